Source: an optimization exercise on an open RTL-to-GDS flow (aim: small area and a short achievable clock period). Production flows keep margins and buffers that such runs may drop.
Only simulation tests tie the RTL to the original design; equivalence was not proved.
Runs are listed by start time; runs that overlapped did not see each other's results, and the first one shown may already differ from the original design.
Not every run is shown, and edits may drop behaviour that the tests do not exercise.
Power figures rest on the tool's default switching activity, not on a simulated workload.

## config.mk

```make
export PLATFORM = sky130hd
export DESIGN_NAME = seccpu_port_responder
export DESIGN_NICKNAME = seccpu_port_responder
export VERILOG_FILES = /design/flow/design.v
export SDC_FILE = /design/flow/constraint.sdc
export NUM_CORES = 4
export LEC_CHECK = 0
export CAP_MARGIN = 20
export CORE_MARGIN = 2
export CORE_UTILIZATION = 40
export SLEW_MARGIN = 20
export SYNTH_MEMORY_MAX_BITS = 4096
```

## run.sh

```bash
#!/bin/bash
# synth_recipe.tcl (not shown) runs the flow's synth.tcl, then flattens the netlist and writes it again
# the make line also repeats each setting of config.mk as NAME=value (left out here)
make -C /OpenROAD-flow-scripts/flow DESIGN_CONFIG=/design/flow/config.mk WORK_HOME=/design/flow/orfs CLKGATE_MAP_FILE= SYNTH_SCRIPT=/design/flow/synth_recipe.tcl finish
```

## constraint.sdc

```tcl
create_clock -name core_clock -period 6.0 [get_ports {clk}]
set_input_delay 1.2000 -clock core_clock [delete_from_list [all_inputs] [get_ports {clk}]]
set_output_delay 1.2000 -clock core_clock [all_outputs]
set_load 0.01 [all_outputs]
```

## design.v

```verilog
module seccpu_port_timer #(
   parameter int WIDTH = 16
) (
   input  logic             clk,
   input  logic             reset,
   input  logic             en,
   input  logic             ar,
   input  logic [WIDTH-1:0] load_value,
   input  logic             en_rise,
   input  logic             en_clear_wr,
   output logic [WIDTH-1:0] count,
   output logic             expire,
   output logic             en_auto_clear
);
   logic [WIDTH-1:0] count_reg;
   logic             step;
   assign step          = en && !en_clear_wr;
   assign expire        = step && (count_reg == '0);
   assign en_auto_clear = expire && !ar;
   assign count         = count_reg;
   always_ff @(posedge clk or posedge reset) begin
      if (reset) begin
         count_reg <= '0;
      end else if (en_rise) begin
         count_reg <= load_value;
      end else if (step) begin
         if (count_reg == '0) begin
            if (ar) count_reg <= load_value;
         end else begin
            count_reg <= count_reg - 1'b1;
         end
      end
   end
endmodule
module seccpu_port_responder #(
   parameter int                    DATA_DEPTH = 9,
   parameter int                    DATA_WIDTH = 16,
   parameter int                    RAM_WORDS  = 256,
   parameter logic [DATA_WIDTH-1:0] ID_VALUE   = 16'h5EC1
) (
   input  logic                  clk,
   input  logic                  reset,
   input  logic [DATA_DEPTH-1:0] data_address,
   input  logic                  read_strobe,
   input  logic                  write_strobe,
   input  logic [DATA_WIDTH-1:0] data_wr,
   output logic [DATA_WIDTH-1:0] data_rd,
   output logic                  intr
);
   localparam logic [8:0] ADDR_CTRL    = 9'h1F0;
   localparam logic [8:0] ADDR_TLOAD   = 9'h1F1;
   localparam logic [8:0] ADDR_TCOUNT  = 9'h1F2;
   localparam logic [8:0] ADDR_STATUS  = 9'h1F3;
   localparam logic [8:0] ADDR_SCRATCH = 9'h1F4;
   localparam logic [8:0] ADDR_ERRADDR = 9'h1F5;
   localparam logic [8:0] ADDR_ID      = 9'h1F7;
   localparam int CTRL_EN  = 0;
   localparam int CTRL_AR  = 1;
   localparam int CTRL_TIE = 2;
   localparam int CTRL_BIE = 3;
   localparam int STAT_TEV  = 0;
   localparam int STAT_BERR = 1;
   localparam logic [3:0] SEL_UNMAPPED = 4'd0;
   localparam logic [3:0] SEL_RAM      = 4'd1;
   localparam logic [3:0] SEL_CTRL     = 4'd2;
   localparam logic [3:0] SEL_TLOAD    = 4'd3;
   localparam logic [3:0] SEL_TCOUNT   = 4'd4;
   localparam logic [3:0] SEL_STATUS   = 4'd5;
   localparam logic [3:0] SEL_SCRATCH  = 4'd6;
   localparam logic [3:0] SEL_ERRADDR  = 4'd7;
   localparam logic [3:0] SEL_ID       = 4'd8;
   localparam int                    RAM_AW    = $clog2(RAM_WORDS);
   localparam logic [DATA_DEPTH-1:0] RAM_LIMIT = DATA_DEPTH'(RAM_WORDS);
   logic [3:0]            sel;
   logic [RAM_AW-1:0]     ram_idx;
   logic                  rd_ok, wr_ok, berr_set, ctrl_wr, status_wr;
   logic                  en_rise, en_clear_wr, tev_set, en_auto_clear;
   logic [3:0]            ctrl_reg, ctrl_next;
   logic [1:0]            status_reg, status_next;
   logic [DATA_WIDTH-1:0] tload_reg, scratch_reg, erraddr_reg, tcount;
   logic [DATA_WIDTH-1:0] reg_rdata, data_rd_reg;
   logic                  intr_reg;
   logic [DATA_WIDTH-1:0] ram [RAM_WORDS];
   always_comb begin
      sel = SEL_UNMAPPED;
      if (data_address < RAM_LIMIT) begin
         sel = SEL_RAM;
      end else begin
         case (data_address)
            DATA_DEPTH'(ADDR_CTRL):    sel = SEL_CTRL;
            DATA_DEPTH'(ADDR_TLOAD):   sel = SEL_TLOAD;
            DATA_DEPTH'(ADDR_TCOUNT):  sel = SEL_TCOUNT;
            DATA_DEPTH'(ADDR_STATUS):  sel = SEL_STATUS;
            DATA_DEPTH'(ADDR_SCRATCH): sel = SEL_SCRATCH;
            DATA_DEPTH'(ADDR_ERRADDR): sel = SEL_ERRADDR;
            DATA_DEPTH'(ADDR_ID):      sel = SEL_ID;
            default:                   sel = SEL_UNMAPPED;
         endcase
      end
   end
   assign ram_idx   = data_address[RAM_AW-1:0];
   assign rd_ok     = read_strobe && !write_strobe;
   assign wr_ok     = write_strobe && !read_strobe && (sel != SEL_UNMAPPED);
   assign berr_set  = (read_strobe || write_strobe) &&
                      ((sel == SEL_UNMAPPED) || (read_strobe && write_strobe));
   assign ctrl_wr   = wr_ok && (sel == SEL_CTRL);
   assign status_wr = wr_ok && (sel == SEL_STATUS);
   assign en_rise     = ctrl_wr && data_wr[CTRL_EN] && !ctrl_reg[CTRL_EN];
   assign en_clear_wr = ctrl_wr && !data_wr[CTRL_EN];
   seccpu_port_timer #(.WIDTH(DATA_WIDTH)) u_timer (
      .clk           (clk),
      .reset         (reset),
      .en            (ctrl_reg[CTRL_EN]),
      .ar            (ctrl_reg[CTRL_AR]),
      .load_value    (tload_reg),
      .en_rise       (en_rise),
      .en_clear_wr   (en_clear_wr),
      .count         (tcount),
      .expire        (tev_set),
      .en_auto_clear (en_auto_clear)
   );
   always_comb begin
      ctrl_next = ctrl_reg;
      if (ctrl_wr) ctrl_next = data_wr[3:0];
      else if (en_auto_clear) ctrl_next[CTRL_EN] = 1'b0;
      status_next = status_reg & ~(status_wr ? data_wr[1:0] : 2'b00);
      if (tev_set)  status_next[STAT_TEV]  = 1'b1;
      if (berr_set) status_next[STAT_BERR] = 1'b1;
   end
   always_comb begin
      reg_rdata = '0;
      case (sel)
         SEL_CTRL:    reg_rdata[3:0] = ctrl_reg;
         SEL_TLOAD:   reg_rdata      = tload_reg;
         SEL_TCOUNT:  reg_rdata      = tcount;
         SEL_STATUS:  reg_rdata[1:0] = status_reg;
         SEL_SCRATCH: reg_rdata      = scratch_reg;
         SEL_ERRADDR: reg_rdata      = erraddr_reg;
         SEL_ID:      reg_rdata      = ID_VALUE;
         default:     reg_rdata      = '0;
      endcase
   end
   always_ff @(posedge clk) begin
      if (wr_ok && (sel == SEL_RAM)) ram[ram_idx] <= data_wr;
   end
   always_ff @(posedge clk or posedge reset) begin
      if (reset) begin
         ctrl_reg    <= '0;
         tload_reg   <= '1;
         status_reg  <= '0;
         scratch_reg <= '0;
         erraddr_reg <= '0;
         data_rd_reg <= '0;
         intr_reg    <= 1'b0;
      end else begin
         ctrl_reg   <= ctrl_next;
         status_reg <= status_next;
         intr_reg   <= (status_reg[STAT_TEV]  & ctrl_reg[CTRL_TIE]) |
                       (status_reg[STAT_BERR] & ctrl_reg[CTRL_BIE]);
         if (wr_ok && (sel == SEL_TLOAD))   tload_reg   <= data_wr;
         if (wr_ok && (sel == SEL_SCRATCH)) scratch_reg <= data_wr;
         if (berr_set && !status_reg[STAT_BERR])
            erraddr_reg <= DATA_WIDTH'(data_address);
         if (rd_ok)
            data_rd_reg <= (sel == SEL_RAM) ? ram[ram_idx] : reg_rdata;
      end
   end
   assign data_rd = data_rd_reg;
   assign intr    = intr_reg;
endmodule
```

==> flow_summary.json, run 1 <==
{
  "die_height_um": 639,
  "hold_viol": 0,
  "overflow": 0,
  "clk_pin_slew_worst_paths_ns": 0.07,
  "syn_inst": 7198,
  "cp.arrival_ns": 5.72,
  "synth_xor_area_share_pct": 0,
  "synth_common_cells": "4,096 x edfxtp_1, 1,088 x mux4_2, 346 x nor2_1",
  "yosys.cell_count.top_type": "edfxtp_1",
  "top_register": "ram",
  "hpwl_um": 346000,
  "initial_core_util_pct": 40.1,
  "max_freq_mhz": 206,
  "cts-buffers-inserted": 415,
  "core_area_mm2": 0.402,
  "drtAntennaViolNets": 0,
  "skew_ns": 0.0806,
  "clk_path_buf_depth": 4,
  "finalSetupViolations": 0,
  "die_w_um": 639,
  "grt_util_all_layers_pct": 25.8,
  "final_cell_area_mm2": 0.186,
  "start_kind": "input port",
  "grt_start_max_net_pins": 157,
  "period_share_pct": 81.0,
  "largest_reg_flops": 4096,
  "drive_gt1_share_pct": 32.9,
  "critPathMaxFanout": 20,
  "drt-pass1-iter-count": 6,
  "syn_to_final_growth_pct": 15.4,
  "synth_edf_count": 4096,
  "critPathKind": "in2reg",
  "avgViaCountPerCell": 6.18,
  "place_congestion": 1.00,
  "status": "finished clean",
  "cts_root_buf": "clkbuf_16",
  "rsz0062_at_grt": "false",
  "synth_area_leaders": "edfxtp_1 76%, mux4_2 15%, dfrtp_1 0.99%, mux2i_1 0.92%, nor2_1 0.81%",
  "place_area_mm2": 0.173,
  "syn_avg_cell_area_um2": 22.4,
  "ir_worst_vdd_v": 0.000248,
  "async_reset_ff_share_pct": 1.92,
  "post_drt_wl_per_cell_um": 39.5,
  "clk_latency_ns": 1.04,
  "vias": 83600,
  "cts_setup_buffers": 0,
  "layout_min_cycle_time_ns": 4.86,
  "yosysSeqAreaShare_pct": 77.5,
  "grt_pass1_wl_um": 716000,
  "synth-simple-area-share_pct": 2.20,
  "synth_top_area_share_pct": 76.3,
  "yosysTopAreaCell": "edfxtp_1",
  "hold_path_class": "reg2reg",
  "syn-cell-area_mm2": 0.161,
  "synth_cell_types": 77,
  "nNetsFinal": 7914,
  "ctsHoldBuffers": 0,
  "total_power_w": 0.0611,
  "cts.sinks": 4176,
  "cts_max_level": 5,
  "drt_iter0_drc": 13200,
  "cts_resized": 0,
  "syn-num-nets": 7229,
  "die_area_mm2": 0.408,
  "crit_slowest_cell": "a221oi_1",
  "wl_um": 534000,
  "drv_slew": 0,
  "synth_seq_cells": 4176,
  "crit_top_cell": "buf_4",
  "path_cells": "buf_2 -> nor2_2 -> and2_1 -> buf_4 -> buf_4 -> a221oi_1 -> nand4_1 -> a32oi_1 -> and4_1 -> a21oi_1",
  "synth_comb_area_leader": "multiplexers",
  "setup_tns_ns": 0,
  "post-place-cells": 12800,
  "synth_mux_area_share_pct": 16.7,
  "p_leak_nw": 58.2,
  "maxCapViolations": 0,
  "slew-limit-headroom_pct": 18.1,
  "critPathMaxStageDelay_ns": 1.00,
  "yosys_warnings": 2,
  "ys.flop_type": "edfxtp_1",
  "synth_compound_area_share_pct": 2.13,
  "tritoncts": "done",
  "placement.io_buffers": 45,
  "layout.cells.non_filler": 13500,
  "antenna_found_initial": 48,
  "ios": 46,
  "final_core_util_pct": 46.3,
  "rows": 233,
  "critPathRequiredTime_ns": 6.86,
  "synth_fa_ha_area_share_pct": 0.0155,
  "crit_path_end_kind": "flop",
  "first_global_vias": 80800,
  "worst_slew_pin_slew_ns": 1.20,
  "route.detailed.drc": 0,
  "p_per_area_mw_per_mm2": 328
}
cell type report:
cell class                 count  area, um^2
antenna                       20        50.0
fill                       32900      216000
timing repair buffer         675        6230
multi-input combinational   2599       34700
inverter                      16        71.3
tap                         5287        6620
clock inverter               253        2380
sequential                  4176      125000
clock buffer                 506       10900
per-stage QoR:
stage	setup WS, ns	hold WS [ns]
6_report	1.14	0.514
3_5_place_dp	0.554	0.498
4_1_cts	1.61	0.512
3_3_place_gp	-0.0152	0.489
5_1_grt	1.49	0.521
2_1_floorplan	2.03	0.466
placed cells by master (no fill, tap or decap), types with 11 or more instances in the layout:
master	n
a31oi_1	40
buf_4	552
buf_12	77
o22ai_1	83
nor2_1	120
nand2_1	184
nand4_1	21
and2_1	16
nand2b_1	14
a21oi_1	93
clkbuf_1	77
nor4_1	21
mux2_2	75
a22o_1	14
edfxtp_1	4096
nand3_1	51
clkdlybuf4s50_1	21
bufinv_16	35
a211oi_1	11
o21ai_1	24
nor2_2	223
clkbuf_16	419
mux4_2	1088
clkbuf_8	22
and3_1	26
clkinvlp_4	17
nor3_1	16
a22oi_1	98
clkinv_2	76
a221oi_1	17
dfstp_2	16
clkinv_1	104
nand2_2	18
o21ai_0	31
a32oi_1	18
dfrtp_1	64
mux2i_1	143
inv_1	12
diode_2	20
worst max-delay path: cells and delay by family:
kind / cells / cell delay, ns
and+or+nand+nor: 4 / 1.51
buffers and inverters: 3 / 1.10
AOI/OAI and AO/OA: 3 / 1.85
path summary, 6_finish.rpt:
kind                                            start                         end  slack, ns  cells after the start
max in group asynchronous                       reset  data_rd_reg[4]$_DFFE_PP0P_       4.22                      3
setup / recovery                      data_address[6]  data_rd_reg[8]$_DFFE_PP0P_       1.14                     10
hold reg to reg            erraddr_reg[2]$_DFFE_PP0P_  erraddr_reg[2]$_DFFE_PP0P_       0.51                      1
setup reg to reg                 ram[63][8]$_DFFE_PP_  data_rd_reg[8]$_DFFE_PP0P_       2.43                      6
hold / removal             erraddr_reg[2]$_DFFE_PP0P_  erraddr_reg[2]$_DFFE_PP0P_       0.51                      1
min in group asynchronous                       reset          intr_reg$_DFF_PP0_       0.63                      2
power breakdown:
part	switching (W)	internal, W
Clock	0.0112	0.0145
Combinational	0.00225	0.00106
Sequential	0.0000853	0.0321
kinds of logic (layout without fill, tap and decap cells):
family                     after synthesis  after routing
AOI/OAI and AO/OA                      500            500
adders and majority gates                2              2
buffers and inverters                  423           1450
DFF                                   4176           4176
muxes                                 1316           1316
other                                    0             20
and+or+nand+nor                        781            781
routing by layer:
metal | vias to the layer above | track usage, % | wire length [um]
met5 | - | 0 | 159
met4 | 22 | 13.2 | 32400
met3 | 991 | 5.99 | 55000
met2 | 5093 | 38.4 | 238000
met1 | 45500 | 35.8 | 208000
li1 | 32000 | - | -
==> run 2, diff against run 1 <==
==> design.v (replaced) <==
module seccpu_port_timer #(
   parameter int WIDTH = 16
) (
   input  logic [WIDTH-1:0] count,
   input  logic             en,
   input  logic             ar,
   input  logic [WIDTH-1:0] load_value,
   input  logic             en_rise,
   input  logic             en_clear_wr,
   output logic [WIDTH-1:0] count_next,
   output logic             expire,
   output logic             en_auto_clear
);
   logic step, zero;
   assign step          = en && !en_clear_wr;
   assign zero          = (count == '0);
   assign expire        = step && zero;
   assign en_auto_clear = expire && !ar;
   always_comb begin
      count_next = count;
      if (en_rise)
         count_next = load_value;
      else if (step) begin
         if (zero) begin
            if (ar) count_next = load_value;
         end else begin
            count_next = count - 1'b1;
         end
      end
   end
endmodule
module seccpu_port_responder #(
   parameter int                    DATA_DEPTH = 9,
   parameter int                    DATA_WIDTH = 16,
   parameter int                    RAM_WORDS  = 256,
   parameter logic [DATA_WIDTH-1:0] ID_VALUE   = 16'h5EC1
) (
   input  logic                  clk,
   input  logic                  reset,
   input  logic [DATA_DEPTH-1:0] data_address,
   input  logic                  read_strobe,
   input  logic                  write_strobe,
   input  logic [DATA_WIDTH-1:0] data_wr,
   output logic [DATA_WIDTH-1:0] data_rd,
   output logic                  intr
);
   localparam int CTRL_EN  = 0;
   localparam int CTRL_AR  = 1;
   localparam int CTRL_TIE = 2;
   localparam int CTRL_BIE = 3;
   localparam int STAT_TEV  = 0;
   localparam int STAT_BERR = 1;
   logic        a_ram, a_per;
   logic        s_ctrl, s_tload, s_tcount, s_status, s_scratch, s_erraddr, s_id;
   logic        mapped, rd_ok, wr_ok, rd_ram, wr_ram, berr_set, ctrl_wr, status_wr;
   logic [15:0] hi_rn, hi_wn, lo_n;
   assign a_ram = !data_address[8];
   assign a_per = (data_address[8:4] == 5'b11111) && !data_address[3];
   assign s_ctrl    = a_per && (data_address[2:0] == 3'd0);
   assign s_tload   = a_per && (data_address[2:0] == 3'd1);
   assign s_tcount  = a_per && (data_address[2:0] == 3'd2);
   assign s_status  = a_per && (data_address[2:0] == 3'd3);
   assign s_scratch = a_per && (data_address[2:0] == 3'd4);
   assign s_erraddr = a_per && (data_address[2:0] == 3'd5);
   assign s_id      = a_per && (data_address[2:0] == 3'd7);
   assign mapped    = a_ram || (a_per && (data_address[2:0] != 3'd6));
   assign rd_ok     = read_strobe && !write_strobe;
   assign wr_ok     = write_strobe && !read_strobe;
   assign rd_ram    = rd_ok && a_ram;
   assign wr_ram    = wr_ok && a_ram;
   assign berr_set  = (read_strobe || write_strobe) &&
                      (!mapped || (read_strobe && write_strobe));
   assign ctrl_wr   = wr_ok && s_ctrl;
   assign status_wr = wr_ok && s_status;
   always_comb begin
      for (int i = 0; i < 16; i++) begin
         hi_rn[i] = !(rd_ram && (data_address[7:4] == 4'(i)));
         hi_wn[i] = !(wr_ram && (data_address[7:4] == 4'(i)));
         lo_n[i]  = !(data_address[3:0] == 4'(i));
      end
   end
   logic [RAM_WORDS-1:0][DATA_WIDTH-1:0] mem;
   logic [RAM_WORDS-1:0]                 wl, we;
   for (genvar w = 0; w < RAM_WORDS; w++) begin : g_word
      sp_nor2 u_wl (.a(hi_rn[w/16]), .b(lo_n[w%16]), .y(wl[w]));
      sp_nor2 u_we (.a(hi_wn[w/16]), .b(lo_n[w%16]), .y(we[w]));
      always_ff @(posedge clk) begin
         if (we[w]) mem[w] <= data_wr;
      end
   end
   logic                  en_rise, en_clear_wr, tev_set, en_auto_clear;
   logic [3:0]            ctrl_reg, ctrl_next;
   logic [1:0]            status_reg, status_next;
   logic [DATA_WIDTH-1:0] tload_reg, scratch_reg, erraddr_reg;
   logic [DATA_WIDTH-1:0] tcount_reg, tcount_next;
   logic [DATA_WIDTH-1:0] reg_rdata, rd_other, data_rd_reg, data_rd_next;
   logic                  intr_reg;
   assign en_rise     = ctrl_wr && data_wr[CTRL_EN] && !ctrl_reg[CTRL_EN];
   assign en_clear_wr = ctrl_wr && !data_wr[CTRL_EN];
   seccpu_port_timer #(.WIDTH(DATA_WIDTH)) u_timer (
      .count         (tcount_reg),
      .en            (ctrl_reg[CTRL_EN]),
      .ar            (ctrl_reg[CTRL_AR]),
      .load_value    (tload_reg),
      .en_rise       (en_rise),
      .en_clear_wr   (en_clear_wr),
      .count_next    (tcount_next),
      .expire        (tev_set),
      .en_auto_clear (en_auto_clear)
   );
   always_comb begin
      ctrl_next = ctrl_reg;
      if (ctrl_wr) ctrl_next = data_wr[3:0];
      else if (en_auto_clear) ctrl_next[CTRL_EN] = 1'b0;
      status_next = status_reg & ~(status_wr ? data_wr[1:0] : 2'b00);
      if (tev_set)  status_next[STAT_TEV]  = 1'b1;
      if (berr_set) status_next[STAT_BERR] = 1'b1;
   end
   assign reg_rdata = ({DATA_WIDTH{s_ctrl}}    & DATA_WIDTH'(ctrl_reg))   |
                      ({DATA_WIDTH{s_tload}}   & tload_reg)               |
                      ({DATA_WIDTH{s_tcount}}  & tcount_reg)              |
                      ({DATA_WIDTH{s_status}}  & DATA_WIDTH'(status_reg)) |
                      ({DATA_WIDTH{s_scratch}} & scratch_reg)             |
                      ({DATA_WIDTH{s_erraddr}} & erraddr_reg)             |
                      ({DATA_WIDTH{s_id}}      & ID_VALUE);
   assign rd_other = rd_ok ? reg_rdata : data_rd_reg;
   for (genvar b = 0; b < DATA_WIDTH; b++) begin : g_rd
      logic [RAM_WORDS-1:0] col;
      for (genvar w = 0; w < RAM_WORDS; w++) begin : g_col
         assign col[w] = mem[w][b];
      end
      sp_rdtree u_tree (.sel(wl), .dat(col), .other(rd_other[b]),
                        .y(data_rd_next[b]));
   end
   always_ff @(posedge clk or posedge reset) begin
      if (reset) begin
         ctrl_reg    <= '0;
         tload_reg   <= '1;
         tcount_reg  <= '0;
         status_reg  <= '0;
         scratch_reg <= '0;
         erraddr_reg <= '0;
         data_rd_reg <= '0;
         intr_reg    <= 1'b0;
      end else begin
         ctrl_reg   <= ctrl_next;
         tcount_reg <= tcount_next;
         status_reg <= status_next;
         intr_reg   <= (status_reg[STAT_TEV]  & ctrl_reg[CTRL_TIE]) |
                       (status_reg[STAT_BERR] & ctrl_reg[CTRL_BIE]);
         if (wr_ok && s_tload)   tload_reg   <= data_wr;
         if (wr_ok && s_scratch) scratch_reg <= data_wr;
         if (berr_set && !status_reg[STAT_BERR])
            erraddr_reg <= DATA_WIDTH'(data_address);
         data_rd_reg <= data_rd_next;
      end
   end
   assign data_rd = data_rd_reg;
   assign intr    = intr_reg;
endmodule
module sp_rdtree (
   input  logic [255:0] sel,
   input  logic [255:0] dat,
   input  logic         other,
   output logic         y
);
   logic [85:0] t;    
   logic [21:0] u;    
   logic [5:0]  v;    
   logic [1:0]  w;    
   for (genvar k = 0; k < 85; k++) begin : g_l1
      sp_aoi222 u_g (.a0(sel[3*k]),   .b0(dat[3*k]),
                     .a1(sel[3*k+1]), .b1(dat[3*k+1]),
                     .a2(sel[3*k+2]), .b2(dat[3*k+2]), .y(t[k]));
   end
   sp_aoi21 u_l1_last (.a0(sel[255]), .b0(dat[255]), .c(other), .y(t[85]));
   for (genvar j = 0; j < 21; j++) begin : g_l2
      sp_nand4 u_g (.a(t[4*j]), .b(t[4*j+1]), .c(t[4*j+2]), .d(t[4*j+3]),
                    .y(u[j]));
   end
   sp_nand2 u_l2_last (.a(t[84]), .b(t[85]), .y(u[21]));
   for (genvar i = 0; i < 5; i++) begin : g_l3
      sp_nor4 u_g (.a(u[4*i]), .b(u[4*i+1]), .c(u[4*i+2]), .d(u[4*i+3]),
                   .y(v[i]));
   end
   sp_nor2 u_l3_last (.a(u[20]), .b(u[21]), .y(v[5]));
   sp_nand3 u_l4_0 (.a(v[0]), .b(v[1]), .c(v[2]), .y(w[0]));
   sp_nand3 u_l4_1 (.a(v[3]), .b(v[4]), .c(v[5]), .y(w[1]));
   sp_or2   u_l5   (.a(w[0]), .b(w[1]), .y(y));
endmodule
module sp_aoi222 (input logic a0, b0, a1, b1, a2, b2, output logic y);
   assign y = !((a0 && b0) || (a1 && b1) || (a2 && b2));
endmodule
module sp_aoi21 (input logic a0, b0, c, output logic y);
   assign y = !((a0 && b0) || c);
endmodule
module sp_nand4 (input logic a, b, c, d, output logic y);
   assign y = !(a && b && c && d);
endmodule
module sp_nand3 (input logic a, b, c, output logic y);
   assign y = !(a && b && c);
endmodule
module sp_nand2 (input logic a, b, output logic y);
   assign y = !(a && b);
endmodule
module sp_nor4 (input logic a, b, c, d, output logic y);
   assign y = !(a || b || c || d);
endmodule
module sp_nor2 (input logic a, b, output logic y);
   assign y = !(a || b);
endmodule
module sp_or2 (input logic a, b, output logic y);
   assign y = a || b;
endmodule
--- a/config.mk
+++ b/config.mk
@@ -9,4 +9,8 @@
 export CORE_MARGIN = 2
 export CORE_UTILIZATION = 40
+export SETUP_SLACK_MARGIN = 3.2
 export SLEW_MARGIN = 20
+export SYNTH_HIERARCHICAL = 1
 export SYNTH_MEMORY_MAX_BITS = 4096
+export SYNTH_MINIMUM_KEEP_SIZE = 0
+export TNS_END_PERCENT = 5
==> run 2 against run 1 <==
Worst setup slack improved by 1.1 ns; first-iteration DRC count rose by 32%; utilization rose by 2.0 points; clock power barely moved; critical path type unchanged.
==> flow_summary.json, run 2 <==
{
  "status": "finished clean",
  "drv_slew": 0,
  "synth_common_cells": "4,096 x edfxtp_1, 1,360 x a222oi_1, 557 x nor2_1",
  "cp.arrival_ns": 4.59,
  "largest_reg_flops": 4096,
  "layout.cells.non_filler": 13500,
  "hold_path_class": "reg2reg",
  "top_register": "mem",
  "crit_path_end_kind": "flop",
  "path_cells": "buf_12 -> nand2b_4 -> buf_12 -> nor3_4 -> nand2_8 -> buf_12 -> buf_6 -> nor2_4 -> clkbuf_16 -> a222oi_1 -> nand4_1 -> nor4_4 -> nand3_4 -> or2_1",
  "initial_core_util_pct": 40.2,
  "antenna_found_initial": 15,
  "hold_start": "scratch_reg[6]$_DFFE_PP0P_",
  "synth_cell_types": 78,
  "most-common-layout-cells": "4,096 x edfxtp_1, 1,360 x a222oi_1, 718 x buf_4",
  "yosysTopAreaCell": "edfxtp_1",
  "synth_area_leaders": "edfxtp_1 84%, a222oi_1 9.3%, nand4_1 1.4%, nor2_1 1.4%, dfrtp_1 1.1%",
  "slew-limit-headroom_pct": 13.4,
  "core_area_mm2": 0.366,
  "placement.io_buffers": 45,
  "route.detailed.drc": 0,
  "grt_pass1_wl_um": 606000,
  "hpwl_um": 264000,
  "rr_worst_depth": 5,
  "cts_root_buf": "clkbuf_16",
  "hold_viol": 0,
  "syn-cell-area_mm2": 0.147,
  "r2r-start": "mem[1741]$_DFFE_PP_",
  "crit_top_cell": "buf_12",
  "wl_um": 436000,
  "maxCapViolations": 0,
  "drive_gt1_share_pct": 21.6,
  "p_per_area_mw_per_mm2": 334,
  "start_kind": "input port",
  "critPathRequiredTime_ns": 6.87,
  "finalSetupViolations": 0,
  "cts_max_level": 5,
  "post_drt_wl_per_cell_um": 32.4,
  "cts-buffers-inserted": 412,
  "vias": 85200,
  "nNetsFinal": 8342,
  "drt-pass1-iter-count": 9,
  "layout_min_cycle_time_ns": 3.72,
  "yosys.cell_count.top_type": "edfxtp_1",
  "worst_slew_pin_slew_ns": 1.30,
  "critPathMaxFanout": 7,
  "ctsHoldBuffers": 0,
  "drt_iter0_drc": 17500,
  "grt_start_max_net_pins": 162,
  "tritoncts": "done",
  "post-place-cells": 12500,
  "rsz0062_at_grt": "true",
  "die_height_um": 610,
  "ys.flop_type": "edfxtp_1",
  "critPathKind": "in2reg",
  "p_leak_nw": 55.8,
  "ir_worst_vdd_v": 0.000256,
  "clk_pin_slew_worst_paths_ns": 0.06,
  "drtAntennaViolNets": 0,
  "critPathBufInv": 5,
  "die_w_um": 610,
  "period_share_pct": 62.0,
  "ff2ff_setup_slack_ns": 3.20,
  "rows": 222,
  "grt_util_all_layers_pct": 22.6,
  "critPathMaxStageDelay_ns": 0.70,
  "clk_latency_ns": 0.99,
  "async_reset_ff_share_pct": 1.92,
  "yosysSeqAreaShare_pct": 85.0,
  "reg2reg_to": "data_rd_reg[13]$_DFF_PP0_",
  "yosys_warnings": 8,
  "min_path_cells": 1,
  "layout_commonest_cell": "edfxtp_1",
  "syn_to_final_growth_pct": 19.9,
  "syn-num-nets": 7017,
  "clk_path_buf_depth": 4,
  "max_freq_mhz": 269,
  "crit_family": "simple AND/OR/NAND/NOR gates",
  "overflow": 0,
  "cts.sinks": 4176,
  "hold_path_end": "scratch_reg[6]$_DFFE_PP0P_",
  "syn_inst": 6986,
  "synth_top_area_share_pct": 83.6,
  "die_area_mm2": 0.373,
  "synth_seq_cells": 4176,
  "synth_edf_count": 4096,
  "ios": 46,
  "final_core_util_pct": 48.2,
  "place_congestion": 0.911,
  "avgViaCountPerCell": 6.32,
  "skew_ns": 0.0815,
  "first_global_vias": 80600,
  "crit_slowest_cell": "nor4_4",
  "syn_avg_cell_area_um2": 21.1
}
## run 2: changes by cell type after synthesis, sizes merged, moves of 64 or more
cell	before	now
a21oi	95	31
a222oi	5	1360
a22oi	98	8
buf	255	16
clkbuf	152	20
mux2i	148	19
mux4	1088	0
nand2	202	92
nand4	21	340
nor2	346	559
o22ai	85	1
## run 2: kinds of logic after synthesis
kind of cell | Yosys count | share of synthesized area [%]
fa+ha+maj | 2 | 0.0170
simple gates | 1207 | 4.43
flops | 4176 | 85.0
buf+inv | 47 | 0.157
xor+xnor | 2 | 0.0119
mux | 69 | 0.538
compound gates | 1483 | 9.87
## run 2: report_power, final
part           leakage, nW  internal, W  switching (W)  total (W)
combinational         11.5     0.000315       0.000995    0.00131
sequential            37.8       0.0321       0.000154     0.0322
clock                 6.49       0.0145         0.0109     0.0254
total                 55.8       0.0469         0.0120     0.0590
## run 2: through the flow
step | instance area, um^2 | hold slack (ns) | worst slack (ns) | TNS (ns) | power [W]
after global placement | 159000 | 0.486 | -0.564 | -5.46 | 0.0340
after floorplan | 147000 | 0.471 | 2.05 | 0 | 0.0330
after CTS | 175000 | 0.508 | 2.43 | 0 | 0.0592
final | 176000 | 0.508 | 2.28 | 0 | 0.0590
after detailed placement | 159000 | 0.495 | -0.504 | -4.58 | 0.0340
after global routing | 176000 | 0.523 | 2.36 | 0 | 0.0604
## run 2: cell type report
cell class                      instances  area (um^2)
Clock inverter                        238         2460
Sequential cell                      4176       125000
Clock buffer                          518        10900
Fill cell                           29400       189000
Tap cell                             4816         6030
Antenna cell                           14         35.0
Inverter                               11         56.3
Timing Repair Buffer                  947         8760
Multi-Input combinational cell       2763        23100
## run 2: Yosys stat by module, one instance, submodules excluded, excerpt
module | times used | cells | cell area (um^2) | flops+latches
sp_nor4 | 80 | 1 | 12.5 | 0
sp_nor2 | 528 | 1 | 3.75 | 0
sp_or2 | 16 | 1 | 6.26 | 0
sp_nand3 | 32 | 1 | 5.00 | 0
sp_aoi21 | 16 | 1 | 8.76 | 0
seccpu_port_responder | 1 | 4446 | 127000 | 4176
sp_nand4 | 336 | 1 | 6.26 | 0
sp_aoi222 | 1360 | 1 | 10.0 | 0
sp_nand2 | 16 | 1 | 3.75 | 0
## run 2: worst max path at each step
stage                               start                         to  slack [ns]  depth (start not counted)
after CTS                    write_strobe   data_rd_reg[5]$_DFF_PP0_        2.43                         13
after global placement       write_strobe   data_rd_reg[5]$_DFF_PP0_       -0.56                         11
after floorplan           data_address[0]   data_rd_reg[0]$_DFF_PP0_        2.05                         10
final                        write_strobe  data_rd_reg[13]$_DFF_PP0_        2.28                         14
after global routing         write_strobe   data_rd_reg[1]$_DFF_PP0_        2.36                         14
after detailed placement     write_strobe   data_rd_reg[5]$_DFF_PP0_       -0.50                         11
## run 2: per-layer routing
metal / share of wire (%) / track usage [%]
met1: 38 / 31.4
met2: 46 / 35.1
met3: 11 / 4.06
met4: 4.8 / 9.57
met5: 0.0062 / 0
## run 2: repair_timing
item | 4_1_cts | 5_1_grt
pin swaps | 226 | 143
endpoints found under the setup margin | 4157 | 1196
resized for setup | 374 | 177
setup buffers | 137 | 71
gates cloned | 2 | 3
## run 2: worst register-to-register path, delay by kind of cell, from the launching register on
kind            cells  cell delay, ns
compound gates      1            0.65
flops               1            0.37
simple gates        4            1.67
==> run 3, diff against run 2 <==
--- a/design.v
+++ b/design.v
@@ -54,5 +54,6 @@
    logic        s_ctrl, s_tload, s_tcount, s_status, s_scratch, s_erraddr, s_id;
    logic        mapped, rd_ok, wr_ok, rd_ram, wr_ram, berr_set, ctrl_wr, status_wr;
-   logic [15:0] hi_rn, hi_wn, lo_n;
+   logic [15:0] hi_n, hi_wn, lo_n;
+   logic        rd_per, rdo;
    assign a_ram = !data_address[8];
    assign a_per = (data_address[8:4] == 5'b11111) && !data_address[3];
@@ -75,5 +76,5 @@
    always_comb begin
       for (int i = 0; i < 16; i++) begin
-         hi_rn[i] = !(rd_ram && (data_address[7:4] == 4'(i)));
+         hi_n[i]  = !(data_address[7:4] == 4'(i));
          hi_wn[i] = !(wr_ram && (data_address[7:4] == 4'(i)));
          lo_n[i]  = !(data_address[3:0] == 4'(i));
@@ -83,5 +84,5 @@
    logic [RAM_WORDS-1:0]                 wl, we;
    for (genvar w = 0; w < RAM_WORDS; w++) begin : g_word
-      sp_nor2 u_wl (.a(hi_rn[w/16]), .b(lo_n[w%16]), .y(wl[w]));
+      sp_nor2 u_wl (.a(hi_n[w/16]),  .b(lo_n[w%16]), .y(wl[w]));
       sp_nor2 u_we (.a(hi_wn[w/16]), .b(lo_n[w%16]), .y(we[w]));
       always_ff @(posedge clk) begin
@@ -124,5 +125,8 @@
                       ({DATA_WIDTH{s_erraddr}} & erraddr_reg)             |
                       ({DATA_WIDTH{s_id}}      & ID_VALUE);
-   assign rd_other = rd_ok ? reg_rdata : data_rd_reg;
+   assign rd_per   = rd_ok && !a_ram;
+   assign rd_other = ({DATA_WIDTH{rd_per}} & reg_rdata) |
+                     ({DATA_WIDTH{!rd_ok}} & data_rd_reg);
+   assign rdo      = rd_ram;
    for (genvar b = 0; b < DATA_WIDTH; b++) begin : g_rd
       logic [RAM_WORDS-1:0] col;
@@ -131,5 +135,5 @@
       end
       sp_rdtree u_tree (.sel(wl), .dat(col), .other(rd_other[b]),
-                        .y(data_rd_next[b]));
+                        .en(rdo | rd_other[b]), .y(data_rd_next[b]));
    end
    always_ff @(posedge clk or posedge reset) begin
@@ -163,52 +167,27 @@
    input  logic [255:0] dat,
    input  logic         other,
+   input  logic         en,
    output logic         y
 );
-   logic [85:0] t;    
-   logic [21:0] u;    
-   logic [5:0]  v;    
+   logic [31:0] u;    
    logic [1:0]  w;    
-   for (genvar k = 0; k < 85; k++) begin : g_l1
-      sp_aoi222 u_g (.a0(sel[3*k]),   .b0(dat[3*k]),
-                     .a1(sel[3*k+1]), .b1(dat[3*k+1]),
-                     .a2(sel[3*k+2]), .b2(dat[3*k+2]), .y(t[k]));
+   for (genvar j = 0; j < 32; j++) begin : g_l1
+      sp_grp8 u_g (.s(sel[8*j +: 8]), .d(dat[8*j +: 8]), .y(u[j]));
    end
-   sp_aoi21 u_l1_last (.a0(sel[255]), .b0(dat[255]), .c(other), .y(t[85]));
-   for (genvar j = 0; j < 21; j++) begin : g_l2
-      sp_nand4 u_g (.a(t[4*j]), .b(t[4*j+1]), .c(t[4*j+2]), .d(t[4*j+3]),
-                    .y(u[j]));
+   for (genvar h = 0; h < 2; h++) begin : g_l2
+      sp_or16 u_g (.a(u[16*h +: 16]), .y(w[h]));
    end
-   sp_nand2 u_l2_last (.a(t[84]), .b(t[85]), .y(u[21]));
-   for (genvar i = 0; i < 5; i++) begin : g_l3
-      sp_nor4 u_g (.a(u[4*i]), .b(u[4*i+1]), .c(u[4*i+2]), .d(u[4*i+3]),
-                   .y(v[i]));
-   end
-   sp_nor2 u_l3_last (.a(u[20]), .b(u[21]), .y(v[5]));
-   sp_nand3 u_l4_0 (.a(v[0]), .b(v[1]), .c(v[2]), .y(w[0]));
-   sp_nand3 u_l4_1 (.a(v[3]), .b(v[4]), .c(v[5]), .y(w[1]));
-   sp_or2   u_l5   (.a(w[0]), .b(w[1]), .y(y));
+   sp_o31a u_l3 (.a0(w[0]), .a1(w[1]), .a2(other), .b(en), .y(y));
 endmodule
-module sp_aoi222 (input logic a0, b0, a1, b1, a2, b2, output logic y);
-   assign y = !((a0 && b0) || (a1 && b1) || (a2 && b2));
+module sp_grp8 (input logic [7:0] s, input logic [7:0] d, output logic y);
+   assign y = |(s & d);
 endmodule
-module sp_aoi21 (input logic a0, b0, c, output logic y);
-   assign y = !((a0 && b0) || c);
-endmodule
-module sp_nand4 (input logic a, b, c, d, output logic y);
-   assign y = !(a && b && c && d);
-endmodule
-module sp_nand3 (input logic a, b, c, output logic y);
-   assign y = !(a && b && c);
-endmodule
-module sp_nand2 (input logic a, b, output logic y);
-   assign y = !(a && b);
-endmodule
-module sp_nor4 (input logic a, b, c, d, output logic y);
-   assign y = !(a || b || c || d);
+module sp_or16 (input logic [15:0] a, output logic y);
+   assign y = |a;
 endmodule
 module sp_nor2 (input logic a, b, output logic y);
    assign y = !(a || b);
 endmodule
-module sp_or2 (input logic a, b, output logic y);
-   assign y = a || b;
+module sp_o31a (input logic a0, a1, a2, b, output logic y);
+   assign y = (a0 || a1 || a2) && b;
 endmodule
==> run 3 against run 2 <==
Global-route usage rose by 0.89 points; critical path type unchanged; synthesized cell count rose by 13%; maximum frequency rose by 6.3%; hold slack got worse by 0.0099 ns; critical endpoint is now data_rd_reg[1]$_DFF_PP0_; highest routed layer unchanged; flip-flop and latch count did not move; count of clock-buffer cells in the layout did not move; die area rose by 1.8%.
==> flow_summary.json, run 3 <==
{
  "status": "finished clean",
  "critical_path_cell_count": 14,
  "yosys.cell_count.top_type": "edfxtp_1",
  "start_kind": "input port",
  "clk_path_buf_depth": 4,
  "setup.worst_path.start": "data_address[3]",
  "crit_family": "simple AND/OR/NAND/NOR gates",
  "synth_edf_count": 4096,
  "overflow": 0,
  "initial_core_util_pct": 40.2,
  "cts-buffers-inserted": 414,
  "drt-pass1-iter-count": 6,
  "rsz0062_at_grt": "true",
  "place_congestion": 0.949,
  "async_reset_ff_share_pct": 1.92,
  "most-common-layout-cells": "4,096 x edfxtp_1, 1,862 x a22oi_1, 867 x buf_4",
  "die_height_um": 616,
  "ios": 46,
  "syn_inst": 7884,
  "seqCellArea_mm2": 0.125,
  "final_cell_area_mm2": 0.185,
  "critPathMaxFanout": 7,
  "p_per_area_mw_per_mm2": 323,
  "synth-simple-area-share_pct": 4.89,
  "syn_to_final_growth_pct": 23.2,
  "placement.io_buffers": 45,
  "first_global_vias": 86300,
  "post-place-cells": 13600,
  "rr_worst_depth": 5,
  "largest_reg_flops": 4096,
  "synth_cell_types": 74,
  "hold_viol": 0,
  "synth_xor_area_share_pct": 0.0117,
  "critPathRequiredTime_ns": 6.89,
  "cts.sinks": 4176,
  "min_path_cells": 2,
  "ir_worst_vdd_v": 0.000238,
  "synth_seq_cells": 4176,
  "period_share_pct": 58.3,
  "multi_input_area_mm2": 0.0278,
  "route.detailed.drc": 0,
  "tritoncts": "done",
  "ys.flop_type": "edfxtp_1",
  "crit_path_end_kind": "flop",
  "p_leak_nw": 58.0,
  "reg2reg_to": "data_rd_reg[12]$_DFF_PP0_",
  "finalSetupViolations": 0,
  "avgViaCountPerCell": 6.08,
  "grt_pass1_wl_um": 644000,
  "crit_slowest_cell": "nor4_4",
  "syn-num-nets": 7915,
  "hpwl_um": 276000,
  "max_freq_mhz": 286,
  "yosysSeqAreaShare_pct": 83.5,
  "crit_top_cell": "buf_12",
  "die_area_mm2": 0.379,
  "die_w_um": 616,
  "layout_min_cycle_time_ns": 3.50,
  "drtAntennaViolNets": 0,
  "clk_latency_ns": 1.00,
  "yosys_warnings": 8,
  "vias": 90100,
  "syn_avg_cell_area_um2": 19.0,
  "synth_top_area_share_pct": 82.1,
  "drv_slew": 0,
  "yosysTopAreaCell": "edfxtp_1",
  "critPathMaxStageDelay_ns": 0.63,
  "layout.cells.non_filler": 14800,
  "antenna_found_initial": 15,
  "synth_common_cells": "4,096 x edfxtp_1, 2,054 x a22oi_1, 546 x nand4_1",
  "worst_slew_pin_slew_ns": 1.19,
  "path_cells": "buf_8 -> buf_12 -> nor2b_4 -> nand2_4 -> buf_12 -> buf_12 -> buf_12 -> nor2_4 -> buf_6 -> a22oi_2 -> nand4_1 -> nor4_4 -> nand4_1 -> o31a_1",
  "top_register": "mem",
  "drive_gt1_share_pct": 24.5,
  "syn-cell-area_mm2": 0.150,
  "synth_mux_area_share_pct": 0.514,
  "drt_iter0_drc": 13300,
  "cp.arrival_ns": 4.39,
  "core_area_mm2": 0.372,
  "setup_tns_ns": 0,
  "fillers": 29800,
  "maxCapViolations": 0,
  "clk_pin_slew_worst_paths_ns": 0.06,
  "wl_um": 461000,
  "layout_commonest_cell": "edfxtp_1",
  "synth_compound_area_share_pct": 10.9,
  "ff2ff_setup_slack_ns": 3.41,
  "synth_fa_ha_area_share_pct": 0.0167,
  "grt_start_max_net_pins": 179,
  "slew-limit-headroom_pct": 20.7,
  "synth_area_leaders": "edfxtp_1 82%, a22oi_1 10%, nand4_1 2.3%, nor2_1 1.4%, dfrtp_1 1.1%",
  "critPathBufInv": 6,
  "place_area_mm2": 0.163,
  "grt_util_all_layers_pct": 23.5,
  "skew_ns": 0.0702,
  "hold_path_class": "in2reg",
  "nNetsFinal": 9530,
  "ctsHoldBuffers": 0,
  "cts_root_buf": "clkbuf_16",
  "r2r-start": "mem[3132]$_DFFE_PP_",
  "cts_max_level": 5,
  "critPathKind": "in2reg",
  "rows": 224,
  "synth_comb_area_leader": "compound AO/OA/AOI/OAI gates",
  "cp-endpoint": "data_rd_reg[1]$_DFF_PP0_",
  "post_drt_wl_per_cell_um": 31.1
}
[run 3: per-module statistics from Yosys, one instance, submodules excluded, a selection]
module / cells / flops+latches / area (um^2)
seccpu_port_responder: 4480 / 4176 / 127000
sp_grp8: 5 / 0 / 36.3
sp_nor2: 1 / 0 / 3.75
sp_o31a: 1 / 0 / 8.76
sp_or16: 5 / 0 / 31.3
[run 3: worst register-to-register path: stages (launching register included)]
cell	delay (ns)
edfxtp_1	0.37
a22oi_2	0.19
nand4_1	0.31
nor4_4	0.63
nand4_1	0.49
o31a_1	0.44
[run 3: layout make-up]
class	instances	share of cell area (%)
antenna	6	0.00813
clock buffer	518	5.91
clock inverter	248	1.45
inverter	12	0.0305
multi-input combinational	3662	15.1
sequential	4176	67.7
tap	4972	3.37
timing repair buffer	1233	6.44
[run 3: where the power goes]
| part | switching (W) | internal, W |
|---|---|---|
| Sequential | 0.0000716 | 0.0321 |
| Clock | 0.0111 | 0.0148 |
| Combinational | 0.00124 | 0.000439 |
[run 3: repair_timing]
action                      CTS  global route
pin swaps                   221           188
setup buffers               271           146
gates cloned                 15             8
resized for setup           845           251
setup endpoints to repair  4182          1067
[run 3: worst min-delay path by stage]
| stage | start | end | slack [ns] |
|---|---|---|---|
| 6_report | data_address[7] | erraddr_reg[7]$_DFFE_PP0P_ | 0.50 |
| 3_3_place_gp | scratch_reg[0]$_DFFE_PP0P_ | scratch_reg[0]$_DFFE_PP0P_ | 0.48 |
| 5_1_grt | data_address[7] | erraddr_reg[7]$_DFFE_PP0P_ | 0.47 |
| 3_5_place_dp | scratch_reg[0]$_DFFE_PP0P_ | scratch_reg[0]$_DFFE_PP0P_ | 0.49 |
| 4_1_cts | data_address[7] | erraddr_reg[7]$_DFFE_PP0P_ | 0.44 |
| 2_1_floorplan | erraddr_reg[8]$_DFFE_PP0P_ | erraddr_reg[8]$_DFFE_PP0P_ | 0.46 |
[run 3: kinds of logic (layout without fill, tap and decap cells)]
logic type | Yosys count | after routing
buffers and inverters | 50 | 2011
AO/OA/AOI/OAI | 2181 | 2181
XOR/XNOR | 2 | 2
other | 0 | 6
adder cells (fa/ha/maj) | 2 | 2
flip-flops | 4176 | 4176
AND/OR/NAND/NOR | 1403 | 1407
multiplexers | 70 | 70
[run 3: metal layers]
metal	vias up	global-route usage [%]	wire [um]
met5	-	0	43
met4	8	9.87	20800
met3	822	4.51	47000
met2	5235	37.0	216000
met1	46600	31.9	177000
li1	37400	-	-
[run 3: stage by stage]
step / worst slack (ns) / total power [W] / util (%) / hold slack, ns
floorplan: 2.22 / 0.0330 / - / 0.462
finish: 2.50 / 0.0597 / 49.6 / 0.498
detailed placement: -0.200 / 0.0342 / 43.6 / 0.491
global placement: -0.501 / 0.0341 / 43.6 / 0.484
CTS: 2.72 / 0.0599 / 48.9 / 0.436
global route: 2.55 / 0.0611 / 49.5 / 0.472
==> run 4, diff against run 3 <==
--- a/design.v
+++ b/design.v
@@ -54,5 +54,5 @@
    logic        s_ctrl, s_tload, s_tcount, s_status, s_scratch, s_erraddr, s_id;
    logic        mapped, rd_ok, wr_ok, rd_ram, wr_ram, berr_set, ctrl_wr, status_wr;
-   logic [15:0] hi_n, hi_wn, lo_n;
+   logic [15:0] hi_n, hi_wn, lo_n, lo_wn;
    logic        rd_per, rdo;
    assign a_ram = !data_address[8];
@@ -74,9 +74,22 @@
    assign ctrl_wr   = wr_ok && s_ctrl;
    assign status_wr = wr_ok && s_status;
+   logic [7:0] a_c;
+   for (genvar i = 0; i < 8; i++) begin : g_lit
+      sp_inv u_inv (.a(data_address[i]), .y(a_c[i]));
+   end
+   for (genvar i = 0; i < 16; i++) begin : g_pdec
+      sp_nand4 u_hi (.a(i[3] ? data_address[7] : a_c[7]),
+                     .b(i[2] ? data_address[6] : a_c[6]),
+                     .c(i[1] ? data_address[5] : a_c[5]),
+                     .d(i[0] ? data_address[4] : a_c[4]), .y(hi_n[i]));
+      sp_nand4 u_lo (.a(i[3] ? data_address[3] : a_c[3]),
+                     .b(i[2] ? data_address[2] : a_c[2]),
+                     .c(i[1] ? data_address[1] : a_c[1]),
+                     .d(i[0] ? data_address[0] : a_c[0]), .y(lo_n[i]));
+   end
    always_comb begin
       for (int i = 0; i < 16; i++) begin
-         hi_n[i]  = !(data_address[7:4] == 4'(i));
          hi_wn[i] = !(wr_ram && (data_address[7:4] == 4'(i)));
-         lo_n[i]  = !(data_address[3:0] == 4'(i));
+         lo_wn[i] = !(data_address[3:0] == 4'(i));
       end
    end
@@ -85,5 +98,5 @@
    for (genvar w = 0; w < RAM_WORDS; w++) begin : g_word
       sp_nor2 u_wl (.a(hi_n[w/16]),  .b(lo_n[w%16]), .y(wl[w]));
-      sp_nor2 u_we (.a(hi_wn[w/16]), .b(lo_n[w%16]), .y(we[w]));
+      sp_nor2 u_we (.a(hi_wn[w/16]), .b(lo_wn[w%16]), .y(we[w]));
       always_ff @(posedge clk) begin
          if (we[w]) mem[w] <= data_wr;
@@ -135,5 +148,5 @@
       end
       sp_rdtree u_tree (.sel(wl), .dat(col), .other(rd_other[b]),
-                        .en(rdo | rd_other[b]), .y(data_rd_next[b]));
+                        .en_n(!(rdo || rd_other[b])), .y(data_rd_next[b]));
    end
    always_ff @(posedge clk or posedge reset) begin
@@ -167,27 +180,42 @@
    input  logic [255:0] dat,
    input  logic         other,
-   input  logic         en,
+   input  logic         en_n,
    output logic         y
 );
    logic [31:0] u;    
+   logic [7:0]  v;    
    logic [1:0]  w;    
    for (genvar j = 0; j < 32; j++) begin : g_l1
       sp_grp8 u_g (.s(sel[8*j +: 8]), .d(dat[8*j +: 8]), .y(u[j]));
    end
-   for (genvar h = 0; h < 2; h++) begin : g_l2
-      sp_or16 u_g (.a(u[16*h +: 16]), .y(w[h]));
-   end
-   sp_o31a u_l3 (.a0(w[0]), .a1(w[1]), .a2(other), .b(en), .y(y));
+   for (genvar i = 0; i < 8; i++) begin : g_l2
+      sp_nor4 u_g (.a(u[4*i]), .b(u[4*i+1]), .c(u[4*i+2]), .d(u[4*i+3]),
+                   .y(v[i]));
+   end
+   for (genvar h = 0; h < 2; h++) begin : g_l3
+      sp_a41oi u_g (.a(v[4*h]), .b(v[4*h+1]), .c(v[4*h+2]), .d(v[4*h+3]),
+                    .e(en_n), .y(w[h]));
+   end
+   sp_or3 u_l4 (.a(w[0]), .b(w[1]), .c(other), .y(y));
 endmodule
 module sp_grp8 (input logic [7:0] s, input logic [7:0] d, output logic y);
    assign y = |(s & d);
 endmodule
-module sp_or16 (input logic [15:0] a, output logic y);
-   assign y = |a;
+module sp_inv (input logic a, output logic y);
+   assign y = !a;
+endmodule
+module sp_nand4 (input logic a, b, c, d, output logic y);
+   assign y = !(a && b && c && d);
+endmodule
+module sp_nor4 (input logic a, b, c, d, output logic y);
+   assign y = !(a || b || c || d);
+endmodule
+module sp_a41oi (input logic a, b, c, d, e, output logic y);
+   assign y = !((a && b && c && d) || e);
 endmodule
 module sp_nor2 (input logic a, b, output logic y);
    assign y = !(a || b);
 endmodule
-module sp_o31a (input logic a0, a1, a2, b, output logic y);
-   assign y = (a0 || a1 || a2) && b;
-endmodule
+module sp_or3 (input logic a, b, c, output logic y);
+   assign y = a || b || c;
+endmodule
--- a/config.mk
+++ b/config.mk
@@ -8,5 +8,8 @@
 export CAP_MARGIN = 20
 export CORE_MARGIN = 2
-export CORE_UTILIZATION = 40
+export CORE_UTILIZATION = 60
+export CTS_CLUSTER_DIAMETER = 60
+export CTS_CLUSTER_SIZE = 20
+export PLACE_DENSITY = 0.7
 export SETUP_SLACK_MARGIN = 3.2
 export SLEW_MARGIN = 20
==> run 4 against run 3 <==
Still clean on timing, DRC and antenna; sequential share of layout area is 3.9 points higher; die area fell by 33%; clock power down 35%; hold slack improved by 0.0075 ns; global-route usage increased by 11 points; combinational power rose by 22%; clock skew down 0.039 ns; routed wire length shrank 1.6%; highest routed layer unchanged.
==> flow_summary.json, run 4 <==
{
  "cts_max_level": 4,
  "nNetsFinal": 9154,
  "place_congestion": 0.984,
  "place_area_mm2": 0.161,
  "die_height_um": 506,
  "cts-buffers-inserted": 239,
  "synth_xor_area_share_pct": 0.0116,
  "overflow": 0,
  "drt_iter0_drc": 15300,
  "crit_path_end_kind": "flop",
  "ctsHoldBuffers": 0,
  "rows": 184,
  "largest_reg_flops": 4096,
  "fillers": 15300,
  "top_register": "mem",
  "skew_ns": 0.0317,
  "drive_gt1_share_pct": 21.1,
  "syn_avg_cell_area_um2": 19.1,
  "synth_fa_ha_area_share_pct": 0.0166,
  "top_usage_layer": "met2",
  "synth_mux_area_share_pct": 0.607,
  "p_leak_nw": 53.7,
  "vias": 89700,
  "synth_edf_count": 4096,
  "seqCellArea_mm2": 0.125,
  "synth_compound_area_share_pct": 11.1,
  "cp.arrival_ns": 4.34,
  "multi_input_area_mm2": 0.0283,
  "grt_use_met2_pct": 51.9,
  "synth-simple-area-share_pct": 5.31,
  "p_per_area_mw_per_mm2": 293,
  "placement.io_buffers": 45,
  "synth_common_cells": "4,096 x edfxtp_1, 2,056 x a22oi_1, 547 x nand4_1",
  "ff2ff_setup_slack_ns": 2.85,
  "synth_seq_cells": 4176,
  "total_power_w": 0.0512,
  "async_reset_ff_share_pct": 1.92,
  "die_area_mm2": 0.256,
  "setup_tns_ns": 0,
  "layout_min_cycle_time_ns": 3.56,
  "syn_inst": 7885,
  "cts_root_buf": "clkbuf_16",
  "wl_um": 453000,
  "ios": 46,
  "cts.sinks": 4176,
  "critPathMaxFanout": 8,
  "hold_path_class": "reg2reg",
  "start_kind": "input port",
  "core_area_mm2": 0.251,
  "final_cell_area_mm2": 0.175,
  "ys.flop_type": "edfxtp_1",
  "yosysSeqAreaShare_pct": 82.8,
  "tritoncts": "done",
  "synth_top_area_share_pct": 81.5,
  "syn-cell-area_mm2": 0.151,
  "synth_cell_types": 74,
  "grt_pass1_wl_um": 626000,
  "drt-pass1-iter-count": 6,
  "maxCapViolations": 0,
  "clk_pin_slew_worst_paths_ns": 0.07,
  "period_share_pct": 59.3,
  "initial_core_util_pct": 60.2,
  "route.detailed.drc": 0,
  "slew-limit-headroom_pct": 2.76,
  "met1_usage_pct": 48.6,
  "grt_start_max_net_pins": 156,
  "critPathKind": "in2reg",
  "worst_slew_pin_slew_ns": 1.46,
  "yosys.cell_count.top_type": "edfxtp_1",
  "drtAntennaViolNets": 0,
  "post-place-cells": 11900,
  "hpwl_um": 278000,
  "layout.cells.non_filler": 12600,
  "first_global_vias": 84000,
  "post_drt_wl_per_cell_um": 35.9,
  "clk_latency_ns": 0.93,
  "critPathRequiredTime_ns": 6.79,
  "layout_commonest_cell": "edfxtp_1",
  "die_w_um": 506,
  "synth_area_leaders": "edfxtp_1 81%, a22oi_1 10%, nand4_1 2.3%, nor2_1 1.3%, dfrtp_1 1.1%",
  "finalSetupViolations": 0,
  "status": "finished clean",
  "ir_worst_vdd_v": 0.000304,
  "clk_path_buf_depth": 3,
  "antenna_found_initial": 20,
  "yosys_warnings": 8,
  "hold_viol": 0,
  "grt_util_met3_pct": 7.40,
  "drv_slew": 0,
  "max_freq_mhz": 281,
  "avgViaCountPerCell": 7.11,
  "syn-num-nets": 7916,
  "syn_to_final_growth_pct": 15.7,
  "grt_util_all_layers_pct": 34.7,
  "synth_comb_area_leader": "compound AO/OA/AOI/OAI gates",
  "rsz0062_at_grt": "true",
  "yosysTopAreaCell": "edfxtp_1",
  "most-common-layout-cells": "4,096 x edfxtp_1, 1,908 x a22oi_1, 720 x buf_4"
}
==> run 4: power breakdown <==
| part | switching (W) | internal [W] | leakage, nW |
|---|---|---|---|
| clock | 0.00904 | 0.00781 | 3.41 |
| sequential | 0.000243 | 0.0321 | 37.8 |
| combinational | 0.00151 | 0.000542 | 12.5 |
==> run 4: cell families after synthesis <==
group                    Yosys count
adder cells (fa/ha/maj)            2
flip-flops                      4176
multiplexers                      77
buffers and inverters             52
AND/OR/NAND/NOR                 1380
AO/OA/AOI/OAI                   2196
XOR/XNOR                           2
==> run 4: area by class of cell <==
type                    count  share of cell area (%)
diodes                     14                  0.0201
clock buffers             324                    3.69
clock inverters            48                   0.350
inverters                  18                  0.0451
multi-input cells        3657                    16.2
flip-flops and latches   4176                    71.6
well taps                3348                    2.40
repair buffers           1031                    5.71
==> run 4: critical path, stage by stage <==
cell and delay, ns:
buf_12 0.08, clkinvlp_4 0.16, nand4_1 0.20, buf_12 0.17
buf_16 0.20, nor2_4 0.10, buf_6 0.14, a22oi_2 0.23
nand4_1 0.44, nor4_4 0.55, a41oi_4 0.37, or3_1 0.46
==> run 4: worst paths after layout <==
path	startpoint	endpoint	cells after the start
max in group asynchronous	reset	data_rd_reg[12]$_DFF_PP0_	4
setup / recovery	data_address[7]	data_rd_reg[0]$_DFF_PP0_	12
hold reg to reg	erraddr_reg[2]$_DFFE_PP0P_	erraddr_reg[2]$_DFFE_PP0P_	1
min in group asynchronous	reset	data_rd_reg[5]$_DFF_PP0_	2
setup reg to reg	ctrl_reg[1]$_DFFE_PP0P_	data_rd_reg[1]$_DFF_PP0_	6
hold / removal	erraddr_reg[2]$_DFFE_PP0P_	erraddr_reg[2]$_DFFE_PP0P_	1
==> run 4: timing repair <==
item	4_1_cts	5_1_grt
cloned	11	12
setup buffers	147	158
resized for setup	498	266
setup endpoints to repair	4190	3204
pin swaps	186	157
==> run 4: metrics by stage <==
step / setup WS [ns] / hold slack [ns] / util (%)
3_5_place_dp: 0.0191 / 0.485 / 64.2
2_1_floorplan: 2.33 / 0.458 / -
6_report: 2.44 / 0.505 / 69.7
4_1_cts: 2.68 / 0.502 / 68.6
5_1_grt: 2.45 / 0.519 / 69.6
3_3_place_gp: 0.0592 / 0.475 / 64.2
==> run 4: routing by layer <==
metal	part of all wire, %	up-vias
li1	-	36500
met4	6.3	12
met3	13	1051
met1	36	45600
met5	0.018	-
met2	45	6573
==> run 4: per-module statistics from Yosys (local to each module, per instance), a selection <==
module / cell area [um^2] / cells / flip-flops and latches
sp_or3: 6.26 / 1 / 0
seccpu_port_responder: 127000 / 4441 / 4176
sp_nand4: 6.26 / 1 / 0
sp_inv: 3.75 / 1 / 0
sp_nor2: 3.75 / 1 / 0
sp_nor4: 12.5 / 1 / 0
sp_a41oi: 16.3 / 1 / 0
==> run 5, diff against run 4 <==
--- a/design.v
+++ b/design.v
@@ -54,5 +54,5 @@
    logic        s_ctrl, s_tload, s_tcount, s_status, s_scratch, s_erraddr, s_id;
    logic        mapped, rd_ok, wr_ok, rd_ram, wr_ram, berr_set, ctrl_wr, status_wr;
-   logic [15:0] hi_n, hi_wn, lo_n, lo_wn;
+   logic [15:0] hi_n, hi_wn, lo_wn;
    logic        rd_per, rdo;
    assign a_ram = !data_address[8];
@@ -74,5 +74,6 @@
    assign ctrl_wr   = wr_ok && s_ctrl;
    assign status_wr = wr_ok && s_status;
-   logic [7:0] a_c;
+   logic [7:0]       a_c;
+   logic [3:0][15:0] lo_q_n;
    for (genvar i = 0; i < 8; i++) begin : g_lit
       sp_inv u_inv (.a(data_address[i]), .y(a_c[i]));
@@ -83,8 +84,11 @@
                      .c(i[1] ? data_address[5] : a_c[5]),
                      .d(i[0] ? data_address[4] : a_c[4]), .y(hi_n[i]));
-      sp_nand4 u_lo (.a(i[3] ? data_address[3] : a_c[3]),
-                     .b(i[2] ? data_address[2] : a_c[2]),
-                     .c(i[1] ? data_address[1] : a_c[1]),
-                     .d(i[0] ? data_address[0] : a_c[0]), .y(lo_n[i]));
+      for (genvar q = 0; q < 4; q++) begin : g_q
+         sp_nand4 u_lo (.a(i[3] ? data_address[3] : a_c[3]),
+                        .b(i[2] ? data_address[2] : a_c[2]),
+                        .c(i[1] ? data_address[1] : a_c[1]),
+                        .d(i[0] ? data_address[0] : a_c[0]),
+                        .y(lo_q_n[q][i]));
+      end
    end
    always_comb begin
@@ -97,5 +101,5 @@
    logic [RAM_WORDS-1:0]                 wl, we;
    for (genvar w = 0; w < RAM_WORDS; w++) begin : g_word
-      sp_nor2 u_wl (.a(hi_n[w/16]),  .b(lo_n[w%16]), .y(wl[w]));
+      sp_nor2 u_wl (.a(hi_n[w/16]),  .b(lo_q_n[w/64][w%16]), .y(wl[w]));
       sp_nor2 u_we (.a(hi_wn[w/16]), .b(lo_wn[w%16]), .y(we[w]));
       always_ff @(posedge clk) begin
@@ -186,4 +190,5 @@
    logic [7:0]  v;    
    logic [1:0]  w;    
+   logic        x_n;  
    for (genvar j = 0; j < 32; j++) begin : g_l1
       sp_grp8 u_g (.s(sel[8*j +: 8]), .d(dat[8*j +: 8]), .y(u[j]));
@@ -194,8 +199,9 @@
    end
    for (genvar h = 0; h < 2; h++) begin : g_l3
-      sp_a41oi u_g (.a(v[4*h]), .b(v[4*h+1]), .c(v[4*h+2]), .d(v[4*h+3]),
-                    .e(en_n), .y(w[h]));
-   end
-   sp_or3 u_l4 (.a(w[0]), .b(w[1]), .c(other), .y(y));
+      sp_nand4 u_g (.a(v[4*h]), .b(v[4*h+1]), .c(v[4*h+2]), .d(v[4*h+3]),
+                    .y(w[h]));
+   end
+   sp_nor2    u_l4 (.a(w[0]), .b(w[1]), .y(x_n));
+   sp_o21bai  u_l5 (.a1(x_n), .a2(en_n), .b1_n(other), .y(y));
 endmodule
 module sp_grp8 (input logic [7:0] s, input logic [7:0] d, output logic y);
@@ -211,11 +217,8 @@
    assign y = !(a || b || c || d);
 endmodule
-module sp_a41oi (input logic a, b, c, d, e, output logic y);
-   assign y = !((a && b && c && d) || e);
+module sp_o21bai (input logic a1, a2, b1_n, output logic y);
+   assign y = !((a1 || a2) && !b1_n);
 endmodule
 module sp_nor2 (input logic a, b, output logic y);
    assign y = !(a || b);
 endmodule
-module sp_or3 (input logic a, b, c, output logic y);
-   assign y = a || b || c;
-endmodule
==> run 5 against run 4 <==
Critical path depth grew 3; non-clock buffer count shrank 40; area after synthesis is essentially flat; synthesized cell count grew 0.81%; utilization grew 0.078 points; final cell count grew 0.21%; register-to-register slack gained 0.51 ns.
==> flow_summary.json, run 5 <==
{
  "hold_viol": 0,
  "critPathBufInv": 7,
  "synth_top_area_share_pct": 81.4,
  "drive_gt1_share_pct": 20.2,
  "cp.arrival_ns": 4.49,
  "die_w_um": 506,
  "crit_slowest_cell": "nor4_4",
  "synth_cell_types": 74,
  "synth_edf_count": 4096,
  "total_power_w": 0.0524,
  "tritoncts": "done",
  "post-place-cells": 11800,
  "post_drt_wl_per_cell_um": 35.5,
  "yosysTopAreaCell": "edfxtp_1",
  "cts.sinks": 4176,
  "grt_start_max_net_pins": 162,
  "critPathKind": "in2reg",
  "rows": 184,
  "critPathMaxFanout": 6,
  "most-common-layout-cells": "4,096 x edfxtp_1, 1,925 x a22oi_1, 695 x buf_4",
  "placement.io_buffers": 45,
  "largest_reg_flops": 4096,
  "layout_commonest_cell": "edfxtp_1",
  "slew-limit-headroom_pct": 19.7,
  "yosys.cell_count.top_type": "edfxtp_1",
  "clk_path_buf_depth": 4,
  "ys.flop_type": "edfxtp_1",
  "synth_seq_cells": 4176,
  "ctsHoldBuffers": 0,
  "die_height_um": 506,
  "finalSetupViolations": 0,
  "cts-buffers-inserted": 275,
  "critPathMaxStageDelay_ns": 0.55,
  "drv_slew": 0,
  "syn_avg_cell_area_um2": 19.0,
  "layout.cells.non_filler": 12600,
  "ff2ff_setup_slack_ns": 3.36,
  "p_per_area_mw_per_mm2": 300,
  "avgViaCountPerCell": 7.11,
  "ir_worst_vdd_v": 0.000348,
  "core_area_mm2": 0.251,
  "path_cells": "buf_12 -> clkinvlp_4 -> buf_12 -> buf_16 -> nand4_1 -> buf_6 -> nor2_4 -> buf_6 -> buf_6 -> a22oi_2 -> nand4_1 -> nor4_4 -> nand4_1 -> nor2_1 -> o21bai_1",
  "drtAntennaViolNets": 0,
  "status": "finished clean",
  "async_reset_ff_share_pct": 1.92,
  "p_leak_nw": 54.1,
  "hpwl_um": 269000,
  "syn-num-nets": 7980,
  "layout_min_cycle_time_ns": 3.68,
  "grt_util_all_layers_pct": 34.3,
  "drt_iter0_drc": 15000,
  "syn_to_final_growth_pct": 15.8,
  "synth_common_cells": "4,096 x edfxtp_1, 2,056 x a22oi_1, 627 x nand4_1",
  "top_register": "mem",
  "rsz0062_at_grt": "true",
  "first_global_vias": 84600,
  "crit_path_end_kind": "flop",
  "skew_ns": 0.0408,
  "clk_pin_slew_worst_paths_ns": 0.08,
  "antenna_found_initial": 15,
  "yosys_warnings": 8,
  "place_congestion": 0.978,
  "drt-pass1-iter-count": 8,
  "nNetsFinal": 9219,
  "grt_pass1_wl_um": 623000,
  "cts_max_level": 5,
  "fillers": 15400,
  "route.detailed.drc": 0,
  "crit_family": "simple AND/OR/NAND/NOR gates",
  "wl_um": 448000,
  "max_freq_mhz": 272,
  "clk_latency_ns": 0.94,
  "hold_path_class": "reg2reg",
  "worst_slew_pin_slew_ns": 1.21,
  "ios": 46,
  "cts_root_buf": "clkbuf_16",
  "syn-cell-area_mm2": 0.151,
  "vias": 89800,
  "start_kind": "input port",
  "setup_tns_ns": 0,
  "yosysSeqAreaShare_pct": 82.8,
  "period_share_pct": 61.3,
  "overflow": 0,
  "syn_inst": 7949,
  "synth_area_leaders": "edfxtp_1 81%, a22oi_1 10%, nand4_1 2.6%, nor2_1 1.4%, dfrtp_1 1.1%",
  "critPathRequiredTime_ns": 6.82,
  "maxCapViolations": 0,
  "final_cell_area_mm2": 0.175,
  "place_area_mm2": 0.160,
  "die_area_mm2": 0.256,
  "initial_core_util_pct": 60.2
}
## run 5: worst reg2reg max path: cells and delay by family, from the launching register on
kind / cells / cell delay, ns
and+or+nand+nor: 4 / 1.85
DFF: 1 / 0.40
AOI/OAI and AO/OA: 2 / 0.30
## run 5: final cells by class
class	instances	area, um^2	area share (%)
Antenna cell	10	25.0	0.0143
Clock buffer	307	7130	4.07
Clock inverter	66	767	0.438
Inverter	18	91.3	0.0522
Multi-Input combinational cell	3723	28200	16.1
Sequential cell	4176	125000	71.4
Tap cell	3348	4190	2.39
Timing Repair Buffer	991	9560	5.46
Timing Repair inverter	3	22.5	0.0129
## run 5: modules after synthesis, one instance, submodules excluded, a selection
module	flops+latches	cells inside
seccpu_port_responder	4176	4441
sp_grp8	0	5
sp_nor4	0	1
sp_o21bai	0	1
sp_nand4	0	1
sp_inv	0	1
sp_nor2	0	1
## run 5: path summary, 6_finish.rpt
check	from	end	depth (start not counted)
max in group asynchronous	reset	data_rd_reg[11]$_DFF_PP0_	3
max	data_address[0]	data_rd_reg[14]$_DFF_PP0_	15
min	erraddr_reg[2]$_DFFE_PP0P_	erraddr_reg[2]$_DFFE_PP0P_	1
max reg2reg	mem[4023]$_DFFE_PP_	data_rd_reg[7]$_DFF_PP0_	6
min reg2reg	erraddr_reg[2]$_DFFE_PP0P_	erraddr_reg[2]$_DFFE_PP0P_	1
min in group asynchronous	reset	intr_reg$_DFF_PP0_	2
## run 5: kinds of logic after synthesis
family,synth area share (%)
xor+xnor,0.0116
simple gates,5.61
buf+inv,0.170
flops,82.8
fa+ha+maj,0.0166
compound gates,10.8
mux,0.606
## run 5: power by group
part / internal (W) / total [W] / switching (W)
clock network: 0.00900 / 0.0183 / 0.00929
logic: 0.000524 / 0.00198 / 0.00145
registers: 0.0321 / 0.0322 / 0.000123
## run 5: metrics by stage
step | utilization, % | hold slack [ns] | setup slack (ns)
2_1_floorplan | - | 0.458 | 2.33
3_3_place_gp | 63.8 | 0.475 | 0.307
3_5_place_dp | 63.8 | 0.477 | 0.542
4_1_cts | 69.1 | 0.503 | 2.60
5_1_grt | 69.7 | 0.524 | 2.38
6_report | 69.7 | 0.509 | 2.32
## run 5: repair_timing
action,in CTS,in global routing
cloned,25,8
resized for setup,507,152
setup buffers,287,95
endpoints found under the setup margin,4178,3843
pin swaps,242,143
## run 5: layer usage
layer | part of all wire (%) | global-route usage, % | vias up
li1 | - | - | 36700
met1 | 36 | 48.4 | 45800
met2 | 46 | 52.3 | 6340
met3 | 12 | 6.22 | 1059
met4 | 6.1 | 17.0 | 6
met5 | 0.0087 | 0 | -
==> run 6, diff against run 5 <==
--- a/config.mk
+++ b/config.mk
@@ -6,5 +6,5 @@
 export NUM_CORES = 4
 export LEC_CHECK = 0
-export CAP_MARGIN = 20
+export CAP_MARGIN = 10
 export CORE_MARGIN = 2
 export CORE_UTILIZATION = 60
@@ -12,6 +12,6 @@
 export CTS_CLUSTER_SIZE = 20
 export PLACE_DENSITY = 0.7
-export SETUP_SLACK_MARGIN = 3.2
-export SLEW_MARGIN = 20
+export SETUP_SLACK_MARGIN = 3.0
+export SLEW_MARGIN = 10
 export SYNTH_HIERARCHICAL = 1
 export SYNTH_MEMORY_MAX_BITS = 4096
==> run 6 against run 5 <==
Non-clock buffer count fell by 160; die area unchanged; register-to-register slack better by 0.11 ns; cell area is 1.4% lower; highest routed layer unchanged; first-iteration DRC count increased by 0.37%; hold slack gained 0.00071 ns.
==> flow_summary.json, run 6 <==
{
  "clk_pin_slew_worst_paths_ns": 0.08,
  "syn-num-nets": 7980,
  "initial_core_util_pct": 60.2,
  "syn_inst": 7949,
  "final_core_util_pct": 68.8,
  "layout_commonest_cell": "edfxtp_1",
  "synth_cell_types": 74,
  "wl_um": 435000,
  "synth_edf_count": 4096,
  "status": "finished clean",
  "placement.io_buffers": 45,
  "ff2ff_setup_slack_ns": 3.47,
  "clk_latency_ns": 0.92,
  "first_global_vias": 83900,
  "async_reset_ff_share_pct": 1.92,
  "finalSetupViolations": 0,
  "crit_path_end_kind": "flop",
  "top_register": "mem",
  "path_cells": "buf_12 -> clkinvlp_4 -> buf_12 -> buf_16 -> nand4_1 -> buf_6 -> buf_6 -> nor2_2 -> buf_6 -> buf_4 -> a22oi_2 -> nand4_1 -> nor4_4 -> nand4_1 -> nor2_1 -> o21bai_1",
  "cp.arrival_ns": 4.40,
  "critPathMaxFanout": 8,
  "hold_start": "erraddr_reg[3]$_DFFE_PP0P_",
  "r2r-start": "mem[1838]$_DFFE_PP_",
  "rows": 184,
  "period_share_pct": 59.8,
  "grt_util_all_layers_pct": 33.6,
  "ir_worst_vdd_v": 0.000288,
  "cts-buffers-inserted": 241,
  "drive_gt1_share_pct": 18.2,
  "p_leak_nw": 52.6,
  "most-common-layout-cells": "4,096 x edfxtp_1, 1,959 x a22oi_1, 627 x nand4_1",
  "rr_worst_depth": 6,
  "die_area_mm2": 0.256,
  "maxCapViolations": 0,
  "clk_path_buf_depth": 3,
  "setup_tns_ns": 0,
  "cts_max_level": 4,
  "reg2reg_to": "data_rd_reg[14]$_DFF_PP0_",
  "vias": 88500,
  "grt_pass1_wl_um": 613000,
  "layout_min_cycle_time_ns": 3.59,
  "antenna_found_initial": 9,
  "total_power_w": 0.0510,
  "max_freq_mhz": 279,
  "die_w_um": 506,
  "ios": 46,
  "start_kind": "input port",
  "core_area_mm2": 0.251,
  "synth_area_leaders": "edfxtp_1 81%, a22oi_1 10%, nand4_1 2.6%, nor2_1 1.4%, dfrtp_1 1.1%",
  "skew_ns": 0.0457,
  "grt_start_max_net_pins": 150,
  "drt-pass1-iter-count": 9,
  "synth_top_area_share_pct": 81.4,
  "rsz0062_at_grt": "true",
  "critPathMaxStageDelay_ns": 0.67,
  "hold_path_class": "reg2reg",
  "synth_common_cells": "4,096 x edfxtp_1, 2,056 x a22oi_1, 627 x nand4_1",
  "drt_iter0_drc": 15100,
  "route.detailed.drc": 0,
  "ys.flop_type": "edfxtp_1",
  "drtAntennaViolNets": 0,
  "crit_family": "simple AND/OR/NAND/NOR gates",
  "p_per_area_mw_per_mm2": 296,
  "yosys.cell_count.top_type": "edfxtp_1",
  "nNetsFinal": 9021,
  "syn_avg_cell_area_um2": 19.0,
  "place_congestion": 0.987,
  "min_path_cells": 1,
  "die_height_um": 506,
  "drv_slew": 0,
  "post_drt_wl_per_cell_um": 35.0,
  "critPathRequiredTime_ns": 6.81,
  "cts_root_buf": "clkbuf_16",
  "syn_to_final_growth_pct": 14.2,
  "worst_slew_pin_slew_ns": 1.29,
  "fillers": 15800,
  "cts.sinks": 4176,
  "hold_viol": 0,
  "avgViaCountPerCell": 7.11,
  "crit_slowest_cell": "nor4_4",
  "synth_seq_cells": 4176,
  "critPathBufInv": 8,
  "hpwl_um": 266000,
  "largest_reg_flops": 4096,
  "yosys_warnings": 8,
  "hold_path_end": "erraddr_reg[3]$_DFFE_PP0P_",
  "yosysTopAreaCell": "edfxtp_1",
  "critPathKind": "in2reg",
  "yosysSeqAreaShare_pct": 82.8,
  "syn-cell-area_mm2": 0.151,
  "slew-limit-headroom_pct": 13.7,
  "tritoncts": "done",
  "overflow": 0
}
## run 6: cell counts after synthesis
No cell type changed its count.
## run 6: kinds of logic after synthesis
| kind of cell | synth area share [%] |
|---|---|
| buffers and inverters | 0.170 |
| adders and majority gates | 0.0166 |
| AOI/OAI and AO/OA | 10.8 |
| DFF | 82.8 |
| and+or+nand+nor | 5.61 |
| muxes | 0.606 |
| xor gates and xnor gates | 0.0116 |
## run 6: per-module statistics from Yosys, one instance, submodules excluded, excerpt
| module | flops+latches | times used |
|---|---|---|
| seccpu_port_responder | 4176 | 1 |
| sp_grp8 | 0 | 512 |
| sp_inv | 0 | 8 |
| sp_nand4 | 0 | 112 |
| sp_nor2 | 0 | 528 |
| sp_nor4 | 0 | 128 |
| sp_o21bai | 0 | 16 |
## run 6: worst register-to-register path: cells and delay by family (launching register included)
kind               cells  cell delay [ns]
AOI/OAI and AO/OA      2             0.31
DFF                    1             0.39
and+or+nand+nor        4             1.72
## run 6: timing repair
action                                  4_1_cts  5_1_grt
gates resized for setup                     488       73
setup buffers                               228       35
endpoints found under the setup margin     4051     2721
pin swaps                                   236       88
hold buffers                                  0        0
cloned                                        6        2
## run 6: where the power goes
| group | internal [W] | total (W) | switching [W] |
|---|---|---|---|
| Combinational | 0.000501 | 0.00189 | 0.00139 |
| Clock | 0.00783 | 0.0169 | 0.00905 |
| Sequential | 0.0321 | 0.0322 | 0.000169 |
| Total | 0.0404 | 0.0510 | 0.0106 |
## run 6: worst max path at each step
stage                                        start                        to  slack, ns  depth (start not counted)
after floorplan                    data_address[2]        mem[240]$_DFFE_PP_       2.33                          5
after global placement             data_address[1]       mem[2855]$_DFFE_PP_       0.18                          6
after detailed placement           data_address[2]  data_rd_reg[3]$_DFF_PP0_       0.32                         11
after CTS                 data_rd_reg[9]$_DFF_PP0_                data_rd[9]       2.71                          1
after global routing               data_address[2]  data_rd_reg[7]$_DFF_PP0_       2.49                         16
final                              data_address[2]  data_rd_reg[2]$_DFF_PP0_       2.41                         16
## run 6: metal layers
| layer | track usage, % | share of wire [%] | vias to the layer above |
|---|---|---|---|
| met4 | 17.0 | 6.5 | 4 |
| li1 | - | - | 36300 |
| met3 | 7.23 | 12 | 1080 |
| met5 | 0.0185 | 0.0037 | - |
| met1 | 46.6 | 36 | 44800 |
| met2 | 51.2 | 46 | 6362 |
## run 6: stage by stage
stage / instances / hold slack (ns) / setup WS, ns / cell area (um^2)
after floorplan: 7949 / 0.458 / 2.33 / 151000
after global placement: 11800 / 0.471 / 0.180 / 160000
after detailed placement: 11800 / 0.493 / 0.325 / 160000
after CTS: 12400 / 0.510 / 2.71 / 172000
after global routing: 12400 / 0.529 / 2.49 / 173000
final: 12400 / 0.510 / 2.41 / 173000
## run 6: cell type report
class	count	area, um^2	share of cell area [%]
multi-input cells	3721	28000	16.2
repair inverters	1	7.51	0.00435
clock inverters	56	723	0.419
flip-flops and latches	4176	125000	72.5
inverters	18	83.8	0.0486
well taps	3348	4190	2.43
clock buffers	281	6300	3.65
repair buffers	831	8170	4.74
diodes	12	30.0	0.0174
==> run 7, diff against run 6 <==
==> flow/run.sh (new file) <==
#!/bin/bash
# The standard layout (standard.sh, standard synthesis included), with
# one change: the buffers that buffer_ports puts on every input and output
# port are plain sky130_fd_sc_hd__buf_4 cells instead of the delay-buffer
# cell ORFS picks by default. make's full output goes to flow_make.log here;
# each ORFS step also keeps its own log under orfs/logs/.
set -euo pipefail
export BUFFER_PORTS_ARGS="-buffer_cell sky130_fd_sc_hd__buf_4"
bash standard.sh finish > flow_make.log 2>&1
==> standard.sh (new file) <==
#!/bin/bash
# synth_recipe.tcl (not shown) runs the flow's synth.tcl, then flattens the netlist and writes it again
# the make line also repeats each setting of config.mk as NAME=value (left out here)
make -C /OpenROAD-flow-scripts/flow DESIGN_CONFIG=/design/flow/config.mk WORK_HOME=/design/flow/orfs CLKGATE_MAP_FILE= SYNTH_SCRIPT=/design/flow/synth_recipe.tcl "${@:-finish}"
removed: run.sh
==> run 7 against run 6 <==
Die area stayed put; hold slack got worse by 0.072 ns; combinational power rose by 2%; via count grew 2.2%; largest power group unchanged; highest routed layer unchanged.
==> flow_summary.json, run 7 <==
{
  "status": "finished clean",
  "tritoncts": "done",
  "crit_path_end_kind": "flop",
  "finalSetupViolations": 0,
  "crit_top_cell": "nand4_1",
  "syn_inst": 7949,
  "wl_met3_um": 55900,
  "yosys_warnings": 8,
  "critPathMaxStageDelay_ns": 0.90,
  "drive_gt1_share_pct": 20.3,
  "syn-cell-area_mm2": 0.151,
  "placement.io_buffers": 45,
  "drt-pass1-iter-count": 9,
  "ios": 46,
  "final_cell_area_mm2": 0.174,
  "top_register": "mem",
  "start_kind": "input port",
  "core_area_mm2": 0.251,
  "highest_layer": "met5",
  "initial_core_util_pct": 60.2,
  "yosys.cell_count.top_type": "edfxtp_1",
  "max_freq_mhz": 270,
  "hold_path_class": "in2async",
  "die_w_um": 506,
  "maxCapViolations": 0,
  "first_global_vias": 85400,
  "largest_reg_flops": 4096,
  "clk_pin_slew_worst_paths_ns": 0.08,
  "synth_edf_count": 4096,
  "clk_latency_ns": 0.97,
  "grt_util_all_layers_pct": 34.9,
  "hold_viol": 0,
  "place_congestion": 0.951,
  "critPathRequiredTime_ns": 6.83,
  "drv_slew": 0,
  "setup_tns_ns": 0,
  "slew-limit-headroom_pct": 13.1,
  "layout.cells.non_filler": 12600,
  "antenna_found_initial": 16,
  "rsz0062_at_grt": "true",
  "layout_min_cycle_time_ns": 3.70,
  "ctsHoldBuffers": 0,
  "crit_family": "simple AND/OR/NAND/NOR gates",
  "fin_hold_ws_ns": 0.438,
  "post_drt_wl_per_cell_um": 35.7,
  "grt_start_max_net_pins": 169,
  "wl_met2_um": 205000,
  "ir_worst_vdd_v": 0.000328,
  "wl_met1_um": 161000,
  "cts.sinks": 4176,
  "fillers": 15500,
  "drt_iter0_drc": 15100,
  "syn_avg_cell_area_um2": 19.0,
  "critPathBufInv": 6,
  "cts_root_buf": "clkbuf_16",
  "synth_cell_types": 74,
  "layout_commonest_cell": "edfxtp_1",
  "overflow": 0,
  "vias": 90500,
  "rows": 184,
  "worst_slew_pin_slew_ns": 1.30,
  "route.detailed.drc": 0,
  "yosysTopAreaCell": "edfxtp_1",
  "synth_seq_cells": 4176,
  "synth_top_area_share_pct": 81.4,
  "grt_pass1_wl_um": 634000,
  "die_height_um": 506,
  "die_area_mm2": 0.256,
  "nNetsFinal": 9204,
  "synth_common_cells": "4,096 x edfxtp_1, 2,056 x a22oi_1, 627 x nand4_1",
  "most-common-layout-cells": "4,096 x edfxtp_1, 1,923 x a22oi_1, 720 x buf_4",
  "cts_max_level": 5,
  "p_per_area_mw_per_mm2": 299,
  "post-place-cells": 11900,
  "path_cells": "buf_16 -> clkinvlp_4 -> buf_4 -> buf_4 -> nand4_1 -> buf_12 -> nor2_1 -> buf_6 -> a22oi_1 -> nand4_1 -> nor4_4 -> nand4_1 -> nor2_1 -> o21bai_1",
  "hpwl_um": 273000,
  "skew_ns": 0.0506,
  "cts-buffers-inserted": 274,
  "period_share_pct": 61.7,
  "async_reset_ff_share_pct": 1.92,
  "p_leak_nw": 53.8,
  "place_area_mm2": 0.160,
  "clk_path_buf_depth": 4,
  "synth_area_leaders": "edfxtp_1 81%, a22oi_1 10%, nand4_1 2.6%, nor2_1 1.4%, dfrtp_1 1.1%",
  "avgViaCountPerCell": 7.16,
  "cp.arrival_ns": 4.53,
  "crit_slowest_cell": "nor4_4",
  "wl_um": 452000,
  "critPathKind": "in2reg",
  "drtAntennaViolNets": 0,
  "ys.flop_type": "edfxtp_1",
  "critPathMaxFanout": 16,
  "yosysSeqAreaShare_pct": 82.8,
  "syn_to_final_growth_pct": 15.4,
  "syn-num-nets": 7980
}
## run 7: path summary, 6_finish.rpt
path | endpoint | slack, ns | cells past startpoint | startpoint
worst max-delay path | data_rd_reg[4]$_DFF_PP0_ | 2.30 | 14 | data_address[1]
worst min-delay path | data_rd_reg[1]$_DFF_PP0_ | 0.44 | 2 | reset
worst max register to register | data_rd_reg[4]$_DFF_PP0_ | 3.30 | 6 | mem[516]$_DFFE_PP_
worst min register to register | erraddr_reg[2]$_DFFE_PP0P_ | 0.50 | 1 | erraddr_reg[2]$_DFFE_PP0P_
max in group asynchronous | tcount_reg[14]$_DFF_PP0_ | 4.37 | 3 | reset
min in group core_clock | erraddr_reg[2]$_DFFE_PP0P_ | 0.50 | 1 | erraddr_reg[2]$_DFFE_PP0P_
## run 7: kinds of logic after synthesis
kind of cell,after synthesis,share of synthesized area (%)
flops,4176,82.8
simple gates,1460,5.61
mux,77,0.606
compound gates,2180,10.8
buf+inv,52,0.170
fa+ha+maj,2,0.0166
xor+xnor,2,0.0116
## run 7: metrics by stage
stage | util (%) | total power (W) | setup slack, ns
after floorplan | - | 0.0332 | 2.33
after global placement | 63.9 | 0.0345 | 0.167
after detailed placement | 63.9 | 0.0345 | 0.169
after CTS | 69.2 | 0.0522 | 2.60
after global routing | 69.4 | 0.0533 | 2.39
final | 69.5 | 0.0522 | 2.30
## run 7: cell type report
cell class              instances  area [um^2]  area share, %
clock buffers                 319         7200           4.13
repair buffers                982         9230           5.29
flip-flops and latches       4176       125000           71.7
inverters                      18         98.8         0.0567
well taps                    3348         4190           2.40
multi-input cells            3721        27900           16.0
diodes                          8         20.0         0.0115
clock inverters                63          603          0.346
## run 7: routing by layer
| layer | GRT usage [%] | vias to the layer above |
|---|---|---|
| li1 | - | 36700 |
| met1 | 48.4 | 46000 |
| met2 | 52.4 | 6715 |
| met3 | 7.73 | 1086 |
| met4 | 19.2 | 10 |
| met5 | 0 | - |
## run 7: what timing repair did
item	CTS	global route
endpoints found under the setup margin	2989	1449
gates cloned	16	0
pin swaps	287	64
setup buffers	316	35
resized for setup	522	47
## run 7: Yosys stat by module (local to each module, per instance), excerpt
| module | times used | area [um^2] |
|---|---|---|
| seccpu_port_responder | 1 | 127000 |
| sp_grp8 | 512 | 36.3 |
| sp_nor4 | 128 | 12.5 |
| sp_o21bai | 16 | 7.51 |
| sp_nand4 | 112 | 6.26 |
| sp_inv | 8 | 3.75 |
| sp_nor2 | 528 | 3.75 |
## run 7: report_power, final
group / total [W] / switching, W / internal [W]
Clock: 0.0181 / 0.00930 / 0.00879
Combinational: 0.00193 / 0.00144 / 0.000487
Sequential: 0.0322 / 0.0000940 / 0.0321
Total: 0.0522 / 0.0108 / 0.0413
==> run 8, diff against run 7 <==
--- a/design.v
+++ b/design.v
@@ -188,19 +188,18 @@
 );
    logic [31:0] u;    
-   logic [7:0]  v;    
-   logic [1:0]  w;    
+   logic [15:0] v;    
+   logic [3:0]  w;    
    logic        x_n;  
    for (genvar j = 0; j < 32; j++) begin : g_l1
       sp_grp8 u_g (.s(sel[8*j +: 8]), .d(dat[8*j +: 8]), .y(u[j]));
    end
-   for (genvar i = 0; i < 8; i++) begin : g_l2
-      sp_nor4 u_g (.a(u[4*i]), .b(u[4*i+1]), .c(u[4*i+2]), .d(u[4*i+3]),
-                   .y(v[i]));
-   end
-   for (genvar h = 0; h < 2; h++) begin : g_l3
+   for (genvar i = 0; i < 16; i++) begin : g_l2
+      sp_nor2 u_g (.a(u[2*i]), .b(u[2*i+1]), .y(v[i]));
+   end
+   for (genvar h = 0; h < 4; h++) begin : g_l3
       sp_nand4 u_g (.a(v[4*h]), .b(v[4*h+1]), .c(v[4*h+2]), .d(v[4*h+3]),
                     .y(w[h]));
    end
-   sp_nor2    u_l4 (.a(w[0]), .b(w[1]), .y(x_n));
+   sp_nor4    u_l4 (.a(w[0]), .b(w[1]), .c(w[2]), .d(w[3]), .y(x_n));
    sp_o21bai  u_l5 (.a1(x_n), .a2(en_n), .b1_n(other), .y(y));
 endmodule
==> run.sh (new file) <==
#!/bin/bash
# synth_recipe.tcl (not shown) runs the flow's synth.tcl, then flattens the netlist and writes it again
# the make line also repeats each setting of config.mk as NAME=value (left out here)
make -C /OpenROAD-flow-scripts/flow DESIGN_CONFIG=/design/flow/config.mk WORK_HOME=/design/flow/orfs CLKGATE_MAP_FILE= SYNTH_SCRIPT=/design/flow/synth_recipe.tcl finish
removed: flow/run.sh
removed: standard.sh
==> run 8 against run 7 <==
Register-to-register slack improved by 0.16 ns; first-iteration DRC count increased by 12%; worst setup slack improved by 0.12 ns; via count about the same; total power decreased by 2.1%; critical endpoint unchanged; largest cell class unchanged; largest power group unchanged.
==> flow_summary.json, run 8 <==
{
  "drtAntennaViolNets": 0,
  "core_area_mm2": 0.251,
  "slew-limit-headroom_pct": 6.17,
  "route.detailed.drc": 0,
  "seqCellArea_mm2": 0.125,
  "hold_viol": 0,
  "cts_max_level": 4,
  "grt_util_all_layers_pct": 34.2,
  "worst_slew_pin_slew_ns": 1.41,
  "critPathMaxStageDelay_ns": 0.70,
  "drt-pass1-iter-count": 8,
  "p_per_area_mw_per_mm2": 294,
  "clk_path_buf_depth": 3,
  "layout_min_cycle_time_ns": 3.58,
  "p_leak_nw": 53.2,
  "layout_commonest_cell": "edfxtp_1",
  "die_w_um": 505,
  "critPathMaxFanout": 8,
  "yosys_warnings": 8,
  "skew_ns": 0.0462,
  "hold_path_end": "erraddr_reg[2]$_DFFE_PP0P_",
  "drive_gt1_share_pct": 19.1,
  "ff2ff_setup_slack_ns": 3.46,
  "maxCapViolations": 0,
  "place_congestion": 0.970,
  "cts.sinks": 4176,
  "yosysSeqAreaShare_pct": 82.9,
  "synth_top_area_share_pct": 81.6,
  "drv_slew": 0,
  "setup_tns_ns": 0,
  "drt_iter0_drc": 16800,
  "synth_area_leaders": "edfxtp_1 82%, a22oi_1 10%, nand4_1 2.7%, nor2_1 2.0%, dfrtp_1 1.1%",
  "critPathKind": "in2reg",
  "nNetsFinal": 9289,
  "vias": 90500,
  "antenna_found_initial": 15,
  "syn_avg_cell_area_um2": 18.6,
  "hold_start": "erraddr_reg[2]$_DFFE_PP0P_",
  "post_drt_wl_per_cell_um": 35.0,
  "synth_cell_types": 74,
  "syn_inst": 8109,
  "most-common-layout-cells": "4,096 x edfxtp_1, 1,928 x a22oi_1, 659 x nand4_1",
  "first_global_vias": 85400,
  "ys.flop_type": "edfxtp_1",
  "synth_edf_count": 4096,
  "crit_slowest_cell": "nand4_1",
  "synth_seq_cells": 4176,
  "start_kind": "input port",
  "grt_start_max_net_pins": 159,
  "reg2reg_to": "data_rd_reg[8]$_DFF_PP0_",
  "die_height_um": 505,
  "critPathRequiredTime_ns": 6.82,
  "syn_to_final_growth_pct": 15.1,
  "period_share_pct": 59.7,
  "cts_root_buf": "clkbuf_16",
  "min_path_cells": 1,
  "top_register": "mem",
  "crit_path_end_kind": "flop",
  "rows": 184,
  "rr_worst_depth": 6,
  "hold_path_class": "reg2reg",
  "status": "finished clean",
  "cp.arrival_ns": 4.41,
  "placement.io_buffers": 45,
  "hpwl_um": 269000,
  "syn-cell-area_mm2": 0.151,
  "max_freq_mhz": 279,
  "grt_pass1_wl_um": 623000,
  "cts-buffers-inserted": 240,
  "async_reset_ff_share_pct": 1.92,
  "syn-num-nets": 8140,
  "tritoncts": "done",
  "overflow": 0,
  "avgViaCountPerCell": 7.10,
  "path_cells": "buf_12 -> clkinvlp_4 -> buf_8 -> buf_12 -> nand4_1 -> buf_6 -> buf_6 -> nor2_2 -> buf_6 -> buf_4 -> a22oi_2 -> nand4_1 -> nor2_2 -> nand4_1 -> nor4_2 -> o21bai_1",
  "finalSetupViolations": 0,
  "ios": 46,
  "clk_latency_ns": 0.94,
  "final_cell_area_mm2": 0.174,
  "multi_input_area_mm2": 0.0278,
  "fillers": 15500,
  "yosysTopAreaCell": "edfxtp_1",
  "yosys.cell_count.top_type": "edfxtp_1",
  "wl_um": 446000,
  "clk_pin_slew_worst_paths_ns": 0.08,
  "rsz0062_at_grt": "true",
  "initial_core_util_pct": 60.1,
  "place_area_mm2": 0.160,
  "die_area_mm2": 0.255,
  "ir_worst_vdd_v": 0.000314,
  "largest_reg_flops": 4096,
  "r2r-start": "mem[1080]$_DFFE_PP_",
  "synth_common_cells": "4,096 x edfxtp_1, 2,056 x a22oi_1, 795 x nor2_1"
}
-- run 8: changes by cell type after synthesis --
| cell | before | now |
|---|---|---|
| nand4_1 | 627 | 659 |
| nor2_1 | 555 | 795 |
| nor4_2 | 128 | 16 |
-- run 8: where the power goes --
part	switching [W]	internal (W)
combinational	0.00135	0.000487
sequential	0.000185	0.0321
clock	0.00909	0.00791
-- run 8: cells by family (layout without fill, tap and decap cells) --
logic type,count (synthesis),count (layout),synth area share (%)
DFF,4176,4176,82.9
AOI/OAI and AO/OA,2180,2180,10.8
and+or+nand+nor,1620,1621,5.43
muxes,77,77,0.608
buffers and inverters,52,1330,0.170
adders and majority gates,2,2,0.0166
xor gates and xnor gates,2,2,0.0116
other,0,7,0
-- run 8: Yosys stat by module, one instance, submodules excluded, excerpt --
module | cells | cell area, um^2 | times used
sp_nor2 | 1 | 3.75 | 768
sp_nor4 | 1 | 12.5 | 16
sp_inv | 1 | 3.75 | 8
sp_grp8 | 5 | 36.3 | 512
seccpu_port_responder | 4441 | 127000 | 1
sp_nand4 | 1 | 6.26 | 144
sp_o21bai | 1 | 7.51 | 16
-- run 8: worst max-delay path, delay by kind of cell --
| kind | cells | cell delay (ns) |
|---|---|---|
| AO/OA/AOI/OAI | 2 | 0.27 |
| buffers and inverters | 8 | 1.08 |
| AND/OR/NAND/NOR | 6 | 1.81 |
-- run 8: how the worst max path moves through the flow --
stage,start,to,slack [ns]
6_report,data_address[1],data_rd_reg[4]$_DFF_PP0_,2.42
5_1_grt,data_address[3],data_rd_reg[8]$_DFF_PP0_,2.47
4_1_cts,data_address[1],data_rd_reg[15]$_DFF_PP0_,2.67
3_5_place_dp,data_address[7],data_rd_reg[5]$_DFF_PP0_,0.21
3_3_place_gp,data_address[1],mem[2535]$_DFFE_PP_,0.17
2_1_floorplan,data_address[2],mem[240]$_DFFE_PP_,2.33
-- run 8: per-stage QoR --
stage	power [W]	instances	hold slack (ns)	worst slack (ns)	utilization, %
6_report	0.0511	12700	0.506	2.42	69.2
2_1_floorplan	0.0332	8109	0.458	2.33	-
5_1_grt	0.0522	12700	0.525	2.47	69.2
4_1_cts	0.0511	12700	0.497	2.67	68.7
3_5_place_dp	0.0345	12000	0.479	0.215	63.8
3_3_place_gp	0.0345	12000	0.475	0.169	63.7
-- run 8: layout make-up --
class | instances | area share, %
repair inverters | 1 | 0.00433
clock inverters | 57 | 0.413
flip-flops and latches | 4176 | 72.0
inverters | 18 | 0.0461
multi-input cells | 3882 | 16.0
repair buffers | 939 | 5.36
diodes | 7 | 0.0101
clock buffers | 315 | 3.70
well taps | 3348 | 2.41
-- run 8: routing by layer --
metal / global-route usage (%) / wire length [um] / vias up
met2: 50.9 / 201000 / 6866
met4: 16.0 / 25000 / 8
met3: 8.33 / 59300 / 1003
met5: 0 / 65 / -
li1: - / - / 36900
met1: 48.3 / 161000 / 45700
-- run 8: repair_timing --
item                                   4_1_cts  5_1_grt
gates cloned                                14       10
endpoints found under the hold margin        0        0
hold buffers                                 0        0
pin swaps                                  238      137
setup buffers                              276       60
setup endpoints to repair                 4140     3760
resized for setup                          567      184

[port drivers added, routing unchanged]
How much do the figures lean on ideal ports? The routed layouts below were timed once more, with nothing changed but the port constraints.
Step 1 sets driving cells, clkbuf_16 on the clock port and buf_2 on the other inputs (assumed; they add their load-dependent delay and slew).
Step 2 moves the port delays by t, midway between the first and last clock arrival at a register: inputs arrive t later, outputs are due t later. That takes back most of the time a late clock gives input paths.
Slacks: ideal / step 1 / step 2; pairs: ideal / step 1.
| run | t, ns | setup slack, ns | hold WS [ns] | worst setup path at the end | worst register clock-pin slew, ns |
|---|---|---|---|---|---|
| run 1 | 1.095 | 1.139 / 1.024 / -0.072 | 0.514 / 0.514 / 0.514 | input to register | 0.07 / 0.07 |
| run 2 | 1.051 | 2.279 / 2.243 / 1.192 | 0.508 / 0.508 / 0.508 | input to register | 0.07 / 0.07 |
| run 3 | 1.075 | 2.499 / 2.459 / 1.385 | 0.498 / 0.451 / 0.506 | input to register | 0.07 / 0.07 |
| run 4 | 1.011 | 2.444 / 2.287 / 1.276 | 0.505 / 0.485 / 0.505 | input to register | 0.09 / 0.09 |
| run 5 | 1.038 | 2.324 / 2.306 / 1.267 | 0.509 / 0.507 / 0.509 | input to register | 0.09 / 0.09 |
| run 6 | 0.994 | 2.412 / 2.421 / 1.427 | 0.510 / 0.510 / 0.510 | input to register | 0.09 / 0.09 |
| run 7 | 1.051 | 2.300 / 2.108 / 1.057 | 0.438 / 0.356 / 0.499 | input to register | 0.09 / 0.09 |
| run 8 | 1.018 | 2.417 / 2.333 / 1.315 | 0.506 / 0.506 / 0.506 | input to register | 0.09 / 0.09 |
With both steps, setup timing fails in run 1, where it was met with ideal ports. The setup slack of run 7, which loses most, moves by -0.192 ns with the drivers and by -1.243 ns with both steps.
